From an optimization exercise on the open Yosys and OpenROAD flow, aimed at small area; shortcuts taken in it are not production practice.
The RTL was checked by simulation tests, not by an equivalence proof against the original design.
Order is by start time. A run may have started before the one above it ended, and the first run may already hold edits.
Some runs may be left out. An edit can pass the tests and still lose a function that they never use.

$ cat design/flow/run.sh
#!/bin/bash
# synth_recipe.tcl (not shown) runs the flow's synth.tcl, then flattens the netlist and writes it again
# the make line also repeats each setting of config.mk as NAME=value (left out here)
make -C /OpenROAD-flow-scripts/flow DESIGN_CONFIG=/design/flow/config.mk WORK_HOME=/design/flow/orfs CLKGATE_MAP_FILE= SYNTH_SCRIPT=/design/flow/synth_recipe.tcl finish
$ cat design/flow/config.mk
export PLATFORM = sky130hd
export DESIGN_NAME = rvCore
export DESIGN_NICKNAME = rvCore
export VERILOG_FILES = /design/flow/design.v
export SDC_FILE = /design/flow/constraint.sdc
export NUM_CORES = 4
export LEC_CHECK = 0
export CAP_MARGIN = 20
export CORE_MARGIN = 2
export CORE_UTILIZATION = 40
export PLACE_DENSITY = 0.6
export SLEW_MARGIN = 20
$ cat design/flow/constraint.sdc
create_clock -name core_clock -period 7.0 [get_ports {clk}]
set_input_delay 1.4000 -clock core_clock [delete_from_list [all_inputs] [get_ports {clk}]]
set_output_delay 1.4000 -clock core_clock [all_outputs]
set_load 0.01 [all_outputs]
$ cat design/flow/design.v
package rvIsaPkg;
	typedef logic [31:0] wordT;
	typedef logic [31:0] addrT;
	typedef logic [4:0]  regIdxT;
	localparam logic [6:0] OpReg    = 7'b0110011;
	localparam logic [6:0] OpImm    = 7'b0010011;
	localparam logic [6:0] OpLoad   = 7'b0000011;
	localparam logic [6:0] OpStore  = 7'b0100011;
	localparam logic [6:0] OpBranch = 7'b1100011;
	localparam logic [6:0] OpJal    = 7'b1101111;
	localparam logic [2:0] Funct3Beq = 3'b000;
	localparam logic [2:0] Funct3Bne = 3'b001;
	localparam logic [2:0] Funct3Add = 3'b000;
	localparam logic [2:0] Funct3Slt = 3'b010;
	localparam logic [2:0] Funct3Xor = 3'b100;
	localparam logic [2:0] Funct3Or  = 3'b110;
	localparam logic [2:0] Funct3And = 3'b111;
	localparam int Funct7Sub = 5;
	typedef enum logic [2:0] {
		AluAdd,
		AluSub,
		AluAnd,
		AluOr,
		AluXor,
		AluSlt
	} aluOpT;
endpackage
package rvPipePkg;
	localparam logic [31:0]      ResetPc = 32'h0000_0000;
	localparam logic [31:0]      PcStep  = 32'd4;
	localparam logic [4:0] ZeroReg = 5'd0;
	typedef struct packed {
		logic            regWrite;
		logic            memRead;
		logic            memWrite;
		logic            aluImm;
		logic            aluPc;
		logic [2:0] aluOp;
	} ctrlT;
	typedef struct packed {
		ctrlT             ctrl;
		logic [31:0]      pc;
		logic [31:0]   rs1Val;
		logic [31:0]   rs2Val;
		logic [31:0]   imm;
		logic [4:0] rs1;
		logic [4:0] rs2;
		logic [4:0] rd;
	} decExT;
	typedef struct packed {
		logic [31:0]   aluOut;
		logic [31:0]   storeData;
		logic [4:0] rd;
		logic             regWrite;
		logic             memRead;
		logic             memWrite;
	} exMemT;
	typedef struct packed {
		logic             regWrite;
		logic [4:0] rd;
		logic [31:0]   data;
	} wbT;
endpackage
`timescale 1ns/1ps
module coreFetch (
	input  logic           clk,
	input  logic           rstN,
	input  rvIsaPkg::wordT InstrData,
	input  logic           stall,
	input  logic           redirect,
	input  rvIsaPkg::addrT target,
	output rvIsaPkg::addrT pc,
	output rvIsaPkg::addrT fdPc,
	output rvIsaPkg::wordT fdInstr
);
	rvIsaPkg::addrT pcNext;
	assign pcNext = redirect ? target : pc + rvPipePkg::PcStep;
	always_ff @(posedge clk) begin
		if (!rstN) begin
			pc <= rvPipePkg::ResetPc;
		end else if (redirect || !stall) begin
			pc <= pcNext;
		end
	end
	always_ff @(posedge clk) begin
		if (!rstN || redirect) begin
			fdInstr <= '0;
		end else if (!stall) begin
			fdInstr <= InstrData;
		end
	end
	always_ff @(posedge clk) begin
		if (!stall) begin
			fdPc <= pc;
		end
	end
endmodule
`timescale 1ns/1ps
module coreDecode (
	input  logic              clk,
	input  logic              rstN,
	input  rvIsaPkg::addrT    fdPc,
	input  rvIsaPkg::wordT    fdInstr,
	input  rvPipePkg::ctrlT   exCtrl,
	input  rvIsaPkg::regIdxT  exRd,
	input  rvPipePkg::exMemT  memStage,
	input  rvPipePkg::wbT     wb,
	output logic              stall,
	output logic              redirect,
	output rvIsaPkg::addrT    target,
	output rvPipePkg::decExT  decEx
);
	function automatic logic [2:0] aluSel(input logic [2:0] f3, input logic sub);
		logic [2:0] op;
		case (f3)
			rvIsaPkg::Funct3Add: op = sub ? rvIsaPkg::AluSub : rvIsaPkg::AluAdd;
			rvIsaPkg::Funct3Slt: op = rvIsaPkg::AluSlt;
			rvIsaPkg::Funct3Xor: op = rvIsaPkg::AluXor;
			rvIsaPkg::Funct3Or:  op = rvIsaPkg::AluOr;
			rvIsaPkg::Funct3And: op = rvIsaPkg::AluAnd;
			default:   op = rvIsaPkg::AluAdd;
		endcase
		aluSel = op;
	endfunction
	function automatic logic srcHit(input logic we, input logic [4:0] rd, input logic [4:0] s1,
			input logic [4:0] s2, input logic use1, input logic use2);
		srcHit = we && (rd != rvPipePkg::ZeroReg) && ((use1 && rd == s1) || (use2 && rd == s2));
	endfunction
	logic [6:0] opcode;
	logic [6:0] funct7;
	logic [2:0] funct3;
	rvIsaPkg::regIdxT     rs1, rs2, rd;
	rvIsaPkg::wordT       immI, immS, immB, immJ, imm;
	rvIsaPkg::wordT       rs1Val, rs2Val;
	rvIsaPkg::wordT       regs [32];
	rvPipePkg::ctrlT       ctrl;
	logic       isBranch, isJal, useRs1, useRs2, taken, loadUse, branchWait;
	rvPipePkg::decExT      decExNext;
	assign opcode = fdInstr[6:0];
	assign funct3 = fdInstr[14:12];
	assign funct7 = fdInstr[31:25];
	assign rs1    = fdInstr[19:15];
	assign rs2    = fdInstr[24:20];
	assign rd     = fdInstr[11:7];
	assign immI = {{20{fdInstr[31]}}, fdInstr[31:20]};
	assign immS = {{20{fdInstr[31]}}, fdInstr[31:25], fdInstr[11:7]};
	assign immB = {{19{fdInstr[31]}}, fdInstr[31], fdInstr[7], fdInstr[30:25],
		fdInstr[11:8], 1'b0};
	assign immJ = {{11{fdInstr[31]}}, fdInstr[31], fdInstr[19:12], fdInstr[20],
		fdInstr[30:21], 1'b0};
	always_comb begin
		ctrl     = '0;
		isBranch = 1'b0;
		isJal    = 1'b0;
		useRs1   = 1'b0;
		useRs2   = 1'b0;
		imm      = immI;
		case (opcode)
			rvIsaPkg::OpReg: begin
				ctrl.regWrite = 1'b1;
				ctrl.aluOp    = aluSel(funct3, funct7[rvIsaPkg::Funct7Sub]);
				useRs1        = 1'b1;
				useRs2        = 1'b1;
			end
			rvIsaPkg::OpImm: begin
				ctrl.regWrite = 1'b1;
				ctrl.aluImm   = 1'b1;
				ctrl.aluOp    = aluSel(funct3, 1'b0);
				useRs1        = 1'b1;
			end
			rvIsaPkg::OpLoad: begin
				ctrl.regWrite = 1'b1;
				ctrl.memRead  = 1'b1;
				ctrl.aluImm   = 1'b1;
				useRs1        = 1'b1;
			end
			rvIsaPkg::OpStore: begin
				ctrl.memWrite = 1'b1;
				ctrl.aluImm   = 1'b1;
				imm           = immS;
				useRs1        = 1'b1;
				useRs2        = 1'b1;
			end
			rvIsaPkg::OpBranch: begin
				isBranch = 1'b1;
				useRs1   = 1'b1;
				useRs2   = 1'b1;
			end
			rvIsaPkg::OpJal: begin
				ctrl.regWrite = 1'b1;
				ctrl.aluPc    = 1'b1;
				ctrl.aluImm   = 1'b1;
				imm           = rvPipePkg::PcStep;
				isJal         = 1'b1;
			end
			default: ;
		endcase
	end
	always_ff @(posedge clk) begin
		if (wb.regWrite) begin
			regs[wb.rd] <= wb.data;
		end
	end
	assign rs1Val = (rs1 == rvPipePkg::ZeroReg) ? '0 : (wb.regWrite && wb.rd == rs1) ? wb.data : regs[rs1];
	assign rs2Val = (rs2 == rvPipePkg::ZeroReg) ? '0 : (wb.regWrite && wb.rd == rs2) ? wb.data : regs[rs2];
	assign loadUse    = srcHit(exCtrl.memRead, exRd, rs1, rs2, useRs1, useRs2);
	assign branchWait = isBranch && (srcHit(exCtrl.regWrite, exRd, rs1, rs2, 1'b1, 1'b1)
		|| srcHit(memStage.regWrite, memStage.rd, rs1, rs2, 1'b1, 1'b1));
	assign stall      = loadUse || branchWait;
	assign taken    = isJal || (isBranch && ((funct3 == rvIsaPkg::Funct3Beq && rs1Val == rs2Val)
		|| (funct3 == rvIsaPkg::Funct3Bne && rs1Val != rs2Val)));
	assign redirect = taken && !stall;
	assign target   = fdPc + (isJal ? immJ : immB);
	always_comb begin
		decExNext.ctrl   = stall ? '0 : ctrl;
		decExNext.pc     = fdPc;
		decExNext.rs1Val = rs1Val;
		decExNext.rs2Val = rs2Val;
		decExNext.imm    = imm;
		decExNext.rs1    = rs1;
		decExNext.rs2    = rs2;
		decExNext.rd     = rd;
	end
	always_ff @(posedge clk) begin
		if (!rstN) begin
			decEx.ctrl <= '0;
		end else begin
			decEx <= decExNext;
		end
	end
endmodule
`timescale 1ns/1ps
module coreExecute (
	input  logic              clk,
	input  logic              rstN,
	input  rvPipePkg::decExT  decEx,
	input  rvPipePkg::exMemT  memStage,
	input  rvPipePkg::wbT     wb,
	output rvPipePkg::exMemT  exMem,
	output rvPipePkg::ctrlT   exCtrl,
	output rvIsaPkg::regIdxT  exRd
);
	function automatic logic [31:0] fwd(input logic [4:0] src, input logic [31:0] regVal,
			input logic msRegWrite, input logic msMemRead, input logic [4:0] msRd,
			input logic [31:0] msAluOut, input logic wRegWrite, input logic [4:0] wRd,
			input logic [31:0] wData);
		logic [31:0] val;
		val = regVal;
		if (src != rvPipePkg::ZeroReg && msRegWrite && !msMemRead && msRd == src) begin
			val = msAluOut;
		end else if (src != rvPipePkg::ZeroReg && wRegWrite && wRd == src) begin
			val = wData;
		end
		fwd = val;
	endfunction
	rvIsaPkg::wordT  fwdA, fwdB, opA, opB, aluOut;
	rvPipePkg::exMemT exMemNext;
	assign fwdA = fwd(decEx.rs1, decEx.rs1Val, memStage.regWrite, memStage.memRead,
		memStage.rd, memStage.aluOut, wb.regWrite, wb.rd, wb.data);
	assign fwdB = fwd(decEx.rs2, decEx.rs2Val, memStage.regWrite, memStage.memRead,
		memStage.rd, memStage.aluOut, wb.regWrite, wb.rd, wb.data);
	assign opA  = decEx.ctrl.aluPc ? decEx.pc : fwdA;
	assign opB  = decEx.ctrl.aluImm ? decEx.imm : fwdB;
	always_comb begin
		case (decEx.ctrl.aluOp)
			rvIsaPkg::AluSub:  aluOut = opA - opB;
			rvIsaPkg::AluAnd:  aluOut = opA & opB;
			rvIsaPkg::AluOr:   aluOut = opA | opB;
			rvIsaPkg::AluXor:  aluOut = opA ^ opB;
			rvIsaPkg::AluSlt:  aluOut = {31'b0, $signed(opA) < $signed(opB)};
			default: aluOut = opA + opB;
		endcase
	end
	assign exCtrl = decEx.ctrl;
	assign exRd   = decEx.rd;
	always_comb begin
		exMemNext.aluOut    = aluOut;
		exMemNext.storeData = fwdB;
		exMemNext.rd        = decEx.rd;
		exMemNext.regWrite  = decEx.ctrl.regWrite;
		exMemNext.memRead   = decEx.ctrl.memRead;
		exMemNext.memWrite  = decEx.ctrl.memWrite;
	end
	always_ff @(posedge clk) begin
		if (!rstN) begin
			exMem.regWrite <= 1'b0;
			exMem.memRead  <= 1'b0;
			exMem.memWrite <= 1'b0;
		end else begin
			exMem <= exMemNext;
		end
	end
endmodule
`timescale 1ns/1ps
module coreResult (
	input  logic             clk,
	input  logic             rstN,
	input  rvPipePkg::exMemT exMem,
	input  rvIsaPkg::wordT   MemData,
	output rvPipePkg::wbT    wb
);
	logic   wbRegWrite;
	logic   wbMemRead;
	rvIsaPkg::regIdxT wbRd;
	rvIsaPkg::wordT   wbAlu;
	rvIsaPkg::wordT   wbLoad;
	always_ff @(posedge clk) begin
		if (!rstN) begin
			wbRegWrite <= 1'b0;
		end else begin
			wbRegWrite <= exMem.regWrite && (exMem.rd != rvPipePkg::ZeroReg);
		end
	end
	always_ff @(posedge clk) begin
		wbMemRead <= exMem.memRead;
		wbRd      <= exMem.rd;
		wbAlu     <= exMem.aluOut;
		wbLoad    <= MemData;
	end
	assign wb.regWrite = wbRegWrite;
	assign wb.rd       = wbRd;
	assign wb.data     = wbMemRead ? wbLoad : wbAlu;
endmodule
`timescale 1ns/1ps
module rvCore (
	input  logic           clk,
	input  logic           rstN,
	input  rvIsaPkg::wordT InstrData,
	input  rvIsaPkg::wordT MemData,
	output rvIsaPkg::addrT PC,
	output rvIsaPkg::addrT RWAddress,
	output rvIsaPkg::wordT WriteData,
	output logic           MemRead,
	output logic           MemWrite
);
	logic              stall;
	logic              redirect;
	rvIsaPkg::addrT    target;
	rvIsaPkg::addrT    fdPc;
	rvIsaPkg::wordT    fdInstr;
	rvPipePkg::decExT  decEx;
	rvPipePkg::ctrlT   exCtrl;
	rvIsaPkg::regIdxT  exRd;
	rvPipePkg::exMemT  exMem;
	rvPipePkg::wbT     wb;
	coreFetch coreFetch_inst (
		.clk(clk), .rstN(rstN), .InstrData(InstrData), .stall(stall),
		.redirect(redirect), .target(target), .pc(PC), .fdPc(fdPc), .fdInstr(fdInstr)
	);
	coreDecode coreDecode_inst (
		.clk(clk), .rstN(rstN), .fdPc(fdPc), .fdInstr(fdInstr), .exCtrl(exCtrl),
		.exRd(exRd), .memStage(exMem), .wb(wb), .stall(stall), .redirect(redirect),
		.target(target), .decEx(decEx)
	);
	coreExecute coreExecute_inst (
		.clk(clk), .rstN(rstN), .decEx(decEx), .memStage(exMem), .wb(wb),
		.exMem(exMem), .exCtrl(exCtrl), .exRd(exRd)
	);
	coreResult coreResult_inst (
		.clk(clk), .rstN(rstN), .exMem(exMem), .MemData(MemData), .wb(wb)
	);
	assign RWAddress = exMem.aluOut;
	assign WriteData = exMem.storeData;
	assign MemRead   = exMem.memRead;
	assign MemWrite  = exMem.memWrite;
endmodule
==> results.json, run 1 <==
{
  "status": "timing/DRC/antenna clean",
  "fp.dieW_um": 424,
  "numCtsBuffers": 151,
  "clock_latency_ns": 0.83,
  "fp.coreArea_um2": 176000,
  "via_count": 47481,
  "worst_slew_pin_slew_ns": 1.26,
  "synth_comb_area_leader": "multiplexers",
  "synthMuxAreaShare": 0.188,
  "cp.required_ns": 7.58,
  "nets": 5271,
  "drtAntennaViolNets": 0,
  "ios": 164,
  "reg2regPathDepth": 19,
  "io_buffers": 163,
  "dpl.hpwl_um": 152000,
  "rows": 154,
  "synthTopCellsByArea": "edfxtp_1 53%, mux4_2 14%, dfxtp_1 4.4%",
  "hold_path.class": "reg -> reg",
  "rsz0062_at_grt": "no",
  "die_y_um": 424,
  "period_minus_slack_ns": 6.35,
  "design.die.area_um2": 180000,
  "yosys.area_share.simple": 0.0630,
  "grt_max_degree": 98,
  "finalClockSkew_ns": 0.0351,
  "totalWireLength_um": 239000,
  "syn_area_um2": 70600,
  "synth_top_area_cell": "edfxtp_1",
  "drv_slew": 0,
  "synth_warnings": 4,
  "routedWlPerCell_um": 31.7,
  "avgSynthCellArea_um2": 14.2,
  "hold_viol_final": 0,
  "post_dp_cell_area_um2": 75000,
  "synth-edff-count": 1248,
  "synth_compound_area_frac": 0.0977,
  "setup.worst_path.class": "reg -> reg",
  "globalRoute.totalOverflow": 0,
  "syn_inst": 4977,
  "ctsResizeCount": 0,
  "fmax_ghz": 0.157,
  "synth_flop_cell": "edfxtp_1",
  "htreeDepth": 4,
  "synth_top_area_frac": 0.531,
  "cp_max_fo": 53,
  "firstDrtPassIters": 5,
  "postCtsSetupBuffers": 0,
  "grt_pass1_wl_um": 338000,
  "cp.arrival_ns": 6.93,
  "postSynth.asyncResetShare": 0,
  "initial_utilization": 0.402,
  "synth.distinct_cells": 81,
  "finalNonFillerCells": 7537,
  "synth.cells.most_frequent": "1248 x edfxtp_1, 447 x mux4_2, 350 x nand2_1",
  "drc": 0,
  "tritoncts": "built",
  "period_share": 0.907,
  "relSlewSlack": 0.133,
  "layout-drive-gt1-share": 0.190,
  "final_util": 0.455,
  "design_area_um2": 79900,
  "via_per_inst": 6.30,
  "yosysMostFrequentCell": "edfxtp_1",
  "grt_pass1_vias": 45807,
  "globalplace.congestion": 0.934,
  "cts_sinks": 1404,
  "areaGrowthSynthToFinish_pct": 13.1,
  "cap_viol_max_count": 0,
  "fin_setup_tns_ns": 0,
  "hold_buffers": 0,
  "setup-violations-final": 0,
  "synthXorXnorAreaFrac": 0.0134,
  "root_buffer": "clkbuf_16",
  "grt_use_total": 0.261,
  "dp_cells": 7261,
  "worstHoldPathCells": 0,
  "clockBufferDepth": 3,
  "drt_iter0_drc": 6183,
  "fillerInstances": 15401,
  "cts.clk_slew.worst_paths_ns": 0.06,
  "ys_ff_latch": 1404,
  "setup.worst_path.end_class": "flip-flop",
  "synthAdderAreaFrac": 0.0233,
  "startpoint_type": "flip-flop",
  "antenna_found_initial": 8,
  "ys_seq_area_frac": 0.575
}
## layout by cell type, fill, tap and decap left out, drive strengths merged, types with 80 or more instances in the layout
cell and count:
clkbuf 190, a21oi 235, nor2 197, o22ai 80, mux2i 275, inv 172
mux4 447, a22oi 95, dfxtp 156, buf 198, edfxtp 1248, ha 127
nand2 350, o21ai 252, clkdlybuf4s50 162
## metal layers
layer | share of wire | GRT usage
met1 | 0.39 | 0.343
met5 | 0.00025 | 0
met4 | 0.041 | 0.104
met2 | 0.48 | 0.425
met3 | 0.094 | 0.0544
## metrics by stage
step,setup slack [ns],hold WS [ns]
global placement,0.879,0.410
floorplan,1.07,0.346
finish,0.649,0.411
detailed placement,0.801,0.404
global route,0.0927,0.425
CTS,0.765,0.415
## final cells by class
| class | count | area [um2] | area share |
|---|---|---|---|
| clock buffer | 190 | 4010 | 0.0501 |
| timing repair buffer | 360 | 3330 | 0.0416 |
| inverter | 163 | 613 | 0.00767 |
| clock inverter | 83 | 843 | 0.0106 |
| antenna | 2 | 5.00 | 0.0000626 |
| tap | 2340 | 2930 | 0.0366 |
| multi-input combinational | 2995 | 27500 | 0.345 |
| sequential | 1404 | 40600 | 0.509 |
## state kept, by name, indices dropped and copies added, names as in the netlist, named ones only
signal	cells
coreResult_inst.wbRegWrite	1
coreExecute_inst.exMem	72
coreResult_inst.wbMemRead	1
coreFetch_inst.fdInstr	32
coreDecode_inst.regs	1024
coreResult_inst.wbLoad	32
coreResult_inst.wbRd	5
coreDecode_inst.decEx	131
coreResult_inst.wbAlu	32
coreFetch_inst.pc	32
coreFetch_inst.fdPc	32
## cells by family after synthesis
group / Yosys count
AO/OA/AOI/OAI: 1056
buffers and inverters: 578
AND/OR/NAND/NOR: 940
adder cells (fa/ha/maj): 130
XOR/XNOR: 108
multiplexers: 761
flip-flops: 1404
## final timing paths
check,to,slack [ns],startpoint
setup / recovery,coreExecute_inst.exMem[71]$_DFFE_PP_,0.65,coreResult_inst.wbRd[4]$_DFF_P_
hold reg to reg,coreResult_inst.wbMemRead$_DFF_P_,0.41,coreExecute_inst.exMem[1]$_SDFF_PN0_
hold / removal,coreResult_inst.wbMemRead$_DFF_P_,0.41,coreExecute_inst.exMem[1]$_SDFF_PN0_
setup reg to reg,coreExecute_inst.exMem[71]$_DFFE_PP_,0.65,coreResult_inst.wbRd[4]$_DFF_P_
## critical path: stages (launching register included)
cell and delay (ns):
dfxtp_1 0.61, xnor2_1 0.18, nand4_1 0.14, nor4_2 0.62
buf_4 0.58, o21ai_0 0.18, o21ai_0 0.26, mux2i_1 0.17
ha_1 0.43, or4_1 0.56, or3_1 0.34, a211oi_1 0.21
nor3_1 0.14, o31ai_1 0.48, a21oi_1 0.14, nor2_1 0.16
o41a_1 0.24, a221oi_1 0.12, xnor2_1 0.13, a2111oi_0 0.40
Power of run 1 is not shown: the default activity estimate is doubtful for this run.
==> run 2: changes to the inputs <==
==> design/flow/design.v (replaced) <==
package rvIsaPkg;
	typedef logic [31:0] wordT;
	typedef logic [31:0] addrT;
	typedef logic [4:0]  regIdxT;
	localparam logic [6:0] OpReg    = 7'b0110011;
	localparam logic [6:0] OpImm    = 7'b0010011;
	localparam logic [6:0] OpLoad   = 7'b0000011;
	localparam logic [6:0] OpStore  = 7'b0100011;
	localparam logic [6:0] OpBranch = 7'b1100011;
	localparam logic [6:0] OpJal    = 7'b1101111;
	localparam logic [2:0] Funct3Beq = 3'b000;
	localparam logic [2:0] Funct3Bne = 3'b001;
	localparam logic [2:0] Funct3Add = 3'b000;
	localparam logic [2:0] Funct3Slt = 3'b010;
	localparam logic [2:0] Funct3Xor = 3'b100;
	localparam logic [2:0] Funct3Or  = 3'b110;
	localparam logic [2:0] Funct3And = 3'b111;
	localparam int Funct7Sub = 5;
	typedef enum logic [2:0] {
		AluAdd,
		AluSub,
		AluAnd,
		AluOr,
		AluXor,
		AluSlt
	} aluOpT;
endpackage
package rvPipePkg;
	localparam logic [31:0]      ResetPc = 32'h0000_0000;
	localparam logic [31:0]      PcStep  = 32'd4;
	localparam logic [4:0] ZeroReg = 5'd0;
	typedef struct packed {
		logic            regWrite;
		logic            memRead;
		logic            memWrite;
		logic            aluImm;
		logic            aluPc;
		logic [2:0] aluOp;
	} ctrlT;
	typedef struct packed {
		ctrlT             ctrl;
		logic [31:0]      pc;
		logic [31:0]   rs1Val;
		logic [31:0]   rs2Val;
		logic [31:0]   imm;
		logic [4:0] rs1;
		logic [4:0] rs2;
		logic [4:0] rd;
	} decExT;
	typedef struct packed {
		logic [31:0]   aluOut;
		logic [31:0]   storeData;
		logic [4:0] rd;
		logic             regWrite;
		logic             memRead;
		logic             memWrite;
	} exMemT;
	typedef struct packed {
		logic             regWrite;
		logic [4:0] rd;
		logic [31:0]   data;
	} wbT;
endpackage
`timescale 1ns/1ps
module rvCore (
	input  logic           clk,
	input  logic           rstN,
	input  rvIsaPkg::wordT InstrData,
	input  rvIsaPkg::wordT MemData,
	output rvIsaPkg::addrT PC,
	output rvIsaPkg::addrT RWAddress,
	output rvIsaPkg::wordT WriteData,
	output logic           MemRead,
	output logic           MemWrite
);
	localparam int NumRegs = 31;
	localparam int TapB    = 16;
	localparam logic [1:0] StFirst  = 2'd0;   
	localparam logic [1:0] StSecond = 2'd1;   
	localparam logic [1:0] StMem    = 2'd2;   
	localparam logic [1:0] StWb     = 2'd3;   
	logic [NumRegs*32-1:0] ring;
	logic [4:0]  cnt;       
	logic [4:0]  cntB;      
	logic [1:0]  state;
	logic [31:0] acc;
	logic [29:0] pcHi;
	logic [31:0] ins;
	logic [4:0]  rs1, rs2, rd, src;
	logic [2:0]  f3;
	logic        isReg, isImm, isLoad, isStore, isBranch, isJal;
	logic        hitA, hitB, srcHit, wrRd, wbHit, ringWe, taken;
	logic [31:0] tap, opX, opY, imm, sum, aluOut;
	logic        useX, usePc, useAcc, useImm, useMem, doSub;
	logic [2:0]  fn;
	logic        lt;
	assign ins = InstrData;
	assign rs1 = ins[19:15];
	assign rs2 = ins[24:20];
	assign rd  = ins[11:7];
	assign f3  = ins[14:12];
	assign isJal    = ins[2];
	assign isBranch = ins[6] & ~ins[2];
	assign isReg    = ins[5] & ins[4];
	assign isImm    = ~ins[5] & ins[4];
	assign isLoad   = ~ins[5] & ~ins[4];
	assign isStore  = ~ins[6] & ins[5] & ~ins[4];
	assign cntB = (cnt > 5'(NumRegs - TapB)) ? cnt - 5'(NumRegs - TapB) : cnt + 5'(TapB);
	assign src    = (state == StFirst) ? ((isReg | isBranch) ? rs2 : rs1) : (isStore ? rs2 : rs1);
	assign useX   = (state == StFirst && !isJal) || state == StSecond;
	assign hitA   = useX && src != 5'd0 && src == cnt;
	assign hitB   = useX && src != 5'd0 && src == cntB;
	assign srcHit = hitA || hitB || src == 5'd0;
	assign tap = ({32{hitA}} & ring[31:0]) | ({32{hitB}} & ring[TapB*32 +: 32]);
	assign wrRd   = (isReg | isImm | isLoad | isJal) && rd != 5'd0;
	assign wbHit  = !wrRd || rd == cnt;
	assign ringWe = state == StWb && wrRd && rd == cnt;
	assign taken  = (acc == 32'd0) ^ f3[0];
	always_comb begin
		imm    = 32'd4;
		usePc  = 1'b0;
		useAcc = 1'b1;
		useImm = 1'b0;
		useMem = 1'b0;
		fn     = 3'b000;
		doSub  = 1'b0;
		case (state)
			StFirst: if (isJal || srcHit) begin
				useAcc = 1'b0;
				if (isJal) begin
					usePc  = 1'b1;
					useImm = 1'b1;
				end else if (isImm || isLoad || isStore) begin
					useImm = 1'b1;
					imm    = isStore ? {{20{ins[31]}}, ins[31:25], ins[11:7]}
						: {{20{ins[31]}}, ins[31:20]};
					if (isImm) fn = f3;
				end
			end
			StSecond: if (srcHit && !isStore) begin
				fn    = isBranch ? 3'b100 : f3;
				doSub = isReg && ins[30];
			end
			StMem: begin
				useAcc = 1'b0;
				useMem = 1'b1;
			end
			default: if (wbHit) begin
				useAcc = 1'b0;
				usePc  = 1'b1;
				useImm = 1'b1;
				if (isJal) imm = {{11{ins[31]}}, ins[31], ins[19:12], ins[20], ins[30:21], 1'b0};
				else if (isBranch && taken)
					imm = {{19{ins[31]}}, ins[31], ins[7], ins[30:25], ins[11:8], 1'b0};
			end
		endcase
	end
	assign opX = tap | {usePc ? pcHi : 30'd0, 2'b00};
	assign opY = ({32{useAcc}} & acc) | ({32{useImm}} & imm) | ({32{useMem}} & MemData);
	assign sum = (doSub || fn == 3'b010) ? opX - opY : opX + opY;
	assign lt  = (opX[31] ^ opY[31]) ? opX[31] : sum[31];
	always_comb begin
		case (fn)
			3'b010:  aluOut = {31'd0, lt};
			3'b100:  aluOut = opX ^ opY;
			3'b110:  aluOut = opX | opY;
			3'b111:  aluOut = opX & opY;
			default: aluOut = sum;
		endcase
	end
	always_ff @(posedge clk) begin
		ring <= {ringWe ? acc : ring[31:0], ring[NumRegs*32-1:32]};
		acc  <= aluOut;
	end
	always_ff @(posedge clk) begin
		if (!rstN) begin
			cnt   <= 5'd1;
			state <= StFirst;
			pcHi  <= 30'd0;
		end else begin
			cnt <= (cnt == 5'(NumRegs)) ? 5'd1 : cnt + 5'd1;
			case (state)
				StFirst: if (isJal || srcHit) begin
					if (isLoad) state <= StMem;
					else if (isReg || isBranch || isStore) state <= StSecond;
					else state <= StWb;
				end
				StSecond: if (srcHit) state <= StWb;
				StMem: state <= StWb;
				default: if (wbHit) begin
					state <= StFirst;
					pcHi  <= aluOut[31:2];
				end
			endcase
		end
	end
	assign PC        = {pcHi, 2'b00};
	assign RWAddress = acc;
	assign WriteData = tap;
	assign MemRead   = state == StMem;
	assign MemWrite  = state == StSecond && isStore && srcHit;
endmodule
==> results.json, run 2 <==
{
  "status": "failed layout checks",
  "so.violations": "negative setup slack",
  "grt_use_total": 0.191,
  "finalClockSkew_ns": 0.0365,
  "final_cell_mix": "1061 x dfxtp_1, 355 x buf_4, 148 x clkdlybuf4s50_1",
  "rsz0062_at_grt": "yes",
  "totalWireLength_um": 70900,
  "synth-edff-count": 0,
  "drv_slew": 0,
  "cp.arrival_ns": 7.79,
  "globalRoute.totalOverflow": 0,
  "synth_top_area_cell": "dfxtp_1",
  "grt_max_degree": 69,
  "fin_setup_tns_ns": -1.49,
  "yosysMostFrequentCell": "dfxtp_1",
  "areaGrowthSynthToFinish_pct": 32.5,
  "hold_viol_final": 0,
  "dp_cells": 3555,
  "setup.worst_path.class": "in -> reg",
  "grt_pass1_wl_um": 108000,
  "diodes": 0,
  "ys_ff_latch": 1061,
  "synth_top_area_frac": 0.739,
  "syn_inst": 2174,
  "firstDrtPassIters": 6,
  "period_share": 1.04,
  "fp.dieW_um": 272,
  "numCtsBuffers": 98,
  "tritoncts": "built",
  "cap_viol_max_count": 0,
  "antenna_found_initial": 6,
  "slowest_delay_ns": 0.61,
  "final_common_cell": "dfxtp_1",
  "via_per_inst": 4.72,
  "setup.worst_path.end_class": "flip-flop",
  "io_buffers": 158,
  "reg2regPathDepth": 30,
  "relSlewSlack": 0.318,
  "critical_path.slowest_cell": "or4b_4",
  "worst_slew_pin_slew_ns": 1.02,
  "setup-violations-final": 11,
  "worstHoldPathCells": 0,
  "globalplace.congestion": 0.920,
  "ios": 164,
  "final_util": 0.534,
  "period_minus_slack_ns": 7.25,
  "root_buffer": "clkbuf_16",
  "synth_flop_cell": "dfxtp_1",
  "drt_iter0_drc": 1214,
  "timing.final.ws_setup_ns": -0.246,
  "fmax_ghz": 0.138,
  "cts_sinks": 1061,
  "drc": 0,
  "cp.required_ns": 7.54,
  "nets": 2906,
  "dpl.hpwl_um": 49500,
  "rows": 98,
  "hold_path.class": "reg -> reg",
  "syn_area_um2": 28700,
  "htreeDepth": 3,
  "top_register": "ring",
  "grt_pass1_vias": 18240,
  "ys_seq_area_frac": 0.739,
  "cp_max_fo": 6,
  "drtAntennaViolNets": 0,
  "synthTopCellsByArea": "dfxtp_1 74%, ha_1 4.5%, a21oi_1 1.7%",
  "synth.cells.most_frequent": "1061 x dfxtp_1, 110 x nor2_1, 104 x ha_1, 104 x inv_1, 96 x a21oi_1",
  "startpoint_type": "input port",
  "clock_latency_ns": 0.67,
  "finalNonFillerCells": 3763,
  "largest_reg_flops": 992,
  "avgSynthCellArea_um2": 13.2,
  "via_count": 17756,
  "largest_registers": "ring (992), acc (32), pcHi (30)",
  "synth.distinct_cells": 85,
  "cts.clk_slew.worst_paths_ns": 0.06,
  "design.die.area_um2": 74000,
  "clockBufferDepth": 3,
  "postSynth.asyncResetShare": 0,
  "fp.coreArea_um2": 71400,
  "die_y_um": 272,
  "synth_warnings": 1,
  "routedWlPerCell_um": 18.8,
  "layout-drive-gt1-share": 0.244,
  "initial_utilization": 0.403
}
-- run 2: cell count changes after synthesis, sizes merged, moves of 59 or more --
cell | previous run | this run
a21oi | 235 | 96
buf | 190 | 12
mux4 | 447 | 0
inv | 163 | 104
a22oi | 95 | 8
o22ai | 80 | 2
nor2 | 197 | 110
edfxtp | 1248 | 0
clkbuf | 225 | 56
o21ai | 252 | 89
a221oi | 73 | 13
mux2i | 275 | 17
dfxtp | 156 | 1061
nand2 | 350 | 78
-- run 2: final cells by class --
class                           count  area, um2
Fill cell                        6038      33300
Sequential cell                  1061      21200
Multi-Input combinational cell    942       7490
Timing Repair Buffer              528       4430
Clock buffer                      142       2850
Tap cell                          950       1190
Clock inverter                     36        519
Inverter                          104        390
-- run 2: timing repair --
item	CTS	global route
hold buffers	0	0
setup buffers	15	18
setup endpoints to repair	34	34
resized for setup	55	79
pin swaps	42	74
-- run 2: path summary, 6_finish.rpt --
path / slack, ns / from / end
max reg2reg: -0.07 / state[0]$_SDFFE_PN0P_ / acc[0]$_DFF_P_
min: 0.31 / ring[991]$_DFF_P_ / ring[959]$_DFF_P_
max: -0.25 / InstrData[6] / acc[0]$_DFF_P_
min reg2reg: 0.31 / ring[991]$_DFF_P_ / ring[959]$_DFF_P_
-- run 2: per-stage QoR --
stage,area (um2),hold slack [ns],worst slack [ns]
6_report,38100,0.306,-0.246
2_1_floorplan,28900,0.310,-0.834
4_1_cts,37600,0.300,-0.472
3_3_place_gp,34000,0.311,-1.28
3_5_place_dp,34000,0.312,-1.40
5_1_grt,38100,0.308,-0.442
-- run 2: cells by family after synthesis --
kind of cell | after synthesis | share of synthesized area
flip-flops | 1061 | 0.739
AO/OA/AOI/OAI | 394 | 0.0959
AND/OR/NAND/NOR | 323 | 0.0552
buffers and inverters | 172 | 0.0236
adder cells (fa/ha/maj) | 105 | 0.0460
XOR/XNOR | 61 | 0.0186
multiplexers | 57 | 0.0216
other | 1 | 0.000130
-- run 2: per-layer routing --
layer,part of all wire,vias up,wire length (um),track usage
met1,0.48,8559,33700,0.270
met2,0.43,520,30200,0.290
met3,0.073,114,5180,0.0463
met5,0.00097,-,69,0
li1,-,8551,-,-
met4,0.024,12,1670,0.0599
-- run 2: critical path: cells and delay by family --
family                   cells  cell delay, ns
adder cells (fa/ha/maj)      2            0.45
XOR/XNOR                     1            0.11
AO/OA/AOI/OAI                9            2.11
buffers and inverters        4            0.47
AND/OR/NAND/NOR             13            3.22
Power of run 2 is not shown: the default activity estimate is doubtful for this run.
==> run 3: changes to the inputs <==
--- a/design/flow/design.v
+++ b/design/flow/design.v
@@ -81,19 +81,22 @@
 	localparam logic [1:0] StWb     = 2'd3;   
 	logic [NumRegs*32-1:0] ring;
 	logic [4:0]  cnt;       
-	logic [4:0]  cntB;      
 	logic [1:0]  state;
+	logic        go;        
+	logic        selA;      
+	logic        selB;      
 	logic [31:0] acc;
 	logic [29:0] pcHi;
 	logic [31:0] ins;
-	logic [4:0]  rs1, rs2, rd, src;
+	logic [4:0]  rs1, rs2, rd;
 	logic [2:0]  f3;
-	logic        isReg, isImm, isLoad, isStore, isBranch, isJal;
-	logic        hitA, hitB, srcHit, wrRd, wbHit, ringWe, taken;
-	logic [31:0] tap, opX, opY, imm, sum, aluOut;
-	logic        useX, usePc, useAcc, useImm, useMem, doSub;
+	logic        isReg, isImm, isLoad, isStore, isBranch, isJal, wrRd;
+	logic [1:0]  stateNext;
+	logic [4:0]  cntNext, cntNextB, srcNext;
+	logic        goNext, needSrc;
+	logic [31:0] tap, opX, opY, imm, aluOut;
+	logic        usePc, useAcc, useImm, useMem, doSub, taken;
 	logic [2:0]  fn;
-	logic        lt;
 	assign ins = InstrData;
 	assign rs1 = ins[19:15];
 	assign rs2 = ins[24:20];
@@ -105,17 +108,54 @@
 	assign isImm    = ~ins[5] & ins[4];
 	assign isLoad   = ~ins[5] & ~ins[4];
 	assign isStore  = ~ins[6] & ins[5] & ~ins[4];
-	assign cntB = (cnt > 5'(NumRegs - TapB)) ? cnt - 5'(NumRegs - TapB) : cnt + 5'(TapB);
-	assign src    = (state == StFirst) ? ((isReg | isBranch) ? rs2 : rs1) : (isStore ? rs2 : rs1);
-	assign useX   = (state == StFirst && !isJal) || state == StSecond;
-	assign hitA   = useX && src != 5'd0 && src == cnt;
-	assign hitB   = useX && src != 5'd0 && src == cntB;
-	assign srcHit = hitA || hitB || src == 5'd0;
-	assign tap = ({32{hitA}} & ring[31:0]) | ({32{hitB}} & ring[TapB*32 +: 32]);
-	assign wrRd   = (isReg | isImm | isLoad | isJal) && rd != 5'd0;
-	assign wbHit  = !wrRd || rd == cnt;
-	assign ringWe = state == StWb && wrRd && rd == cnt;
-	assign taken  = (acc == 32'd0) ^ f3[0];
+	assign wrRd     = (isReg | isImm | isLoad | isJal) && rd != 5'd0;
+	always_comb begin
+		stateNext = state;
+		if (go) begin
+			case (state)
+				StFirst:  stateNext = isLoad ? StMem : (isReg | isBranch | isStore) ? StSecond : StWb;
+				StSecond: stateNext = StWb;
+				StMem:    stateNext = StWb;
+				default:  stateNext = StFirst;
+			endcase
+		end
+	end
+	assign cntNext  = (cnt == 5'(NumRegs)) ? 5'd1 : cnt + 5'd1;
+	assign cntNextB = (cntNext > 5'(NumRegs - TapB)) ? cntNext - 5'(NumRegs - TapB)
+		: cntNext + 5'(TapB);
+	assign srcNext = (stateNext == StFirst) ? ((isReg | isBranch) ? rs2 : rs1)
+		: (isStore ? rs2 : rs1);
+	assign needSrc = (stateNext == StFirst && !isJal) || stateNext == StSecond;
+	always_comb begin
+		case (stateNext)
+			StMem:   goNext = 1'b1;
+			StWb:    goNext = !wrRd || rd == cntNext;
+			default: goNext = !needSrc || srcNext == 5'd0 || srcNext == cntNext || srcNext == cntNextB;
+		endcase
+	end
+	always_ff @(posedge clk) begin
+		if (!rstN) begin
+			cnt   <= 5'd1;
+			state <= StFirst;
+			go    <= 1'b0;
+			selA  <= 1'b0;
+			selB  <= 1'b0;
+		end else begin
+			cnt   <= cntNext;
+			state <= stateNext;
+			if (state == StWb && go) begin
+				go   <= 1'b0;
+				selA <= 1'b0;
+				selB <= 1'b0;
+			end else begin
+				go   <= goNext;
+				selA <= needSrc && srcNext != 5'd0 && srcNext == cntNext;
+				selB <= needSrc && srcNext != 5'd0 && srcNext == cntNextB;
+			end
+		end
+	end
+	assign tap   = ({32{selA}} & ring[31:0]) | ({32{selB}} & ring[TapB*32 +: 32]);
+	assign taken = (acc == 32'd0) ^ f3[0];
 	always_comb begin
 		imm    = 32'd4;
 		usePc  = 1'b0;
@@ -125,7 +165,7 @@
 		fn     = 3'b000;
 		doSub  = 1'b0;
 		case (state)
-			StFirst: if (isJal || srcHit) begin
+			StFirst: if (go) begin
 				useAcc = 1'b0;
 				if (isJal) begin
 					usePc  = 1'b1;
@@ -137,7 +177,7 @@
 					if (isImm) fn = f3;
 				end
 			end
-			StSecond: if (srcHit && !isStore) begin
+			StSecond: if (go && !isStore) begin
 				fn    = isBranch ? 3'b100 : f3;
 				doSub = isReg && ins[30];
 			end
@@ -145,7 +185,7 @@
 				useAcc = 1'b0;
 				useMem = 1'b1;
 			end
-			default: if (wbHit) begin
+			default: if (go) begin
 				useAcc = 1'b0;
 				usePc  = 1'b1;
 				useImm = 1'b1;
@@ -157,8 +197,13 @@
 	end
 	assign opX = tap | {usePc ? pcHi : 30'd0, 2'b00};
 	assign opY = ({32{useAcc}} & acc) | ({32{useImm}} & imm) | ({32{useMem}} & MemData);
-	assign sum = (doSub || fn == 3'b010) ? opX - opY : opX + opY;
-	assign lt  = (opX[31] ^ opY[31]) ? opX[31] : sum[31];
+	logic        sub, lt;
+	logic [32:0] sumC;
+	logic [31:0] sum;
+	assign sub  = doSub || fn == 3'b010;
+	assign sumC = {opX, 1'b1} + {opY ^ {32{sub}}, sub};
+	assign sum  = sumC[32:1];
+	assign lt   = (opX[31] ^ opY[31]) ? opX[31] : sum[31];
 	always_comb begin
 		case (fn)
 			3'b010:  aluOut = {31'd0, lt};
@@ -169,34 +214,16 @@
 		endcase
 	end
 	always_ff @(posedge clk) begin
-		ring <= {ringWe ? acc : ring[31:0], ring[NumRegs*32-1:32]};
+		ring <= {(state == StWb && go && wrRd) ? acc : ring[31:0], ring[NumRegs*32-1:32]};
 		acc  <= aluOut;
 	end
 	always_ff @(posedge clk) begin
-		if (!rstN) begin
-			cnt   <= 5'd1;
-			state <= StFirst;
-			pcHi  <= 30'd0;
-		end else begin
-			cnt <= (cnt == 5'(NumRegs)) ? 5'd1 : cnt + 5'd1;
-			case (state)
-				StFirst: if (isJal || srcHit) begin
-					if (isLoad) state <= StMem;
-					else if (isReg || isBranch || isStore) state <= StSecond;
-					else state <= StWb;
-				end
-				StSecond: if (srcHit) state <= StWb;
-				StMem: state <= StWb;
-				default: if (wbHit) begin
-					state <= StFirst;
-					pcHi  <= aluOut[31:2];
-				end
-			endcase
-		end
+		if (!rstN) pcHi <= 30'd0;
+		else if (state == StWb && go) pcHi <= aluOut[31:2];
 	end
 	assign PC        = {pcHi, 2'b00};
 	assign RWAddress = acc;
 	assign WriteData = tap;
 	assign MemRead   = state == StMem;
-	assign MemWrite  = state == StSecond && isStore && srcHit;
+	assign MemWrite  = state == StSecond && go && isStore;
 endmodule
==> results.json, run 3 <==
{
  "setup.worst_path.class": "in -> reg",
  "fin_setup_tns_ns": 0,
  "cp.arrival_ns": 6.33,
  "root_buffer": "clkbuf_16",
  "drt_iter0_drc": 1189,
  "cap_viol_max_count": 0,
  "die_y_um": 272,
  "place_ws_ns": 0.602,
  "numCtsBuffers": 96,
  "antenna_found_initial": 2,
  "worst_slew_pin_slew_ns": 0.989,
  "drc": 0,
  "status": "timing/DRC/antenna clean",
  "largest_reg_flops": 992,
  "synth_top_area_cell": "dfxtp_1",
  "whs_ns": 0.312,
  "cpLargestDelayFamily": "compound AO/OA/AOI/OAI gates",
  "nets": 2504,
  "finalClockSkew_ns": 0.0220,
  "fp.coreArea_um2": 71200,
  "rsz0062_at_grt": "no",
  "totalWireLength_um": 62500,
  "final_common_cell": "dfxtp_1",
  "ios": 164,
  "synthTopCellsByArea": "dfxtp_1 74%, ha_1 4.5%, xnor2_1 1.8%",
  "hold_viol_final": 0,
  "syn_inst": 2134,
  "synth-edff-count": 0,
  "period_minus_slack_ns": 5.86,
  "drtAntennaViolNets": 0,
  "cts.clk_slew.worst_paths_ns": 0.06,
  "ctsResizeCount": 0,
  "io_buffers": 158,
  "timing.final.ws_setup_ns": 1.14,
  "final_util": 0.489,
  "path_cells": "clkdlybuf4s50_1 > o21ai_0 > a21oi_1 > a31oi_1 > buf_4 > a222oi_1 > xnor2_1 > ha_1 > a21oi_1 > o21ai_0 > a221oi_1 > o211a_1 > a211oi_1 > a211oi_1 > xor2_1 > o221ai_1",
  "slowest_delay_ns": 0.79,
  "relSlewSlack": 0.339,
  "grt_max_degree": 68,
  "cts_sinks": 1064,
  "diodes": 0,
  "top_register": "ring",
  "synth_top_area_frac": 0.742,
  "htreeDepth": 3,
  "via_per_inst": 4.79,
  "grt_pass1_wl_um": 93800,
  "clock_latency_ns": 0.65,
  "globalRoute.totalOverflow": 0,
  "layout-drive-gt1-share": 0.105,
  "period_share": 0.837,
  "areaGrowthSynthToFinish_pct": 21.2,
  "setup-violations-final": 0,
  "wirelength_met1_um": 29200,
  "fmax_ghz": 0.171,
  "cp.required_ns": 7.47,
  "synth_warnings": 1,
  "startpoint_type": "input port",
  "final_cell_mix": "1062 x dfxtp_1, 157 x clkdlybuf4s50_1, 106 x nand2_1",
  "route.met2.wl_um": 27400,
  "hold_buffers": 0,
  "rows": 98,
  "ys_ff_latch": 1064,
  "dpl.hpwl_um": 42400,
  "drv_slew": 0,
  "firstDrtPassIters": 7,
  "top_layer": "met5",
  "postCtsSetupBuffers": 0,
  "grt_use_total": 0.166,
  "cp_max_fo": 10,
  "hold_path.class": "reg -> reg",
  "synth_flop_cell": "dfxtp_1",
  "via_count": 16090,
  "critPathBufInv": 2,
  "design.die.area_um2": 74000,
  "globalplace.congestion": 0.892,
  "grt_pass1_vias": 15974,
  "avgSynthCellArea_um2": 13.5,
  "synth.distinct_cells": 76,
  "synth.cells.most_frequent": "1064 x dfxtp_1, 106 x nand2_1, 104 x ha_1",
  "setup.worst_path.end_class": "flip-flop",
  "routedWlPerCell_um": 18.6,
  "yosysMostFrequentCell": "dfxtp_1",
  "clockBufferDepth": 3,
  "syn_area_um2": 28700,
  "tritoncts": "built",
  "wl_met3_um": 3660,
  "ys_seq_area_frac": 0.742,
  "fp.dieW_um": 272,
  "postSynth.asyncResetShare": 0,
  "largest_registers": "ring (992), acc (32), pcHi (30)",
  "critical_path.slowest_cell": "clkdlybuf4s50_1",
  "initial_utilization": 0.403
}
==> run 3: final timing paths <==
kind | cells after the start | startpoint | slack, ns | to
setup / recovery | 16 | InstrData[4] | 1.14 | pcHi[28]$_SDFFE_PN0P_
hold / removal | 0 | ring[772]$_DFF_P_ | 0.31 | ring[740]$_DFF_P_
setup reg to reg | 17 | acc[17]$_DFF_P_ | 1.28 | pcHi[17]$_SDFFE_PN0P_
hold reg to reg | 0 | ring[772]$_DFF_P_ | 0.31 | ring[740]$_DFF_P_
==> run 3: through the flow <==
step / std cells / instance area (um2)
2_1_floorplan: 2135 / 28700
3_5_place_dp: 3186 / 31400
4_1_cts: 3361 / 34800
3_3_place_gp: 3186 / 31400
5_1_grt: 3361 / 34800
6_report: 3361 / 34800
==> run 3: final cells by class <==
class	instances	area, um2
fillers	6038	36400
flip-flops and latches	1064	21300
multi-input cells	908	6860
clock buffers	133	2850
repair buffers	178	1730
well taps	950	1190
clock inverters	42	568
inverters	86	323
==> run 3: metal layers <==
layer,up-vias,track usage
li1,7719,-
met1,7778,0.226
met2,462,0.254
met3,127,0.0368
met4,4,0.0765
met5,-,0
==> run 3: cell families after synthesis <==
| family | after synthesis | synth area share |
|---|---|---|
| DFF | 1064 | 0.742 |
| AOI/OAI and AO/OA | 411 | 0.104 |
| and+or+nand+nor | 270 | 0.0468 |
| buffers and inverters | 163 | 0.0223 |
| adders and majority gates | 104 | 0.0453 |
| xor gates and xnor gates | 76 | 0.0232 |
| muxes | 45 | 0.0172 |
| other | 1 | 0.000131 |
Power of run 3 is not shown: the default activity estimate is doubtful for this run.
==> run 4: changes to the inputs <==
--- a/design/flow/config.mk
+++ b/design/flow/config.mk
@@ -8,5 +8,8 @@
 export CAP_MARGIN = 20
 export CORE_MARGIN = 2
 export CORE_UTILIZATION = 40
+export CTS_BUF_LIST = sky130_fd_sc_hd__clkbuf_8
+export CTS_CLUSTER_DIAMETER = 60
+export CTS_CLUSTER_SIZE = 16
 export PLACE_DENSITY = 0.6
 export SLEW_MARGIN = 20
==> results.json, run 4 <==
{
  "period_share": 0.837,
  "hold_viol_final": 0,
  "ctsResizeCount": 0,
  "grt_max_degree": 68,
  "startpoint_type": "input port",
  "final_cell_mix": "1062 x dfxtp_1, 157 x clkdlybuf4s50_1, 106 x nand2_1",
  "fillerInstances": 6266,
  "hold_path.class": "reg -> reg",
  "ys_seq_area_frac": 0.742,
  "firstDrtPassIters": 7,
  "postSynth.asyncResetShare": 0,
  "htreeDepth": 3,
  "fp.coreArea_um2": 71200,
  "largest_registers": "ring (992), acc (32), pcHi (30)",
  "synth.distinct_cells": 76,
  "fin_setup_tns_ns": 0,
  "ios": 164,
  "period_minus_slack_ns": 5.86,
  "relSlewSlack": 0.351,
  "grt_pass1_vias": 15734,
  "drt_iter0_drc": 1084,
  "via_count": 15830,
  "timing.final.ws_setup_ns": 1.14,
  "drc": 0,
  "cts.clk_slew.worst_paths_ns": 0.09,
  "nets": 2489,
  "avgSynthCellArea_um2": 13.5,
  "cp.arrival_ns": 6.38,
  "tritoncts": "built",
  "design.die.area_um2": 74000,
  "initial_utilization": 0.403,
  "fmax_ghz": 0.171,
  "synthTopCellsByArea": "dfxtp_1 74%, ha_1 4.5%, xnor2_1 1.8%",
  "largest_reg_flops": 992,
  "final_util": 0.459,
  "drtAntennaViolNets": 0,
  "status": "timing/DRC/antenna clean",
  "clock_latency_ns": 0.70,
  "die_y_um": 272,
  "synth_top_area_frac": 0.742,
  "fp.dieW_um": 272,
  "synth_flop_cell": "dfxtp_1",
  "areaGrowthSynthToFinish_pct": 13.7,
  "globalRoute.totalOverflow": 0,
  "via_per_inst": 4.82,
  "setup-violations-final": 0,
  "cts_sinks": 1064,
  "hold_buffers": 0,
  "totalWireLength_um": 61600,
  "ys_ff_latch": 1064,
  "clockBufferDepth": 3,
  "rows": 98,
  "cap_viol_max_count": 0,
  "io_buffers": 158,
  "drv_slew": 0,
  "grt_use_total": 0.164,
  "setup.worst_path.class": "in -> reg",
  "grt_pass1_wl_um": 92400,
  "routedWlPerCell_um": 18.7,
  "syn_area_um2": 28700,
  "root_buffer": "clkbuf_8",
  "synth_top_area_cell": "dfxtp_1",
  "synth_warnings": 1,
  "dpl.hpwl_um": 42400,
  "rsz0062_at_grt": "no",
  "yosysMostFrequentCell": "dfxtp_1",
  "regArea_um2": 21300,
  "layout-drive-gt1-share": 0.0780,
  "top_register": "ring",
  "synth-edff-count": 0,
  "setup.worst_path.end_class": "flip-flop",
  "cp.required_ns": 7.53,
  "worst_slew_pin_slew_ns": 0.970,
  "cp_max_fo": 10,
  "finalClockSkew_ns": 0.0375,
  "numCtsBuffers": 81,
  "synth.cells.most_frequent": "1064 x dfxtp_1, 106 x nand2_1, 104 x ha_1",
  "syn_inst": 2134,
  "multi_input_area_um2": 6860,
  "final_common_cell": "dfxtp_1",
  "globalplace.congestion": 0.892,
  "postCtsSetupBuffers": 0,
  "antenna_found_initial": 3,
  "place_ws_ns": 0.602
}
-- run 4: cell counts after synthesis --
No cell type changed its count.
-- run 4: cell type report --
type	instances	area share
diodes	1	0.0000766
clock buffers	83	0.0350
clock inverters	13	0.00398
inverters	86	0.00988
multi-input cells	908	0.210
flip-flops and latches	1064	0.652
well taps	950	0.0364
repair buffers	178	0.0528
-- run 4: through the flow --
step | cells | cell area (um2) | hold WS, ns
after floorplan | 2135 | 28700 | 0.310
after global placement | 3186 | 31400 | 0.311
after detailed placement | 3186 | 31400 | 0.312
after CTS | 3282 | 32700 | 0.313
after global routing | 3283 | 32700 | 0.317
final | 3283 | 32700 | 0.312
-- run 4: path summary, 6_finish.rpt --
path                            depth (start not counted)  slack [ns]         startpoint                     to
worst max-delay path                                   16        1.14       InstrData[4]  pcHi[28]$_SDFFE_PN0P_
worst min-delay path                                    0        0.31  ring[252]$_DFF_P_      ring[220]$_DFF_P_
worst max register to register                         17        1.26    acc[17]$_DFF_P_  pcHi[17]$_SDFFE_PN0P_
worst min register to register                          0        0.31  ring[252]$_DFF_P_      ring[220]$_DFF_P_
-- run 4: worst max-delay path: stages --
cell and delay (ns):
clkdlybuf4s50_1 0.79, o21ai_0 0.37, a21oi_1 0.32, a31oi_1 0.07, buf_4 0.21, a222oi_1 0.45, xnor2_1 0.13, ha_1 0.40
a21oi_1 0.26, o21ai_0 0.21, a221oi_1 0.69, o211a_1 0.27, a211oi_1 0.09, a211oi_1 0.31, xor2_1 0.25, o221ai_1 0.13
-- run 4: kinds of logic after synthesis --
| logic type | Yosys count | share of synthesized area |
|---|---|---|
| DFF | 1064 | 0.742 |
| AOI/OAI and AO/OA | 411 | 0.104 |
| and+or+nand+nor | 270 | 0.0468 |
| buffers and inverters | 163 | 0.0223 |
| adders and majority gates | 104 | 0.0453 |
| xor gates and xnor gates | 76 | 0.0232 |
| muxes | 45 | 0.0172 |
| other | 1 | 0.000131 |
-- run 4: layer usage --
| layer | global-route usage | share of wire | vias up |
|---|---|---|---|
| li1 | - | - | 7608 |
| met1 | 0.224 | 0.47 | 7626 |
| met2 | 0.248 | 0.44 | 451 |
| met3 | 0.0397 | 0.062 | 141 |
| met4 | 0.0713 | 0.036 | 4 |
| met5 | 0 | 0.00036 | - |
Power of run 4 is not shown: the default activity estimate is doubtful for this run.
==> run 5: changes to the inputs <==
--- a/design/flow/config.mk
+++ b/design/flow/config.mk
@@ -9,7 +9,7 @@
 export CORE_MARGIN = 2
 export CORE_UTILIZATION = 40
 export CTS_BUF_LIST = sky130_fd_sc_hd__clkbuf_8
-export CTS_CLUSTER_DIAMETER = 60
-export CTS_CLUSTER_SIZE = 16
-export PLACE_DENSITY = 0.6
+export CTS_CLUSTER_DIAMETER = 50
+export CTS_CLUSTER_SIZE = 20
+export PLACE_DENSITY = 0.8
 export SLEW_MARGIN = 20
==> results.json, run 5 <==
{
  "ctsResizeCount": 0,
  "yosys.area_share.simple": 0.0468,
  "status": "timing/DRC/antenna clean",
  "synthAdderAreaFrac": 0.0453,
  "fmax_ghz": 0.174,
  "yosysMostFrequentCell": "dfxtp_1",
  "htreeDepth": 3,
  "hold_buffers": 0,
  "globalRoute.totalOverflow": 0,
  "top_register": "ring",
  "dpl.hpwl_um": 42200,
  "synth_compound_area_frac": 0.104,
  "setup-violations-final": 0,
  "syn_area_um2": 28700,
  "design.die.area_um2": 74000,
  "cp.arrival_ns": 6.27,
  "synth_warnings": 1,
  "setup.worst_path.class": "reg -> reg",
  "ys_seq_area_frac": 0.742,
  "cp_max_fo": 4,
  "clock_latency_ns": 0.71,
  "totalWireLength_um": 60400,
  "rr_startpoint": "acc[16]$_DFF_P_",
  "relSlewSlack": 0.281,
  "multi_input_area_um2": 6840,
  "hold_path.class": "reg -> reg",
  "fin_setup_tns_ns": 0,
  "cap_viol_max_count": 0,
  "rows": 98,
  "ys_ff_latch": 1064,
  "cts.clk_slew.worst_paths_ns": 0.11,
  "period_share": 0.821,
  "final_common_cell": "dfxtp_1",
  "firstDrtPassIters": 5,
  "startpoint": "acc[16]$_DFF_P_",
  "design_area_um2": 32900,
  "initial_utilization": 0.403,
  "clockBufferDepth": 3,
  "postCtsSetupBuffers": 0,
  "globalplace.congestion": 0.903,
  "synthTopCellsByArea": "dfxtp_1 74%, ha_1 4.5%, xnor2_1 1.8%",
  "routedWlPerCell_um": 18.3,
  "setup.worst_path.end_class": "flip-flop",
  "synth_top_area_cell": "dfxtp_1",
  "fillerInstances": 6188,
  "postSynth.asyncResetShare": 0,
  "io_buffers": 158,
  "synth.cells.most_frequent": "1064 x dfxtp_1, 106 x nand2_1, 104 x ha_1",
  "fp.coreArea_um2": 71200,
  "root_buffer": "clkbuf_8",
  "regArea_um2": 21300,
  "synthMuxAreaShare": 0.0172,
  "grt_pass1_wl_um": 89900,
  "finalClockSkew_ns": 0.0480,
  "synth_top_area_frac": 0.742,
  "largest_registers": "ring (992), acc (32), pcHi (30)",
  "grt_pass1_vias": 14958,
  "grt_use_total": 0.160,
  "areaGrowthSynthToFinish_pct": 14.7,
  "via_per_inst": 4.76,
  "drv_slew": 0,
  "synth_comb_area_leader": "compound AO/OA/AOI/OAI gates",
  "fp.dieW_um": 272,
  "rsz0062_at_grt": "no",
  "period_minus_slack_ns": 5.75,
  "ios": 164,
  "drtAntennaViolNets": 0,
  "syn_inst": 2134,
  "cp.required_ns": 7.53,
  "drt_iter0_drc": 1260,
  "layout-drive-gt1-share": 0.0832,
  "final_cell_mix": "1062 x dfxtp_1, 157 x clkdlybuf4s50_1, 106 x nand2_1",
  "nets": 2479,
  "tritoncts": "built",
  "worst_slew_pin_slew_ns": 1.08,
  "startpoint_type": "flip-flop",
  "grt_max_degree": 42,
  "cts_sinks": 1064,
  "post_dp_cell_area_um2": 31300,
  "diodes": 0,
  "via_count": 15698,
  "hold_viol_final": 0,
  "numCtsBuffers": 75,
  "synthXorXnorAreaFrac": 0.0232,
  "synth-edff-count": 0,
  "min_from": "ring[426]$_DFF_P_",
  "die_y_um": 272,
  "antenna_found_initial": 2,
  "synth.distinct_cells": 76,
  "synth_flop_cell": "dfxtp_1",
  "avgSynthCellArea_um2": 13.5,
  "largest_reg_flops": 992,
  "drc": 0
}
-- run 5: logic make-up after synthesis --
family / count (synthesis)
flip-flops: 1064
AO/OA/AOI/OAI: 411
AND/OR/NAND/NOR: 270
buffers and inverters: 163
adder cells (fa/ha/maj): 104
XOR/XNOR: 76
multiplexers: 45
other: 1
-- run 5: area by class of cell --
| type | instances | share of cell area |
|---|---|---|
| clock buffers | 79 | 0.0330 |
| clock inverters | 34 | 0.0143 |
| inverters | 86 | 0.00980 |
| multi-input cells | 908 | 0.208 |
| flip-flops and latches | 1064 | 0.647 |
| well taps | 950 | 0.0361 |
| repair buffers | 174 | 0.0521 |
-- run 5: routing by layer --
metal	vias to the layer above	track usage	wire length [um]
li1	7610	-	-
met1	7477	0.228	29100
met2	500	0.236	25400
met3	107	0.0428	4320
met4	4	0.0484	1550
met5	-	0	27
-- run 5: through the flow --
stage,hold slack (ns),worst slack [ns],utilization,std cells
finish,0.308,1.25,0.462,3295
global route,0.312,0.917,0.462,3295
CTS,0.302,1.42,0.462,3294
detailed placement,0.312,0.669,0.440,3181
global placement,0.310,0.755,0.440,3181
floorplan,0.310,1.93,-,2135
-- run 5: path summary, 6_finish.rpt --
path	depth (start not counted)	to	slack, ns
max	17	acc[16]$_DFF_P_	1.25
min	0	ring[394]$_DFF_P_	0.31
max reg2reg	17	acc[16]$_DFF_P_	1.25
min reg2reg	0	ring[394]$_DFF_P_	0.31
-- run 5: worst max-delay path: stages, from the launching register on --
cell	delay (ns)
dfxtp_1	0.42
nor4_1	0.71
nand4_1	0.46
or3_1	0.48
a2111oi_0	0.45
a21o_1	0.14
a211oi_1	0.14
a221o_1	0.35
xnor2_1	0.15
ha_1	0.25
a21o_1	0.23
or3_1	0.36
a211oi_1	0.40
o31a_1	0.30
o211ai_1	0.17
a21oi_1	0.27
xor2_1	0.20
o21ai_0	0.10
Power of run 5 is not shown: the default activity estimate is doubtful for this run.
==> run 6: changes to the inputs <==
==> design/flow/flow/run.sh (new file) <==
#!/bin/bash
# Own layout flow: the standard synthesis, its combinational logic re-mapped for
# area (registers untouched), then the standard ORFS layout steps with smaller
# port buffers and clock-tree settings. Each tool logs to its own file here.
set -euo pipefail
W=$PWD
R=$W/orfs/results/$FLOW_PLATFORM/rvCore/base
YOSYS=$FLOW_HOME/../tools/install/yosys/bin/yosys
[[ -x $YOSYS ]] || YOSYS=yosys
LIB=$FLOW_HOME/platforms/$FLOW_PLATFORM/lib/sky130_fd_sc_hd__tt_025C_1v80.lib

bash standard.sh synth > $W/log_1_standard_synth.txt 2>&1

cp $R/1_2_yosys.v $W/standard_synth.v
REMAP_IN=$W/standard_synth.v REMAP_OUT=$W/remapped.v REMAP_LIB=$LIB REMAP_ABC=$W/flow/remap.abc \
	$YOSYS -c $W/flow/remap.tcl > $W/log_2_remap.txt 2>&1
cp $W/remapped.v $R/1_2_yosys.v
rm -f $R/1_synth.odb $R/1_synth.sdc

export BUFFER_PORTS_ARGS="-buffer_cell sky130_fd_sc_hd__buf_1"
export CTS_ARGS="-sink_clustering_enable -repair_clock_nets -buf_list sky130_fd_sc_hd__clkbuf_8 -sink_clustering_size 16 -sink_clustering_max_diameter 60 -dont_use_dummy_load"
bash standard.sh finish > $W/log_3_standard_layout.txt 2>&1
==> design/flow/flow/remap.abc (new file) <==
strash
&get -n
&dch -f
&nf
&put
==> design/flow/flow/remap.tcl (new file) <==
# Re-maps the combinational logic of the standard synthesis netlist for area.
# The registers stay as they are: same instances, names and cell types.
# Arguments come from the environment: REMAP_IN, REMAP_OUT, REMAP_LIB, REMAP_ABC.
yosys -import
set lib $::env(REMAP_LIB)
read_liberty -ignore_miss_func $lib
read_verilog $::env(REMAP_IN)
hierarchy -top $::env(FLOW_TOP)
# Keep every sequential cell as an instance; flatten the rest into gates
set seq {}
foreach m [lsort -unique [regexp -all -inline {sky130_fd_sc_hd__(?:dfxtp|dfrtp|dfstp|dfbbp|dfrbp|dfxbp|edfxtp|sdf\w*|dlx\w*|dlr\w*)_\d+} [read [open $::env(REMAP_IN)]]]] {
	lappend seq $m
	setattr -mod -set keep_hierarchy 1 $m
}
puts "sequential cell types kept: $seq"
flatten
opt -purge
abc -liberty $lib -dont_use sky130_fd_sc_hd__lpflow_* -dont_use sky130_fd_sc_hd__probe* -script $::env(REMAP_ABC)
opt_clean -purge
splitnets
opt_clean -purge
hilomap -singleton -hicell sky130_fd_sc_hd__conb_1 HI -locell sky130_fd_sc_hd__conb_1 LO
insbuf -buf sky130_fd_sc_hd__buf_1 A X
tee -o $::env(REMAP_OUT).stat stat -liberty $lib
select $::env(FLOW_TOP)
write_verilog -noattr -nohex -nodec -selected $::env(REMAP_OUT)
==> design/flow/standard.sh (new file) <==
#!/bin/bash
# synth_recipe.tcl (not shown) runs the flow's synth.tcl, then flattens the netlist and writes it again
# the make line also repeats each setting of config.mk as NAME=value (left out here)
make -C /OpenROAD-flow-scripts/flow DESIGN_CONFIG=/design/flow/config.mk WORK_HOME=/design/flow/orfs CLKGATE_MAP_FILE= SYNTH_SCRIPT=/design/flow/synth_recipe.tcl "${@:-finish}"
--- a/design/flow/config.mk
+++ b/design/flow/config.mk
@@ -8,8 +8,5 @@
 export CAP_MARGIN = 20
 export CORE_MARGIN = 2
 export CORE_UTILIZATION = 40
-export CTS_BUF_LIST = sky130_fd_sc_hd__clkbuf_8
-export CTS_CLUSTER_DIAMETER = 50
-export CTS_CLUSTER_SIZE = 20
-export PLACE_DENSITY = 0.8
+export PLACE_DENSITY = 0.6
 export SLEW_MARGIN = 20
removed: design/flow/run.sh
==> results.json, run 6 <==
{
  "hold_buffers": 0,
  "globalRoute.totalOverflow": 0,
  "fp.dieW_um": 266,
  "postCtsSetupBuffers": 0,
  "rows": 95,
  "drt_iter0_drc": 957,
  "dpl.hpwl_um": 42300,
  "grt_max_degree": 34,
  "nets": 2307,
  "cp.arrival_ns": 6.46,
  "totalWireLength_um": 61100,
  "cpLargestDelayFamily": "compound AO/OA/AOI/OAI gates",
  "path_cells": "nor4_1 > nand4_1 > o2111ai_1 > a311oi_2 > a221oi_1 > xnor2_1 > or2_0 > and2_0 > a2111oi_0 > a221o_1 > a41oi_1 > or3b_1 > a41oi_1 > mux2_1 > a32o_1",
  "root_buffer": "clkbuf_8",
  "globalplace.congestion": 0.898,
  "cap_viol_max_count": 0,
  "top_register": "ring",
  "grt_pass1_wl_um": 92400,
  "globalRouteMet3Util": 0.0365,
  "worst_path_most_repeated_cell": "a41oi_1",
  "hold_path.class": "reg -> reg",
  "worst_slew_pin_slew_ns": 1.11,
  "syn_inst": 2046,
  "hold_viol_final": 0,
  "syn_area_um2": 27400,
  "drc": 0,
  "via_per_inst": 4.89,
  "design.die.area_um2": 70600,
  "fin_setup_tns_ns": 0,
  "via_count": 15208,
  "use_met2": 0.278,
  "io_buffers": 158,
  "cp_max_fo": 4,
  "setup.worst_path.end_class": "flip-flop",
  "critical_path.slowest_cell": "nor4_1",
  "grt_use_total": 0.173,
  "fmax_ghz": 0.170,
  "cts.clk_slew.worst_paths_ns": 0.10,
  "clockBufferDepth": 3,
  "layout-drive-gt1-share": 0.0491,
  "synth_warnings": 1,
  "period_minus_slack_ns": 5.88,
  "areaGrowthSynthToFinish_pct": 10.1,
  "ctsResizeCount": 0,
  "rsz0062_at_grt": "no",
  "relSlewSlack": 0.260,
  "avgSynthCellArea_um2": 13.4,
  "grt_use_met1": 0.231,
  "firstDrtPassIters": 5,
  "cp.required_ns": 7.58,
  "cts_sinks": 1064,
  "die_y_um": 266,
  "slowest_delay_ns": 0.77,
  "final_cell_mix": "1062 x dfxtp_1, 158 x buf_1, 98 x a21oi_1",
  "routedWlPerCell_um": 19.6,
  "period_share": 0.840,
  "finalClockSkew_ns": 0.0603,
  "initial_utilization": 0.406,
  "ios": 164,
  "status": "timing/DRC/antenna clean",
  "fp.coreArea_um2": 67500,
  "drtAntennaViolNets": 0,
  "startpoint_type": "flip-flop",
  "final_common_cell": "dfxtp_1",
  "critPathBufInv": 0,
  "largest_reg_flops": 992,
  "tritoncts": "built",
  "grt_pass1_vias": 15180,
  "setup.worst_path.class": "reg -> reg",
  "antenna_found_initial": 2,
  "grt.busiest_layer": "met2",
  "htreeDepth": 3,
  "largest_registers": "ring (992), acc (32), pcHi (30)",
  "clock_latency_ns": 0.69,
  "numCtsBuffers": 81,
  "drv_slew": 0,
  "setup-violations-final": 0
}
==> run 6: cell count changes in the layout (fill, tap and decap cells not counted), moves of 34 or more <==
cell,change
a21oi_1,+47
nor2_1,+53
ha_1,-103
mux2_1,+34
inv_1,-86
buf_1,+158
a21o_1,-40
clkdlybuf4s50_1,-157
mux2_2,-35
==> run 6: per-stage QoR <==
step,utilization,setup WS [ns],hold WS (ns),instances,cell area (um2)
after floorplan,-,0.0407,0.310,2047,27400
after global routing,0.447,0.853,0.265,3113,30200
after detailed placement,0.430,0.627,0.312,3031,29000
final,0.447,1.12,0.258,3113,30200
after CTS,0.447,1.14,0.265,3112,30200
after global placement,0.430,0.743,0.311,3031,29000
==> run 6: routing by layer <==
| layer | part of all wire | wire length, um | up-vias |
|---|---|---|---|
| met1 | 0.46 | 28300 | 7334 |
| li1 | - | - | 7336 |
| met2 | 0.46 | 27800 | 424 |
| met5 | 0 | 0 | - |
| met4 | 0.029 | 1790 | 0 |
| met3 | 0.052 | 3170 | 114 |
==> run 6: path summary, 6_finish.rpt <==
kind / startpoint / to / slack (ns) / cells after the start
hold / removal: ring[449]$_DFF_P_ / ring[417]$_DFF_P_ / 0.26 / 0
setup reg to reg: acc[29]$_DFF_P_ / pcHi[29]$_SDFFE_PN0P_ / 1.12 / 15
hold reg to reg: ring[449]$_DFF_P_ / ring[417]$_DFF_P_ / 0.26 / 0
setup / recovery: acc[29]$_DFF_P_ / pcHi[29]$_SDFFE_PN0P_ / 1.12 / 15
==> run 6: cell type report <==
type	count	area (um2)
inverter	18	67.6
antenna	1	2.50
tap	873	1090
sequential	1064	21300
clock buffer	81	1110
multi-input combinational	901	5870
timing repair buffer	175	721
fill	6161	37300
==> run 6: worst register-to-register path: cells and delay by family, from the launching register on <==
kind | cells | cell delay (ns)
flip-flops | 1 | 0.39
AO/OA/AOI/OAI | 8 | 2.62
AND/OR/NAND/NOR | 5 | 2.20
multiplexers | 1 | 0.38
XOR/XNOR | 1 | 0.20
Power of run 6 is not shown: the default activity estimate is doubtful for this run.
==> run 7: changes to the inputs <==
==> design/flow/flow/remap.abc (replaced) <==
strash
&get -n
&deepsyn -T 20
&put
dch -f
&get -n
&nf
&put
topo
buffer -p
upsize
dnsize
==> results.json, run 7 <==
{
  "cts_sinks": 1064,
  "final_cell_mix": "1058 x dfxtp_1, 162 x buf_4, 158 x buf_1",
  "finalClockSkew_ns": 0.121,
  "die_y_um": 260,
  "firstDrtPassIters": 5,
  "top_register": "ring",
  "cp_max_fo": 4,
  "reg2reg_slack_ns": -0.66,
  "grt_pass1_wl_um": 83100,
  "clock_latency_ns": 0.72,
  "globalRoute.totalOverflow": 0,
  "fmax_ghz": 0.131,
  "syn_area_um2": 26300,
  "min_from": "ring[355]$_DFF_P_",
  "rr_startpoint": "acc[13]$_DFF_P_",
  "antenna_found_initial": 2,
  "io_buffers": 158,
  "worst_slew_pin_slew_ns": 0.925,
  "critical_path.slowest_cell": "o41ai_2",
  "status": "failed layout checks",
  "rows": 93,
  "layout-drive-gt1-share": 0.169,
  "drt_iter0_drc": 862,
  "ios": 164,
  "hold_viol_final": 0,
  "htreeDepth": 3,
  "so.violations": "negative setup slack",
  "largest_registers": "ring (992), acc (32), pcHi (30)",
  "period_share": 1.09,
  "setup-violations-final": 10,
  "final_common_cell": "dfxtp_1",
  "synth_warnings": 1,
  "routedWlPerCell_um": 18.6,
  "worst_path_most_repeated_cell": "a21oi_2",
  "tritoncts": "built",
  "setup.worst_path.end_class": "flip-flop",
  "grt_max_degree": 31,
  "avgSynthCellArea_um2": 14.4,
  "largest_reg_flops": 992,
  "drc": 0,
  "design_area_um2": 30200,
  "rsz0062_at_grt": "yes",
  "relSlewSlack": 0.382,
  "cap_viol_max_count": 0,
  "cts.clk_slew.worst_paths_ns": 0.09,
  "diodes": 0,
  "period_minus_slack_ns": 7.66,
  "numCtsBuffers": 82,
  "drv_slew": 0,
  "slowest_delay_ns": 0.41,
  "totalWireLength_um": 55700,
  "grt_use_total": 0.164,
  "setup.worst_path.class": "reg -> reg",
  "globalplace.congestion": 0.864,
  "cp.arrival_ns": 8.27,
  "syn_inst": 1827,
  "timing.final.ws_setup_ns": -0.658,
  "hold_path.class": "reg -> reg",
  "startpoint": "acc[13]$_DFF_P_",
  "via_per_inst": 4.58,
  "fp.coreArea_um2": 64700,
  "startpoint_type": "flip-flop",
  "root_buffer": "clkbuf_8",
  "initial_utilization": 0.406,
  "fp.dieW_um": 260,
  "dpl.hpwl_um": 38400,
  "drtAntennaViolNets": 0,
  "cp.required_ns": 7.62,
  "nets": 2209,
  "grt_pass1_vias": 13771,
  "post_dp_cell_area_um2": 28800,
  "design.die.area_um2": 67700,
  "clockBufferDepth": 3,
  "via_count": 13735,
  "areaGrowthSynthToFinish_pct": 15.0
}
run 7: worst paths after layout:
check / to / depth (start not counted)
worst max register to register: pcHi[29]$_SDFFE_PN0P_ / 37
worst max-delay path: pcHi[29]$_SDFFE_PN0P_ / 37
worst min register to register: ring[323]$_DFF_P_ / 0
worst min-delay path: ring[323]$_DFF_P_ / 0
run 7: metrics by stage:
step / hold WS (ns) / instances / util / setup WS, ns / TNS (ns)
floorplan: 0.310 / 1828 / - / -0.929 / -4.70
global placement: 0.311 / 2898 / 0.445 / -1.17 / -9.72
detailed placement: 0.312 / 2898 / 0.445 / -1.23 / -10.65
CTS: 0.251 / 2987 / 0.464 / -0.481 / -1.69
global route: 0.248 / 2996 / 0.467 / -1.11 / -8.83
finish: 0.247 / 2996 / 0.467 / -0.658 / -3.17
run 7: repair_timing:
item                                    4_1_cts  5_1_grt
resized for setup                            13       21
hold buffers                                  0        0
endpoints found under the setup margin       11       16
gates cloned                                  0        0
setup buffers                                 8       10
pin swaps                                    12       35
run 7: cell type report:
class / instances / area, um2
fill: 5773 / 34500
timing repair buffer: 323 / 1840
inverter: 20 / 77.6
multi-input combinational: 652 / 4770
sequential: 1064 / 21300
tap: 855 / 1070
clock buffer: 82 / 1130
run 7: critical path: cells and delay by family (launching register included):
family,cells,cell delay (ns)
buffers and inverters,1,0.17
AND/OR/NAND/NOR,3,0.74
XOR/XNOR,1,0.22
AO/OA/AOI/OAI,29,5.08
flip-flops,1,0.35
adder cells (fa/ha/maj),3,1.01
run 7: metal layers:
layer	wire length [um]	track usage	up-vias
met4	1690	0.0649	2
li1	-	-	6678
met3	3420	0.0404	96
met2	23400	0.241	361
met5	8	0	-
met1	27200	0.232	6598
Power of run 7 is not shown: the default activity estimate is doubtful for this run.
==> run 8: changes to the inputs <==
--- a/design/flow/design.v
+++ b/design/flow/design.v
@@ -61,6 +61,47 @@
 		logic [31:0]   data;
 	} wbT;
 endpackage
+`timescale 1ns/1ps
+module rvAlu (
+	input  logic [31:0] opX,
+	input  logic [31:0] opY,
+	input  logic [2:0]  fn,
+	input  logic        doSub,
+	output logic [31:0] aluOut
+);
+	logic        sub, isSlt, keepP, keepC, keepG, lt;
+	logic [31:0] y, p, g, gg, pp, c;
+	assign isSlt = fn == 3'b010;
+	assign sub   = doSub || isSlt;
+	assign y     = opY ^ {32{sub}};
+	assign p     = opX ^ y;
+	assign g     = opX & y;
+	always_comb begin
+		gg = g;
+		pp = p;
+		gg[0] = g[0] | (p[0] & sub);
+		for (int d = 1; d < 32; d = d * 2) begin
+			for (int i = 2 * d - 1; i < 32; i = i + 2 * d) begin
+				gg[i] = gg[i] | (pp[i] & gg[i - d]);
+				pp[i] = pp[i] & pp[i - d];
+			end
+		end
+		for (int d = 8; d >= 1; d = d / 2) begin
+			for (int i = 3 * d - 1; i < 32; i = i + 2 * d) begin
+				gg[i] = gg[i] | (pp[i] & gg[i - d]);
+			end
+		end
+	end
+	assign c = {gg[30:0], sub};
+	assign keepC = fn == 3'b000 || isSlt;
+	assign keepP = fn == 3'b000 || fn == 3'b100 || fn == 3'b110;
+	assign keepG = fn == 3'b110 || fn == 3'b111;
+	assign lt    = (opX[31] ^ opY[31]) ? opX[31] : (p[31] ^ c[31]);
+	always_comb begin
+		aluOut = ((p & {32{keepP}}) ^ (c & {32{keepC && !isSlt}})) | (g & {32{keepG}});
+		aluOut[0] = aluOut[0] | (isSlt & lt);
+	end
+endmodule
 `timescale 1ns/1ps
 module rvCore (
 	input  logic           clk,
@@ -95,7 +136,7 @@
 	logic [4:0]  cntNext, cntNextB, srcNext;
 	logic        goNext, needSrc;
 	logic [31:0] tap, opX, opY, imm, aluOut;
-	logic        usePc, useAcc, useImm, useMem, doSub, taken;
+	logic        usePc, useAcc, useImm, useMem, doSub, taken, eqFlag;
 	logic [2:0]  fn;
 	assign ins = InstrData;
 	assign rs1 = ins[19:15];
@@ -155,7 +196,10 @@
 		end
 	end
 	assign tap   = ({32{selA}} & ring[31:0]) | ({32{selB}} & ring[TapB*32 +: 32]);
-	assign taken = (acc == 32'd0) ^ f3[0];
+	always_ff @(posedge clk) begin
+		if (state == StSecond) eqFlag <= aluOut == 32'd0;
+	end
+	assign taken = eqFlag ^ f3[0];
 	always_comb begin
 		imm    = 32'd4;
 		usePc  = 1'b0;
@@ -197,22 +241,7 @@
 	end
 	assign opX = tap | {usePc ? pcHi : 30'd0, 2'b00};
 	assign opY = ({32{useAcc}} & acc) | ({32{useImm}} & imm) | ({32{useMem}} & MemData);
-	logic        sub, lt;
-	logic [32:0] sumC;
-	logic [31:0] sum;
-	assign sub  = doSub || fn == 3'b010;
-	assign sumC = {opX, 1'b1} + {opY ^ {32{sub}}, sub};
-	assign sum  = sumC[32:1];
-	assign lt   = (opX[31] ^ opY[31]) ? opX[31] : sum[31];
-	always_comb begin
-		case (fn)
-			3'b010:  aluOut = {31'd0, lt};
-			3'b100:  aluOut = opX ^ opY;
-			3'b110:  aluOut = opX | opY;
-			3'b111:  aluOut = opX & opY;
-			default: aluOut = sum;
-		endcase
-	end
+	rvAlu rvAlu_inst (.opX(opX), .opY(opY), .fn(fn), .doSub(doSub), .aluOut(aluOut));
 	always_ff @(posedge clk) begin
 		ring <= {(state == StWb && go && wrRd) ? acc : ring[31:0], ring[NumRegs*32-1:32]};
 		acc  <= aluOut;
==> design/flow/run.sh (new file) <==
#!/bin/bash
# synth_recipe.tcl (not shown) runs the flow's synth.tcl, then flattens the netlist and writes it again
# the make line also repeats each setting of config.mk as NAME=value (left out here)
make -C /OpenROAD-flow-scripts/flow DESIGN_CONFIG=/design/flow/config.mk WORK_HOME=/design/flow/orfs CLKGATE_MAP_FILE= SYNTH_SCRIPT=/design/flow/synth_recipe.tcl finish
--- a/design/flow/config.mk
+++ b/design/flow/config.mk
@@ -8,5 +8,8 @@
 export CAP_MARGIN = 20
 export CORE_MARGIN = 2
 export CORE_UTILIZATION = 40
+export CTS_BUF_LIST = sky130_fd_sc_hd__clkbuf_8
+export CTS_CLUSTER_DIAMETER = 60
+export CTS_CLUSTER_SIZE = 16
 export PLACE_DENSITY = 0.6
 export SLEW_MARGIN = 20
removed: design/flow/flow/run.sh
removed: design/flow/flow/remap.abc
removed: design/flow/flow/remap.tcl
removed: design/flow/standard.sh
==> results.json, run 8 <==
{
  "nets": 2236,
  "grt_max_degree": 34,
  "via_count": 14032,
  "postSynth.asyncResetShare": 0,
  "fin_setup_tns_ns": 0,
  "routedWlPerCell_um": 18.7,
  "period_share": 0.890,
  "syn_inst": 1829,
  "path_cells": "clkdlybuf4s50_1 > buf_4 > or4_4 > a2111o_1 > nand2_2 > buf_12 > xnor2_1 > ha_1 > a21oi_1 > o21ai_0 > a222oi_1 > a2bb2oi_1 > buf_4 > and3_1 > o21ai_1 > buf_4 > and3_1 > a211o_1 > nor2_1 > nand4_1 > nor4_2",
  "root_buffer": "clkbuf_8",
  "relSlewSlack": 0.364,
  "synth-edff-count": 1,
  "hold_viol_final": 0,
  "fmax_ghz": 0.161,
  "drt_iter0_drc": 881,
  "synth_warnings": 2,
  "ios": 164,
  "synth.distinct_cells": 82,
  "drv_slew": 0,
  "fp.coreArea_um2": 65900,
  "finalNonFillerCells": 3009,
  "tritoncts": "built",
  "worst_slew_pin_slew_ns": 0.952,
  "status": "timing/DRC/antenna clean",
  "cp.arrival_ns": 6.71,
  "setup.worst_path.end_class": "flip-flop",
  "top_register": "ring",
  "rsz0062_at_grt": "no",
  "synth.cells.most_frequent": "1064 x dfxtp_1, 93 x nand2_1, 53 x a22o_1",
  "largest_registers": "ring (992), acc (32), pcHi (30)",
  "synth_top_area_cell": "dfxtp_1",
  "worst_path_most_repeated_cell": "buf_4",
  "drc": 0,
  "setup.worst_path.class": "in -> reg",
  "grt_pass1_vias": 14195,
  "slowest_delay_ns": 0.49,
  "largest_reg_flops": 992,
  "synthTopCellsByArea": "dfxtp_1 80%, ha_1 1.9%, a22o_1 1.7%",
  "grt_use_total": 0.164,
  "cap_viol_max_count": 0,
  "firstDrtPassIters": 10,
  "clockBufferDepth": 3,
  "dp_cells": 2910,
  "dpl.hpwl_um": 39000,
  "ys_seq_area_frac": 0.800,
  "numCtsBuffers": 81,
  "finalClockSkew_ns": 0.0525,
  "cp_max_fo": 19,
  "die_y_um": 262,
  "cts.clk_slew.worst_paths_ns": 0.09,
  "rows": 94,
  "htreeDepth": 3,
  "ys_ff_latch": 1065,
  "avgSynthCellArea_um2": 14.6,
  "final_common_cell": "dfxtp_1",
  "drtAntennaViolNets": 0,
  "syn_area_um2": 26600,
  "timing.final.ws_setup_ns": 0.770,
  "setup-violations-final": 0,
  "fp.dieW_um": 262,
  "whs_ns": 0.291,
  "fillerInstances": 5779,
  "critical_path.slowest_cell": "or4_4",
  "globalplace.congestion": 0.860,
  "design.die.area_um2": 68700,
  "totalWireLength_um": 56100,
  "startpoint_type": "input port",
  "final_cell_mix": "1062 x dfxtp_1, 158 x clkdlybuf4s50_1, 109 x buf_4",
  "layout-drive-gt1-share": 0.131,
  "hold_path.class": "reg -> reg",
  "ctsResizeCount": 0,
  "globalRoute.totalOverflow": 0,
  "initial_utilization": 0.405,
  "cp.required_ns": 7.48,
  "hold_buffers": 0,
  "via_per_inst": 4.66,
  "period_minus_slack_ns": 6.23,
  "synth_flop_cell": "dfxtp_1",
  "diodes": 0,
  "io_buffers": 158,
  "cts_sinks": 1065,
  "grt_pass1_wl_um": 84200,
  "clock_latency_ns": 0.71,
  "synth_top_area_frac": 0.799,
  "areaGrowthSynthToFinish_pct": 17.9,
  "postCtsSetupBuffers": 0,
  "yosysMostFrequentCell": "dfxtp_1",
  "place_ws_ns": 0.0999,
  "antenna_found_initial": 2
}
-- run 8: area by class of cell --
class | count | area, um2 | share of cell area
well taps | 864 | 1080 | 0.0344
repair buffers | 272 | 2500 | 0.0796
multi-input cells | 686 | 5070 | 0.161
clock inverters | 17 | 224 | 0.00713
flip-flops and latches | 1065 | 21300 | 0.679
clock buffers | 82 | 1130 | 0.0359
inverters | 23 | 86.3 | 0.00275
-- run 8: worst max-delay path, delay by kind of cell --
kind / cells / cell delay [ns]
buf+inv: 5 / 1.12
fa+ha+maj: 1 / 0.36
simple gates: 7 / 1.72
xor+xnor: 1 / 0.10
compound gates: 7 / 1.98
-- run 8: layer usage --
metal | vias to the layer above | track usage | wire length [um]
li1 | 6811 | - | -
met5 | - | 0 | 9
met3 | 102 | 0.0338 | 3130
met1 | 6751 | 0.223 | 26100
met4 | 2 | 0.0661 | 1680
met2 | 366 | 0.257 | 25300
-- run 8: path summary, 6_finish.rpt --
path                                          start  cells past startpoint                 to  slack, ns
worst min register to register    ring[706]$_DFF_P_                      0  ring[674]$_DFF_P_       0.29
worst min-delay path              ring[706]$_DFF_P_                      0  ring[674]$_DFF_P_       0.29
worst max-delay path                   InstrData[5]                     21   eqFlag$_DFFE_PN_       0.77
worst max register to register  state[0]$_SDFF_PN0_                     21   eqFlag$_DFFE_PN_       1.15
-- run 8: through the flow --
stage | utilization | instance area [um2]
4_1_cts | 0.477 | 31400
2_1_floorplan | - | 26700
6_report | 0.477 | 31400
5_1_grt | 0.477 | 31400
3_5_place_dp | 0.457 | 30100
3_3_place_gp | 0.457 | 30100
-- run 8: cell families after synthesis --
| group | count (synthesis) | synth area share |
|---|---|---|
| AO/OA/AOI/OAI | 299 | 0.0841 |
| XOR/XNOR | 61 | 0.0200 |
| adder cells (fa/ha/maj) | 42 | 0.0196 |
| other | 1 | 0.000141 |
| buffers and inverters | 79 | 0.0118 |
| flip-flops | 1065 | 0.800 |
| multiplexers | 48 | 0.0199 |
| AND/OR/NAND/NOR | 234 | 0.0439 |
Power of run 8 is not shown: the default activity estimate is doubtful for this run.
==> run 9: changes to the inputs <==
==> design/flow/flow/run.sh (new file) <==
#!/bin/bash
# Own layout flow: the standard flow (standard synthesis unchanged), with
# smaller port buffers and a clock tree without dummy loads. Each tool's output
# goes to a log file of its own here.
set -euo pipefail
export BUFFER_PORTS_ARGS="-buffer_cell sky130_fd_sc_hd__buf_1"
export CTS_ARGS="-sink_clustering_enable -repair_clock_nets -buf_list sky130_fd_sc_hd__clkbuf_8 -sink_clustering_size 16 -sink_clustering_max_diameter 60 -dont_use_dummy_load"
bash standard.sh synth > log_1_synth.txt 2>&1
bash standard.sh finish > log_2_layout.txt 2>&1
==> design/flow/standard.sh (new file) <==
#!/bin/bash
# synth_recipe.tcl (not shown) runs the flow's synth.tcl, then flattens the netlist and writes it again
# the make line also repeats each setting of config.mk as NAME=value (left out here)
make -C /OpenROAD-flow-scripts/flow DESIGN_CONFIG=/design/flow/config.mk WORK_HOME=/design/flow/orfs CLKGATE_MAP_FILE= SYNTH_SCRIPT=/design/flow/synth_recipe.tcl "${@:-finish}"
removed: design/flow/run.sh
==> results.json, run 9 <==
{
  "status": "timing/DRC/antenna clean",
  "rows": 94,
  "hold_viol_final": 0,
  "setup.worst_path.class": "in -> reg",
  "reg2regPathDepth": 20,
  "drtAntennaViolNets": 0,
  "final_cell_mix": "1062 x dfxtp_1, 158 x buf_1, 92 x nand2_1",
  "largest_registers": "ring (992), acc (32), pcHi (30)",
  "fin_setup_tns_ns": 0,
  "layout-drive-gt1-share": 0.102,
  "slowest_delay_ns": 0.49,
  "initial_utilization": 0.405,
  "dpl.hpwl_um": 38300,
  "syn_inst": 1829,
  "via_per_inst": 4.70,
  "synth_warnings": 2,
  "nets": 2184,
  "finalClockSkew_ns": 0.106,
  "worst_slew_pin_slew_ns": 1.10,
  "avgSynthCellArea_um2": 14.6,
  "design_area_um2": 29800,
  "firstDrtPassIters": 8,
  "worstHoldPathCells": 0,
  "fmax_ghz": 0.159,
  "cap_viol_max_count": 0,
  "largest_reg_flops": 992,
  "ios": 164,
  "hold_buffers": 0,
  "ys_ff_latch": 1065,
  "grt_max_degree": 34,
  "synth_top_area_cell": "dfxtp_1",
  "place_ws_ns": 0.237,
  "post_dp_cell_area_um2": 28700,
  "multi_input_area_um2": 5070,
  "period_share": 0.899,
  "synth.cells.most_frequent": "1064 x dfxtp_1, 93 x nand2_1, 53 x a22o_1",
  "globalRoute.totalOverflow": 0,
  "grt_pass1_wl_um": 83800,
  "period_minus_slack_ns": 6.29,
  "timing.final.ws_setup_ns": 0.706,
  "drt_iter0_drc": 886,
  "numCtsBuffers": 80,
  "synth_top_area_frac": 0.799,
  "syn_area_um2": 26600,
  "design.die.area_um2": 68700,
  "cp_max_fo": 12,
  "fp.coreArea_um2": 65900,
  "fp.dieW_um": 262,
  "final_util": 0.452,
  "cp.required_ns": 7.38,
  "clockBufferDepth": 3,
  "grt_use_total": 0.162,
  "synth_flop_cell": "dfxtp_1",
  "htreeDepth": 3,
  "fillerInstances": 5887,
  "relSlewSlack": 0.256,
  "antenna_found_initial": 3,
  "yosysMostFrequentCell": "dfxtp_1",
  "areaGrowthSynthToFinish_pct": 11.7,
  "via_count": 13819,
  "postCtsSetupBuffers": 0,
  "cp.arrival_ns": 6.68,
  "setup-violations-final": 0,
  "ctsResizeCount": 0,
  "ys_seq_area_frac": 0.800,
  "top_register": "ring",
  "synth.distinct_cells": 82,
  "routedWlPerCell_um": 18.9,
  "startpoint_type": "input port",
  "root_buffer": "clkbuf_8",
  "regArea_um2": 21300,
  "io_buffers": 158,
  "path_cells": "buf_1 > buf_4 > o21ai_0 > nand2_1 > o21ai_0 > and2_1 > buf_4 > a222oi_1 > xnor2_1 > ha_1 > a21oi_1 > o21ai_0 > a222oi_1 > a2bb2oi_1 > and3_1 > nor3_1 > a211oi_1 > buf_4 > nand4b_1 > nor4_2 > nand4_1 > nor4_2",
  "final_common_cell": "dfxtp_1",
  "drv_slew": 0,
  "setup.worst_path.end_class": "flip-flop",
  "critical_path.slowest_cell": "a222oi_1",
  "rsz0062_at_grt": "no",
  "cts_sinks": 1065,
  "synthTopCellsByArea": "dfxtp_1 80%, ha_1 1.9%, a22o_1 1.7%",
  "drc": 0,
  "globalplace.congestion": 0.849,
  "cts.clk_slew.worst_paths_ns": 0.08,
  "clock_latency_ns": 0.69,
  "die_y_um": 262,
  "postSynth.asyncResetShare": 0,
  "tritoncts": "built",
  "hold_path.class": "reg -> reg",
  "grt_pass1_vias": 13916,
  "totalWireLength_um": 55600,
  "synth-edff-count": 1
}
[run 9: cell type report]
cell class | instances | share of cell area
Clock buffer | 80 | 0.0370
Sequential cell | 1065 | 0.717
Multi-Input combinational cell | 686 | 0.170
Inverter | 23 | 0.00290
Timing Repair Buffer | 221 | 0.0367
Tap cell | 864 | 0.0363
Antenna cell | 2 | 0.000168
[run 9: final timing paths]
| check | startpoint | endpoint | slack, ns |
|---|---|---|---|
| worst max-delay path | InstrData[5] | eqFlag$_DFFE_PN_ | 0.71 |
| worst min-delay path | ring[898]$_DFF_P_ | ring[866]$_DFF_P_ | 0.24 |
| worst max register to register | state[0]$_SDFF_PN0_ | eqFlag$_DFFE_PN_ | 0.75 |
| worst min register to register | ring[898]$_DFF_P_ | ring[866]$_DFF_P_ | 0.24 |
[run 9: critical path: cells and delay by family]
family          cells  cell delay, ns
simple gates        8            1.63
compound gates      8            2.29
fa+ha+maj           1            0.36
buf+inv             4            0.87
xor+xnor            1            0.12
[run 9: kinds of logic after synthesis]
kind of cell,count (synthesis),share of synthesized area
multiplexers,48,0.0199
flip-flops,1065,0.800
adder cells (fa/ha/maj),42,0.0196
AO/OA/AOI/OAI,299,0.0841
AND/OR/NAND/NOR,234,0.0439
buffers and inverters,79,0.0118
XOR/XNOR,61,0.0200
other,1,0.000141
[run 9: metrics by stage]
stage	std cells	hold WS, ns
floorplan	1830	0.310
global placement	2859	0.310
detailed placement	2859	0.312
CTS	2939	0.246
global route	2941	0.242
finish	2941	0.243
[run 9: routing by layer]
metal / track usage / vias to the layer above / wire length (um)
met1: 0.216 / 6676 / 25500
met4: 0.0711 / 2 / 1990
met2: 0.255 / 332 / 24900
met3: 0.0347 / 112 / 3130
met5: 0 / - / 8
li1: - / 6697 / -
Power of run 9 is not shown: the default activity estimate is doubtful for this run.
==> run 10: changes to the inputs <==
==> design/flow/flow/run.sh (replaced) <==
#!/bin/bash
# Own layout flow: the standard flow (standard synthesis unchanged), with
# smaller port buffers and a clock tree without dummy loads. Each tool's output
# goes to a log file of its own here.
set -euo pipefail
export BUFFER_PORTS_ARGS="-buffer_cell sky130_fd_sc_hd__buf_1"
export CTS_ARGS="-sink_clustering_enable -repair_clock_nets -buf_list sky130_fd_sc_hd__clkbuf_4 -sink_clustering_size 8 -sink_clustering_max_diameter 40 -dont_use_dummy_load"
bash standard.sh synth > log_1_synth.txt 2>&1
bash standard.sh finish > log_2_layout.txt 2>&1
--- a/design/flow/config.mk
+++ b/design/flow/config.mk
@@ -8,8 +8,5 @@
 export CAP_MARGIN = 20
 export CORE_MARGIN = 2
 export CORE_UTILIZATION = 40
-export CTS_BUF_LIST = sky130_fd_sc_hd__clkbuf_8
-export CTS_CLUSTER_DIAMETER = 60
-export CTS_CLUSTER_SIZE = 16
 export PLACE_DENSITY = 0.6
 export SLEW_MARGIN = 20
==> results.json, run 10 <==
{
  "status": "timing/DRC/antenna clean",
  "htreeDepth": 4,
  "die_y_um": 262,
  "fp.dieW_um": 262,
  "cap_viol_max_count": 0,
  "synth-edff-count": 1,
  "final_common_cell": "dfxtp_1",
  "ys_seq_area_frac": 0.800,
  "hold_viol_final": 0,
  "startpoint_type": "flip-flop",
  "synth_top_area_frac": 0.799,
  "regArea_um2": 21300,
  "root_buffer": "clkbuf_4",
  "cts_sinks": 1065,
  "synth_flop_cell": "dfxtp_1",
  "clock_latency_ns": 0.97,
  "fmax_ghz": 0.161,
  "drtAntennaViolNets": 0,
  "postCtsSetupBuffers": 0,
  "via_per_inst": 4.74,
  "synthTopCellsByArea": "dfxtp_1 80%, ha_1 1.9%, a22o_1 1.7%",
  "largest_reg_flops": 992,
  "setup.worst_path.end_class": "flip-flop",
  "cp_max_fo": 17,
  "tritoncts": "built",
  "syn_inst": 1829,
  "nets": 2261,
  "layout-drive-gt1-share": 0.134,
  "setup.worst_path.class": "reg -> reg",
  "finalClockSkew_ns": 0.115,
  "dpl.hpwl_um": 38300,
  "path_cells": "ha_1 > inv_1 > o21ai_0 > and2_1 > buf_4 > a222oi_1 > xnor2_1 > ha_1 > a21oi_1 > o21ai_0 > a222oi_1 > buf_4 > nand3_1 > o21ai_0 > a31oi_1 > or4b_1 > nor4_2 > nand4_1 > nor4_2",
  "antenna_found_initial": 4,
  "worst_slew_pin_slew_ns": 1.07,
  "synth_warnings": 2,
  "drc": 0,
  "rows": 94,
  "postSynth.asyncResetShare": 0,
  "yosysMostFrequentCell": "dfxtp_1",
  "initial_utilization": 0.405,
  "areaGrowthSynthToFinish_pct": 12.0,
  "ctsResizeCount": 0,
  "final_cell_mix": "1062 x dfxtp_1, 158 x buf_1, 157 x clkbuf_4",
  "ys_ff_latch": 1065,
  "grt_use_total": 0.167,
  "globalplace.congestion": 0.849,
  "synth_top_area_cell": "dfxtp_1",
  "synth.distinct_cells": 82,
  "globalRoute.totalOverflow": 0,
  "numCtsBuffers": 157,
  "cts.clk_slew.worst_paths_ns": 0.09,
  "fin_setup_tns_ns": 0,
  "top_register": "ring",
  "routedWlPerCell_um": 18.7,
  "syn_area_um2": 26600,
  "clockBufferDepth": 3,
  "slowest_delay_ns": 0.57,
  "ios": 164,
  "drt_iter0_drc": 915,
  "avgSynthCellArea_um2": 14.6,
  "period_share": 0.888,
  "rsz0062_at_grt": "no",
  "grt_pass1_vias": 14612,
  "cp.required_ns": 7.69,
  "drv_slew": 0,
  "relSlewSlack": 0.279,
  "grt_pass1_wl_um": 85300,
  "worst_path_most_repeated_cell": "o21ai_0",
  "io_buffers": 158,
  "via_count": 14305,
  "design.die.area_um2": 68700,
  "critical_path.slowest_cell": "ha_1",
  "multi_input_area_um2": 5070,
  "setup-violations-final": 0,
  "hold_path.class": "reg -> reg",
  "firstDrtPassIters": 9,
  "fillerInstances": 5918,
  "cp.arrival_ns": 6.90,
  "hold_buffers": 0,
  "period_minus_slack_ns": 6.21,
  "fp.coreArea_um2": 65900,
  "synth.cells.most_frequent": "1064 x dfxtp_1, 93 x nand2_1, 53 x a22o_1",
  "largest_registers": "ring (992), acc (32), pcHi (30)",
  "grt_max_degree": 34,
  "totalWireLength_um": 56400
}
==> run 10: metal layers <==
layer / vias to the layer above / global-route usage / part of all wire
met5: - / 0 / 0.00014
met4: 2 / 0.0804 / 0.035
met3: 118 / 0.0503 / 0.058
met2: 399 / 0.260 / 0.45
met1: 6898 / 0.212 / 0.45
li1: 6888 / - / -
==> run 10: cells by family (layout without fill, tap and decap cells) <==
logic type,count (synthesis),count (layout),share of synthesized area
multiplexers,48,48,0.0199
other,1,5,0.000141
adder cells (fa/ha/maj),42,42,0.0196
AND/OR/NAND/NOR,234,234,0.0439
AO/OA/AOI/OAI,299,299,0.0841
XOR/XNOR,61,61,0.0200
buffers and inverters,79,401,0.0118
flip-flops,1065,1065,0.800
==> run 10: worst max-delay path: cells and delay by family, from the launching register on <==
kind,cells,cell delay [ns]
buffers and inverters,3,0.72
DFF,1,0.41
xor gates and xnor gates,1,0.19
adders and majority gates,2,0.93
and+or+nand+nor,6,1.89
AOI/OAI and AO/OA,7,1.88
==> run 10: path summary, 6_finish.rpt <==
kind | startpoint | endpoint | slack (ns) | cells past startpoint
min | ring[835]$_DFF_P_ | ring[803]$_DFF_P_ | 0.23 | 0
min reg2reg | ring[835]$_DFF_P_ | ring[803]$_DFF_P_ | 0.23 | 0
max reg2reg | state[0]$_SDFF_PN0_ | eqFlag$_DFFE_PN_ | 0.79 | 19
max | state[0]$_SDFF_PN0_ | eqFlag$_DFFE_PN_ | 0.79 | 19
==> run 10: metrics by stage <==
step                      hold slack, ns  worst slack (ns)  utilization  cell area, um2  std cells
after floorplan                    0.310             0.681            -           26700       1830
after global placement             0.310             0.297        0.435           28700       2859
after detailed placement           0.312             0.237        0.435           28700       2859
after CTS                          0.218             0.905        0.453           29800       3016
after global routing               0.222             0.456        0.453           29800       3019
final                              0.226             0.787        0.453           29800       3019
==> run 10: area by class of cell <==
type                            count  share of cell area
Multi-Input combinational cell    686               0.170
Inverter                           23             0.00289
Clock buffer                      157              0.0395
Timing Repair Buffer              221              0.0366
Tap cell                          864              0.0362
Antenna cell                        3            0.000252
Sequential cell                  1065               0.715
Power of run 10 is not shown: the default activity estimate is doubtful for this run.
==> run 11: changes to the inputs <==
==> design/flow/flow/run.sh (replaced) <==
#!/bin/bash
# Own layout flow: the standard flow (standard synthesis unchanged), with
# smaller port buffers and a clock tree without dummy loads. Each tool's output
# goes to a log file of its own here.
set -euo pipefail
export BUFFER_PORTS_ARGS="-buffer_cell sky130_fd_sc_hd__buf_1"
export CTS_ARGS="-sink_clustering_enable -repair_clock_nets -buf_list sky130_fd_sc_hd__clkbuf_16 -sink_clustering_size 30 -sink_clustering_max_diameter 80 -dont_use_dummy_load"
bash standard.sh synth > log_1_synth.txt 2>&1
bash standard.sh finish > log_2_layout.txt 2>&1
==> results.json, run 11 <==
{
  "status": "timing/DRC/antenna clean",
  "reg2reg_slack_ns": 0.77,
  "worst_slew_pin_slew_ns": 1.13,
  "place_ws_ns": 0.237,
  "ctsResizeCount": 0,
  "firstDrtPassIters": 8,
  "relSlewSlack": 0.236,
  "cpLargestDelayFamily": "compound AO/OA/AOI/OAI gates",
  "final_cell_mix": "1062 x dfxtp_1, 158 x buf_1, 92 x nand2_1",
  "ios": 164,
  "ys_ff_latch": 1065,
  "syn_area_um2": 26600,
  "largest_reg_flops": 992,
  "setup-violations-final": 0,
  "synth_comb_area_leader": "compound AO/OA/AOI/OAI gates",
  "drc": 0,
  "final_common_cell": "dfxtp_1",
  "synth_top_area_frac": 0.799,
  "multi_input_area_um2": 5070,
  "drtAntennaViolNets": 0,
  "syn_inst": 1829,
  "startpoint": "InstrData[12]",
  "yosysMostFrequentCell": "dfxtp_1",
  "period_share": 0.902,
  "yosys.area_share.simple": 0.0439,
  "htreeDepth": 2,
  "hold_buffers": 0,
  "design.die.area_um2": 68700,
  "worstHoldPathCells": 0,
  "postCtsSetupBuffers": 0,
  "via_count": 13592,
  "areaGrowthSynthToFinish_pct": 11.7,
  "finalClockSkew_ns": 0.0595,
  "globalplace.congestion": 0.849,
  "critical_path.slowest_cell": "a222oi_1",
  "fillerInstances": 5862,
  "synth_compound_area_frac": 0.0841,
  "avgSynthCellArea_um2": 14.6,
  "globalRoute.totalOverflow": 0,
  "hold_viol_final": 0,
  "critPathBufInv": 3,
  "largest_registers": "ring (992), acc (32), pcHi (30)",
  "clockBufferDepth": 3,
  "fmax_ghz": 0.158,
  "whs_ns": 0.254,
  "hold_path.class": "reg -> reg",
  "synth-edff-count": 1,
  "cts.clk_slew.worst_paths_ns": 0.10,
  "grt_use_total": 0.159,
  "cap_viol_max_count": 0,
  "via_per_inst": 4.68,
  "layout-drive-gt1-share": 0.0863,
  "path_cells": "buf_1 > xor2_1 > a21oi_1 > o21ai_0 > and2_1 > buf_4 > a222oi_1 > xnor2_1 > ha_1 > a21oi_1 > o21ai_0 > a222oi_1 > a2bb2oi_1 > and3_1 > nor3_1 > a211oi_1 > buf_4 > nand4b_1 > nor4_2 > nand4_1 > nor4_2",
  "fin_setup_tns_ns": 0,
  "grt_pass1_wl_um": 82300,
  "root_buffer": "clkbuf_16",
  "cp.arrival_ns": 6.66,
  "cp.required_ns": 7.35,
  "grt_pass1_vias": 13557,
  "synthTopCellsByArea": "dfxtp_1 80%, ha_1 1.9%, a22o_1 1.7%",
  "timing.final.ws_setup_ns": 0.684,
  "totalWireLength_um": 54700,
  "top_register": "ring",
  "synth_flop_cell": "dfxtp_1",
  "routedWlPerCell_um": 18.8,
  "endpoint": "eqFlag$_DFFE_PN_",
  "dp_cells": 2859,
  "ys_seq_area_frac": 0.800,
  "fp.coreArea_um2": 65900,
  "clock_latency_ns": 0.58,
  "die_y_um": 262,
  "grt_max_degree": 34,
  "antenna_found_initial": 3,
  "r2r-end": "eqFlag$_DFFE_PN_",
  "dpl.hpwl_um": 38300,
  "rr_startpoint": "state[0]$_SDFF_PN0_",
  "synth_top_area_cell": "dfxtp_1",
  "finalNonFillerCells": 2905,
  "tritoncts": "built",
  "postSynth.asyncResetShare": 0,
  "fp.dieW_um": 262,
  "startpoint_type": "input port",
  "io_buffers": 158,
  "period_minus_slack_ns": 6.32,
  "cts_sinks": 1065,
  "nets": 2148,
  "synthXorXnorAreaFrac": 0.0200,
  "cp_max_fo": 12,
  "drv_slew": 0,
  "synth.distinct_cells": 82,
  "setup.worst_path.class": "in -> reg",
  "synth_warnings": 2,
  "synth.cells.most_frequent": "1064 x dfxtp_1, 93 x nand2_1, 53 x a22o_1",
  "setup.worst_path.end_class": "flip-flop",
  "regArea_um2": 21300,
  "initial_utilization": 0.405,
  "slowest_delay_ns": 0.49,
  "synthMuxAreaShare": 0.0199,
  "rsz0062_at_grt": "no",
  "rows": 94,
  "synthAdderAreaFrac": 0.0196,
  "drt_iter0_drc": 938,
  "reg2regPathDepth": 20,
  "worstSetupPathDepth": 21,
  "numCtsBuffers": 44
}
==> run 11: layout make-up <==
cell class / count / area share
well taps: 864 / 0.0363
flip-flops and latches: 1065 / 0.717
inverters: 23 / 0.00290
repair buffers: 221 / 0.0367
clock buffers: 44 / 0.0370
multi-input cells: 686 / 0.170
diodes: 2 / 0.000168
==> run 11: worst min path at each step <==
| stage | start | endpoint | slack [ns] |
|---|---|---|---|
| global route | ring[977]$_DFF_P_ | ring[945]$_DFF_P_ | 0.25 |
| CTS | ring[977]$_DFF_P_ | ring[945]$_DFF_P_ | 0.25 |
| global placement | ring[345]$_DFF_P_ | ring[313]$_DFF_P_ | 0.31 |
| floorplan | ring[32]$_DFF_P_ | ring[0]$_DFF_P_ | 0.31 |
| finish | ring[977]$_DFF_P_ | ring[945]$_DFF_P_ | 0.25 |
| detailed placement | ring[48]$_DFF_P_ | ring[16]$_DFF_P_ | 0.31 |
==> run 11: logic make-up (layout without fill, tap and decap cells) <==
kind of cell,Yosys count,in the layout
XOR/XNOR,61,61
AND/OR/NAND/NOR,234,234
adder cells (fa/ha/maj),42,42
other,1,4
multiplexers,48,48
buffers and inverters,79,288
AO/OA/AOI/OAI,299,299
flip-flops,1065,1065
==> run 11: worst register-to-register path, stage by stage, from the launching register on <==
cell       delay (ns)
dfxtp_1          0.42
ha_1             0.56
inv_1            0.20
o21ai_0          0.29
and2_1           0.45
buf_4            0.31
a222oi_1         0.14
xnor2_1          0.19
ha_1             0.36
a21oi_1          0.28
o21ai_0          0.26
a222oi_1         0.50
a2bb2oi_1        0.33
and3_1           0.28
nor3_1           0.07
a211oi_1         0.33
buf_4            0.19
nand4b_1         0.11
nor4_2           0.22
nand4_1          0.18
nor4_2           0.35
==> run 11: metal layers <==
| metal | wire [um] | track usage |
|---|---|---|
| met1 | 25500 | 0.216 |
| met2 | 24600 | 0.254 |
| met3 | 2760 | 0.0296 |
| met4 | 1820 | 0.0546 |
| met5 | 8 | 0 |
==> run 11: through the flow <==
stage	cell area (um2)	utilization
2_1_floorplan	26700	-
3_3_place_gp	28700	0.435
3_5_place_dp	28700	0.435
4_1_cts	29800	0.452
5_1_grt	29800	0.452
6_report	29800	0.452
Power of run 11 is not shown: the default activity estimate is doubtful for this run.

static timing again, ports no longer ideal:
How much do the figures lean on ideal ports? The routed layouts below were timed once more, with nothing changed but the port constraints.
Step 1 (the two cells are an assumption about what drives the block):
set clk [get_ports {clk}]
set_driving_cell -lib_cell sky130_fd_sc_hd__clkbuf_16 $clk
set_driving_cell -lib_cell sky130_fd_sc_hd__buf_2 [delete_from_list [all_inputs] $clk]
Step 2 adds t to the input delays and takes it off the output delays; t is the mean of the earliest and latest rising clock arrival at the registers after step 1. Input paths then give back, and output paths get back, about the clock's delay inside the block.
a / b / c = ideal ports / drivers / drivers and shift; a / b = the first two.
run	t (ns)	setup WS [ns]	slew at the worst register clock pin (ns)	pins driven straight from the clock port
run 1	0.899	0.649 / 0.649 / 0.649	0.07 / 0.07	1
run 2	0.712	-0.246 / -0.227 / -0.938	0.07 / 0.07	1
run 3	0.693	1.143 / 1.174 / 0.482	0.07 / 0.07	1
run 4	0.736	1.141 / 1.175 / 0.439	0.10 / 0.10	1
run 5	0.742	1.253 / 1.253 / 0.577	0.11 / 0.11	1
run 6	0.724	1.122 / 1.122 / 0.458	0.10 / 0.10	1
run 7	0.715	-0.658 / -0.658 / -1.335	0.10 / 0.10	1
run 8	0.734	0.770 / 0.801 / 0.067	0.10 / 0.10	1
run 9	0.691	0.706 / 0.739 / 0.048	0.10 / 0.10	1
run 10	0.971	0.787 / 0.787 / 0.067	0.09 / 0.09	1
run 11	0.618	0.684 / 0.719 / 0.101	0.11 / 0.11	1
For run 10, which loses most, drivers alone change the setup slack by 0.000 ns; drivers and shift together by -0.720 ns.
